What follows belongs to an exercise in optimizing a design on an open flow for a short achievable clock period and few clock cycles per item; a production flow would make more cautious choices.
The RTL was checked by simulation tests, not by an equivalence proof against the original design.
Runs are listed by start time; runs that overlapped did not see each other's results, and the first one shown may already differ from the original design.
Some runs may be left out. An edit can pass the tests and still lose a function that they never use.
No activity file was given, so power comes from the tool's default toggle rates.

## flow/config.mk

```make
export PLATFORM = sky130hd
export DESIGN_NAME = lc4_top
export DESIGN_NICKNAME = lc4_top
export VERILOG_FILES = /design/flow/design.v
export SDC_FILE = /design/flow/constraint.sdc
export NUM_CORES = 4
export LEC_CHECK = 0
export CAP_MARGIN = 20
export CORE_MARGIN = 2
export CORE_UTILIZATION = 40
export SLEW_MARGIN = 20
```

## flow/constraint.sdc

```tcl
create_clock -name core_clock -period 8.0 [get_ports {clk}]
set_input_delay 1.6000 -clock core_clock [delete_from_list [all_inputs] [get_ports {clk}]]
set_output_delay 1.6000 -clock core_clock [all_outputs]
set_load 0.01 [all_outputs]
```

## flow/design.v

```verilog
package lc4_pkg;
    localparam int WORD_W    = 16;
    localparam int REG_IDX_W = 3;
    localparam int NUM_REGS  = 8;
    localparam logic [WORD_W-1:0] RESET_PC = 16'h8200;
    localparam logic [3:0] OP_ARITH = 4'd1;
    localparam logic [3:0] OP_LOGIC = 4'd5;
    localparam logic [3:0] OP_LDR   = 4'd6;
    localparam logic [3:0] OP_STR   = 4'd7;
    localparam logic [3:0] OP_CONST = 4'd9;
    localparam logic [1:0] SUB_ADD = 2'b00;
    localparam logic [1:0] SUB_SUB = 2'b10;
    localparam logic [1:0] SUB_AND = 2'b00;
    localparam logic [1:0] SUB_OR  = 2'b10;
    localparam logic [1:0] SUB_XOR = 2'b11;
    localparam logic [2:0] ALU_ADD  = 3'd0;
    localparam logic [2:0] ALU_SUB  = 3'd1;
    localparam logic [2:0] ALU_AND  = 3'd2;
    localparam logic [2:0] ALU_OR   = 3'd3;
    localparam logic [2:0] ALU_XOR  = 3'd4;
    localparam logic [2:0] ALU_PASS = 3'd5;  
    typedef logic [WORD_W-1:0]    word_t;
    typedef logic [REG_IDX_W-1:0] reg_idx_t;
    typedef struct packed {
        logic [3:0] opcode;
        reg_idx_t   rd;
        reg_idx_t   rs;
        logic       imm_flag;
        logic [1:0] sub_op;
        reg_idx_t   rt;
    } insn_reg_t;
    typedef struct packed {
        logic [3:0] opcode;
        reg_idx_t   rd_rt;  
        reg_idx_t   rs;
        logic [5:0] offset6;
    } insn_off_t;
    typedef struct packed {
        logic [3:0] opcode;
        reg_idx_t   rd;
        logic [8:0] imm9;
    } insn_cst_t;
    typedef union packed {
        insn_reg_t rv;
        insn_off_t ov;
        insn_cst_t cv;
    } insn_u;
    typedef struct packed {
        reg_idx_t   r1;
        logic       r1_re;
        reg_idx_t   r2;
        logic       r2_re;
        reg_idx_t   rd;
        logic       rf_we;
        logic       is_load;
        logic       is_store;
        logic [2:0] alu_op;
        word_t      imm;
        logic       imm_sel;
    } ctrl_t;
    typedef struct packed {
        logic  valid;
        word_t pc;
        insn_u insn;
        ctrl_t ctrl;
        word_t r1_data;
        word_t r2_data;
        word_t result;  
    } slot_t;
    typedef struct packed {
        logic     valid;
        word_t    pc;
        word_t    insn;
        logic     rf_we;
        reg_idx_t wsel;
        word_t    wdata;
        logic     dmem_we;
        word_t    dmem_addr;
        word_t    dmem_data;
    } retire_t;
    typedef struct packed {
        logic     we;
        reg_idx_t rd;
        word_t    value;
    } fwd_t;
endpackage
`timescale 1ns/1ps
module lc4_decoder (
    input  lc4_pkg::insn_u i_insn,
    output lc4_pkg::ctrl_t o_ctrl
);
    always_comb begin
        o_ctrl    = '0;  
        o_ctrl.r1 = i_insn.rv.rs;
        o_ctrl.r2 = i_insn.rv.rt;
        o_ctrl.rd = i_insn.rv.rd;
        case (i_insn.rv.opcode)
            lc4_pkg::OP_ARITH: begin
                if (i_insn.rv.imm_flag) begin
                    o_ctrl.imm     = {{11{i_insn.rv.sub_op[1]}}, i_insn.rv.sub_op, i_insn.rv.rt};
                    o_ctrl.imm_sel = 1'b1;
                    o_ctrl.rf_we   = 1'b1;
                end else if (i_insn.rv.sub_op == lc4_pkg::SUB_ADD || i_insn.rv.sub_op == lc4_pkg::SUB_SUB) begin
                    o_ctrl.alu_op = (i_insn.rv.sub_op == lc4_pkg::SUB_SUB) ? lc4_pkg::ALU_SUB : lc4_pkg::ALU_ADD;
                    o_ctrl.rf_we  = 1'b1;
                    o_ctrl.r2_re  = 1'b1;
                end
                o_ctrl.r1_re = o_ctrl.rf_we;  
            end
            lc4_pkg::OP_LOGIC: begin
                if (!i_insn.rv.imm_flag) begin
                    o_ctrl.rf_we = 1'b1;
                    case (i_insn.rv.sub_op)
                        lc4_pkg::SUB_AND: o_ctrl.alu_op = lc4_pkg::ALU_AND;
                        lc4_pkg::SUB_OR:  o_ctrl.alu_op = lc4_pkg::ALU_OR;
                        lc4_pkg::SUB_XOR: o_ctrl.alu_op = lc4_pkg::ALU_XOR;
                        default: o_ctrl.rf_we  = 1'b0;  
                    endcase
                end
                o_ctrl.r1_re = o_ctrl.rf_we;
                o_ctrl.r2_re = o_ctrl.rf_we;
            end
            lc4_pkg::OP_LDR, lc4_pkg::OP_STR: begin
                o_ctrl.r1       = i_insn.ov.rs;
                o_ctrl.r1_re    = 1'b1;
                o_ctrl.imm      = {{10{i_insn.ov.offset6[5]}}, i_insn.ov.offset6};
                o_ctrl.imm_sel  = 1'b1;  
                o_ctrl.is_load  = (i_insn.ov.opcode == lc4_pkg::OP_LDR);
                o_ctrl.is_store = (i_insn.ov.opcode == lc4_pkg::OP_STR);
                o_ctrl.rf_we    = o_ctrl.is_load;
                o_ctrl.rd       = i_insn.ov.rd_rt;
                o_ctrl.r2       = i_insn.ov.rd_rt;
                o_ctrl.r2_re    = o_ctrl.is_store;
            end
            lc4_pkg::OP_CONST: begin
                o_ctrl.rd      = i_insn.cv.rd;
                o_ctrl.rf_we   = 1'b1;
                o_ctrl.imm     = {{7{i_insn.cv.imm9[8]}}, i_insn.cv.imm9};
                o_ctrl.imm_sel = 1'b1;
                o_ctrl.alu_op  = lc4_pkg::ALU_PASS;
            end
            default: ;
        endcase
    end
endmodule
`timescale 1ns/1ps
module lc4_hazard_unit (
    input  lc4_pkg::ctrl_t i_ctrl_a,
    input  lc4_pkg::ctrl_t i_ctrl_b,
    input  lc4_pkg::slot_t i_x_slot_a,
    input  lc4_pkg::slot_t i_x_slot_b,
    output logic  o_hold,
    output logic  o_swap,
    output logic  o_kill_a,
    output logic  o_kill_b
);
    logic load_use_a;
    logic load_use_b;
    logic pair_dep;
    function automatic logic reads_reg(input lc4_pkg::ctrl_t c, input lc4_pkg::reg_idx_t rd);
        reads_reg = (c.r1_re && c.r1 == rd) || (c.r2_re && !c.is_store && c.r2 == rd);
    endfunction
    function automatic logic load_hit(input lc4_pkg::ctrl_t c, input lc4_pkg::slot_t x);
        load_hit = x.valid && x.ctrl.is_load && reads_reg(c, x.ctrl.rd);
    endfunction
    assign load_use_a = load_hit(i_ctrl_a, i_x_slot_a) || load_hit(i_ctrl_a, i_x_slot_b);
    assign load_use_b = load_hit(i_ctrl_b, i_x_slot_a) || load_hit(i_ctrl_b, i_x_slot_b);
    assign pair_dep = (i_ctrl_a.rf_we && reads_reg(i_ctrl_b, i_ctrl_a.rd))
                    || ((i_ctrl_a.is_load || i_ctrl_a.is_store)
                        && (i_ctrl_b.is_load || i_ctrl_b.is_store));  
    assign o_hold   = load_use_a;
    assign o_swap   = !load_use_a && (pair_dep || load_use_b);
    assign o_kill_a = load_use_a;
    assign o_kill_b = load_use_a || o_swap;
endmodule
`timescale 1ns/1ps
module lc4_regfile (
    input  logic     gwe,
    input  logic     i_arst_n,
    input  lc4_pkg::reg_idx_t i_rs_a,
    input  lc4_pkg::reg_idx_t i_rt_a,
    input  lc4_pkg::reg_idx_t i_rs_b,
    input  lc4_pkg::reg_idx_t i_rt_b,
    input  lc4_pkg::fwd_t     i_wr_a,
    input  lc4_pkg::fwd_t     i_wr_b,
    output lc4_pkg::word_t    o_rs_data_a,
    output lc4_pkg::word_t    o_rt_data_a,
    output lc4_pkg::word_t    o_rs_data_b,
    output lc4_pkg::word_t    o_rt_data_b
);
    lc4_pkg::word_t regs [lc4_pkg::NUM_REGS];
    always_ff @(posedge gwe or negedge i_arst_n) begin
        if (!i_arst_n) begin
            for (int i = 0; i < lc4_pkg::NUM_REGS; i++) begin
                regs[i] <= '0;
            end
        end else begin
            if (i_wr_a.we) regs[i_wr_a.rd] <= i_wr_a.value;
            if (i_wr_b.we) regs[i_wr_b.rd] <= i_wr_b.value;  
        end
    end
    function automatic lc4_pkg::word_t read_port(input lc4_pkg::reg_idx_t idx);
        if (i_wr_b.we && i_wr_b.rd == idx) read_port = i_wr_b.value;
        else if (i_wr_a.we && i_wr_a.rd == idx) read_port = i_wr_a.value;
        else read_port = regs[idx];
    endfunction
    always_comb begin
        o_rs_data_a = read_port(i_rs_a);
        o_rt_data_a = read_port(i_rt_a);
        o_rs_data_b = read_port(i_rs_b);
        o_rt_data_b = read_port(i_rt_b);
    end
endmodule
`timescale 1ns/1ps
module lc4_fetch (
    input  logic  gwe,
    input  logic  i_arst_n,
    input  logic  i_hold,
    input  logic  i_swap,
    input  lc4_pkg::insn_u i_insn_a,
    input  lc4_pkg::insn_u i_insn_b,
    output lc4_pkg::word_t o_pc,
    output lc4_pkg::slot_t o_d_slot_a,
    output lc4_pkg::slot_t o_d_slot_b
);
    lc4_pkg::word_t pc_q;
    lc4_pkg::word_t fetch_pc;
    lc4_pkg::slot_t nxt_a;
    lc4_pkg::slot_t nxt_b;
    assign fetch_pc = i_swap ? o_d_slot_b.pc : pc_q;
    assign o_pc     = fetch_pc;
    always_comb begin
        nxt_a       = '0;
        nxt_a.valid = 1'b1;
        nxt_a.pc    = fetch_pc;
        nxt_a.insn  = i_insn_a;
        nxt_b       = '0;
        nxt_b.valid = 1'b1;
        nxt_b.pc    = fetch_pc + 16'd1;
        nxt_b.insn  = i_insn_b;
    end
    always_ff @(posedge gwe or negedge i_arst_n) begin
        if (!i_arst_n) begin
            pc_q       <= lc4_pkg::RESET_PC;
            o_d_slot_a <= '0;  
            o_d_slot_b <= '0;
        end else if (!i_hold) begin
            pc_q       <= fetch_pc + 16'd2;
            o_d_slot_a <= nxt_a;
            o_d_slot_b <= nxt_b;
        end
    end
endmodule
`timescale 1ns/1ps
module lc4_execute (
    input  lc4_pkg::slot_t i_slot,
    input  lc4_pkg::fwd_t  i_m_a,
    input  lc4_pkg::fwd_t  i_m_b,
    input  lc4_pkg::fwd_t  i_w_a,
    input  lc4_pkg::fwd_t  i_w_b,
    output lc4_pkg::slot_t o_slot
);
    lc4_pkg::word_t op_a;
    lc4_pkg::word_t op_b;
    lc4_pkg::word_t rt_val;
    function automatic lc4_pkg::word_t bypass(input lc4_pkg::reg_idx_t idx, input lc4_pkg::word_t rf_val);
        if (i_m_b.we && i_m_b.rd == idx) bypass = i_m_b.value;
        else if (i_m_a.we && i_m_a.rd == idx) bypass = i_m_a.value;
        else if (i_w_b.we && i_w_b.rd == idx) bypass = i_w_b.value;
        else if (i_w_a.we && i_w_a.rd == idx) bypass = i_w_a.value;
        else bypass = rf_val;
    endfunction
    always_comb begin
        op_a   = bypass(i_slot.ctrl.r1, i_slot.r1_data);
        rt_val = bypass(i_slot.ctrl.r2, i_slot.r2_data);
        op_b   = i_slot.ctrl.imm_sel ? i_slot.ctrl.imm : rt_val;
        o_slot         = i_slot;
        o_slot.r1_data = op_a;
        o_slot.r2_data = rt_val;  
        case (i_slot.ctrl.alu_op)
            lc4_pkg::ALU_ADD:  o_slot.result = op_a + op_b;  
            lc4_pkg::ALU_SUB:  o_slot.result = op_a - op_b;
            lc4_pkg::ALU_AND:  o_slot.result = op_a & op_b;
            lc4_pkg::ALU_OR:   o_slot.result = op_a | op_b;
            lc4_pkg::ALU_XOR:  o_slot.result = op_a ^ op_b;
            lc4_pkg::ALU_PASS: o_slot.result = op_b;
            default:  o_slot.result = '0;
        endcase
    end
endmodule
`timescale 1ns/1ps
module lc4_mem_stage (
    input  logic    gwe,
    input  logic    i_arst_n,
    input  lc4_pkg::slot_t   i_m_slot_a,
    input  lc4_pkg::slot_t   i_m_slot_b,
    input  lc4_pkg::word_t   i_dmem_rdata,
    output lc4_pkg::word_t   o_dmem_addr,
    output lc4_pkg::word_t   o_dmem_wdata,
    output logic    o_dmem_we,
    output lc4_pkg::fwd_t    o_w_a,
    output lc4_pkg::fwd_t    o_w_b,
    output lc4_pkg::retire_t o_retire_a,
    output lc4_pkg::retire_t o_retire_b
);
    logic  acc_a;
    logic  acc_b;
    logic  use_b;
    lc4_pkg::word_t st_data_a;
    lc4_pkg::word_t st_data_b;
    lc4_pkg::slot_t w_a;
    lc4_pkg::slot_t w_b;
    lc4_pkg::word_t w_addr_a;
    lc4_pkg::word_t w_addr_b;
    assign acc_a = i_m_slot_a.valid && (i_m_slot_a.ctrl.is_load || i_m_slot_a.ctrl.is_store);
    assign acc_b = i_m_slot_b.valid && (i_m_slot_b.ctrl.is_load || i_m_slot_b.ctrl.is_store);
    assign use_b = acc_b && !acc_a;
    function automatic lc4_pkg::word_t wm_bypass(input lc4_pkg::reg_idx_t idx, input lc4_pkg::word_t val);
        if (o_w_b.we && o_w_b.rd == idx) wm_bypass = o_w_b.value;
        else if (o_w_a.we && o_w_a.rd == idx) wm_bypass = o_w_a.value;
        else wm_bypass = val;
    endfunction
    always_comb begin
        st_data_a = wm_bypass(i_m_slot_a.ctrl.r2, i_m_slot_a.r2_data);
        st_data_b = wm_bypass(i_m_slot_b.ctrl.r2, i_m_slot_b.r2_data);
        if (i_m_slot_a.valid && i_m_slot_a.ctrl.rf_we
                && i_m_slot_a.ctrl.rd == i_m_slot_b.ctrl.r2) begin
            st_data_b = i_m_slot_a.result;
        end
    end
    assign o_dmem_addr  = use_b ? i_m_slot_b.result : i_m_slot_a.result;
    assign o_dmem_wdata = use_b ? st_data_b : st_data_a;
    assign o_dmem_we    = (acc_a && i_m_slot_a.ctrl.is_store) || (acc_b && i_m_slot_b.ctrl.is_store);
    function automatic lc4_pkg::slot_t to_wb(input lc4_pkg::slot_t m, input lc4_pkg::word_t st_data, input lc4_pkg::word_t rdata);
        lc4_pkg::slot_t w;
        w         = m;
        w.r2_data = st_data;
        if (m.ctrl.is_load) w.result = rdata;
        to_wb = w;
    endfunction
    always_ff @(posedge gwe or negedge i_arst_n) begin
        if (!i_arst_n) begin
            w_a <= '0;
            w_b <= '0;
        end else begin
            w_a <= to_wb(i_m_slot_a, st_data_a, i_dmem_rdata);
            w_b <= to_wb(i_m_slot_b, st_data_b, i_dmem_rdata);
        end
    end
    always_ff @(posedge gwe) begin
        w_addr_a <= i_m_slot_a.result;  
        w_addr_b <= i_m_slot_b.result;
    end
    assign o_w_a = {w_a.valid && w_a.ctrl.rf_we, w_a.ctrl.rd, w_a.result};
    assign o_w_b = {w_b.valid && w_b.ctrl.rf_we, w_b.ctrl.rd, w_b.result};
    function automatic lc4_pkg::retire_t to_retire(input lc4_pkg::slot_t w, input lc4_pkg::word_t addr);
        lc4_pkg::retire_t r;
        r.valid     = w.valid;
        r.pc        = w.pc;
        r.insn      = w.insn;
        r.rf_we     = w.ctrl.rf_we;
        r.wsel      = w.ctrl.rd;
        r.wdata     = w.result;
        r.dmem_we   = w.ctrl.is_store;
        r.dmem_addr = (w.ctrl.is_load || w.ctrl.is_store) ? addr : '0;
        r.dmem_data = w.ctrl.is_store ? w.r2_data : (w.ctrl.is_load ? w.result : '0);
        to_retire = r;
    endfunction
    assign o_retire_a = to_retire(w_a, w_addr_a);
    assign o_retire_b = to_retire(w_b, w_addr_b);
endmodule
`timescale 1ns/1ps
module lc4_core (
    input  logic    gwe,
    input  logic    i_arst_n,
    output lc4_pkg::word_t   o_pc,
    input  lc4_pkg::insn_u   i_insn_a,
    input  lc4_pkg::insn_u   i_insn_b,
    output lc4_pkg::word_t   o_dmem_addr,
    output logic    o_dmem_we,
    output lc4_pkg::word_t   o_dmem_wdata,
    input  lc4_pkg::word_t   i_dmem_rdata,
    output lc4_pkg::retire_t o_retire_a,
    output lc4_pkg::retire_t o_retire_b
);
    logic  hold;
    logic  swap;
    logic  kill_a;
    logic  kill_b;
    lc4_pkg::slot_t d_slot_a;  
    lc4_pkg::slot_t d_slot_b;
    lc4_pkg::ctrl_t ctrl_a;
    lc4_pkg::ctrl_t ctrl_b;
    lc4_pkg::word_t rs_data_a;
    lc4_pkg::word_t rt_data_a;
    lc4_pkg::word_t rs_data_b;
    lc4_pkg::word_t rt_data_b;
    lc4_pkg::slot_t dec_a;
    lc4_pkg::slot_t dec_b;
    lc4_pkg::slot_t x_slot_a;  
    lc4_pkg::slot_t x_slot_b;
    lc4_pkg::slot_t x_out_a;
    lc4_pkg::slot_t x_out_b;
    lc4_pkg::slot_t m_slot_a;  
    lc4_pkg::slot_t m_slot_b;
    lc4_pkg::fwd_t  m_fwd_a;
    lc4_pkg::fwd_t  m_fwd_b;
    lc4_pkg::fwd_t  w_fwd_a;
    lc4_pkg::fwd_t  w_fwd_b;
    lc4_fetch fetch_i (
        .gwe(gwe), .i_arst_n(i_arst_n), .i_hold(hold), .i_swap(swap),
        .i_insn_a(i_insn_a), .i_insn_b(i_insn_b), .o_pc(o_pc),
        .o_d_slot_a(d_slot_a), .o_d_slot_b(d_slot_b)
    );
    lc4_decoder dec_a_i (.i_insn(d_slot_a.insn), .o_ctrl(ctrl_a));
    lc4_decoder dec_b_i (.i_insn(d_slot_b.insn), .o_ctrl(ctrl_b));
    lc4_hazard_unit hazard_i (
        .i_ctrl_a(ctrl_a), .i_ctrl_b(ctrl_b), .i_x_slot_a(x_slot_a), .i_x_slot_b(x_slot_b),
        .o_hold(hold), .o_swap(swap), .o_kill_a(kill_a), .o_kill_b(kill_b)
    );
    lc4_regfile regfile_i (
        .gwe(gwe), .i_arst_n(i_arst_n),
        .i_rs_a(ctrl_a.r1), .i_rt_a(ctrl_a.r2), .i_rs_b(ctrl_b.r1), .i_rt_b(ctrl_b.r2),
        .i_wr_a(w_fwd_a), .i_wr_b(w_fwd_b),
        .o_rs_data_a(rs_data_a), .o_rt_data_a(rt_data_a),
        .o_rs_data_b(rs_data_b), .o_rt_data_b(rt_data_b)
    );
    function automatic lc4_pkg::slot_t fill_slot(input lc4_pkg::slot_t s, input lc4_pkg::ctrl_t c, input lc4_pkg::word_t r1,
                                        input lc4_pkg::word_t r2, input logic kill);
        lc4_pkg::slot_t f;
        f         = s;
        f.ctrl    = c;
        f.r1_data = r1;
        f.r2_data = r2;
        if (kill) f = '0;
        fill_slot = f;
    endfunction
    assign dec_a = fill_slot(d_slot_a, ctrl_a, rs_data_a, rt_data_a, kill_a);
    assign dec_b = fill_slot(d_slot_b, ctrl_b, rs_data_b, rt_data_b, kill_b);
    always_ff @(posedge gwe or negedge i_arst_n) begin
        if (!i_arst_n) begin
            x_slot_a <= '0;
            x_slot_b <= '0;
            m_slot_a <= '0;
            m_slot_b <= '0;
        end else begin
            x_slot_a <= dec_a;
            x_slot_b <= dec_b;
            m_slot_a <= x_out_a;
            m_slot_b <= x_out_b;
        end
    end
    lc4_execute exec_a_i (
        .i_slot(x_slot_a), .i_m_a(m_fwd_a), .i_m_b(m_fwd_b),
        .i_w_a(w_fwd_a), .i_w_b(w_fwd_b), .o_slot(x_out_a)
    );
    lc4_execute exec_b_i (
        .i_slot(x_slot_b), .i_m_a(m_fwd_a), .i_m_b(m_fwd_b),
        .i_w_a(w_fwd_a), .i_w_b(w_fwd_b), .o_slot(x_out_b)
    );
    assign m_fwd_a = {m_slot_a.valid && m_slot_a.ctrl.rf_we && !m_slot_a.ctrl.is_load, m_slot_a.ctrl.rd, m_slot_a.result};
    assign m_fwd_b = {m_slot_b.valid && m_slot_b.ctrl.rf_we && !m_slot_b.ctrl.is_load, m_slot_b.ctrl.rd, m_slot_b.result};
    lc4_mem_stage mem_i (
        .gwe(gwe), .i_arst_n(i_arst_n),
        .i_m_slot_a(m_slot_a), .i_m_slot_b(m_slot_b), .i_dmem_rdata(i_dmem_rdata),
        .o_dmem_addr(o_dmem_addr), .o_dmem_wdata(o_dmem_wdata), .o_dmem_we(o_dmem_we),
        .o_w_a(w_fwd_a), .o_w_b(w_fwd_b), .o_retire_a(o_retire_a), .o_retire_b(o_retire_b)
    );
endmodule
`timescale 1ns/1ps
module lc4_top (
    input  logic        clk,
    input  logic        rst_n,
    output logic [15:0] o_pc,
    input  logic [15:0] i_insn_a,
    input  logic [15:0] i_insn_b,
    output logic [15:0] o_dmem_addr,
    output logic        o_dmem_we,
    output logic [15:0] o_dmem_wdata,
    input  logic [15:0] i_dmem_rdata,
    output logic        o_ret_a_valid,
    output logic [15:0] o_ret_a_pc,
    output logic [15:0] o_ret_a_insn,
    output logic        o_ret_a_rf_we,
    output logic [2:0]  o_ret_a_wsel,
    output logic [15:0] o_ret_a_wdata,
    output logic        o_ret_a_dmem_we,
    output logic [15:0] o_ret_a_dmem_addr,
    output logic [15:0] o_ret_a_dmem_data,
    output logic        o_ret_b_valid,
    output logic [15:0] o_ret_b_pc,
    output logic [15:0] o_ret_b_insn,
    output logic        o_ret_b_rf_we,
    output logic [2:0]  o_ret_b_wsel,
    output logic [15:0] o_ret_b_wdata,
    output logic        o_ret_b_dmem_we,
    output logic [15:0] o_ret_b_dmem_addr,
    output logic [15:0] o_ret_b_dmem_data
);
    lc4_pkg::retire_t ret_a;
    lc4_pkg::retire_t ret_b;
    lc4_core core_i (
        .gwe(clk), .i_arst_n(rst_n), .o_pc(o_pc), .i_insn_a(i_insn_a), .i_insn_b(i_insn_b),
        .o_dmem_addr(o_dmem_addr), .o_dmem_we(o_dmem_we), .o_dmem_wdata(o_dmem_wdata),
        .i_dmem_rdata(i_dmem_rdata), .o_retire_a(ret_a), .o_retire_b(ret_b)
    );
    assign o_ret_a_valid     = ret_a.valid;
    assign o_ret_a_pc        = ret_a.pc;
    assign o_ret_a_insn      = ret_a.insn;
    assign o_ret_a_rf_we     = ret_a.rf_we;
    assign o_ret_a_wsel      = ret_a.wsel;
    assign o_ret_a_wdata     = ret_a.wdata;
    assign o_ret_a_dmem_we   = ret_a.dmem_we;
    assign o_ret_a_dmem_addr = ret_a.dmem_addr;
    assign o_ret_a_dmem_data = ret_a.dmem_data;
    assign o_ret_b_valid     = ret_b.valid;
    assign o_ret_b_pc        = ret_b.pc;
    assign o_ret_b_insn      = ret_b.insn;
    assign o_ret_b_rf_we     = ret_b.rf_we;
    assign o_ret_b_wsel      = ret_b.wsel;
    assign o_ret_b_wdata     = ret_b.wdata;
    assign o_ret_b_dmem_we   = ret_b.dmem_we;
    assign o_ret_b_dmem_addr = ret_b.dmem_addr;
    assign o_ret_b_dmem_data = ret_b.dmem_data;
endmodule
```

## flow/run.sh

```bash
#!/bin/bash
# synth_recipe.tcl (not shown) runs the flow's synth.tcl, then flattens the netlist and writes it again
# the make line also repeats each setting of config.mk as NAME=value (left out here)
make -C /OpenROAD-flow-scripts/flow DESIGN_CONFIG=/design/flow/config.mk WORK_HOME=/design/flow/orfs CLKGATE_MAP_FILE= SYNTH_SCRIPT=/design/flow/synth_recipe.tcl finish
```

==> flow_results.org, run 1 <==
** Outcome
- Outcome :: no timing/DRC/antenna violations

** Final layout
- Non-filler cells in the finished layout :: 5,775
- The area growth from synthesis to layout is 15.5%.
- After the last flow step, the layout net total stands at 4,562.
- Post-Route Utilization :: 0.464
- Post-Layout Inst Area :: 46,300 sq um
- Sequential cell area :: 17,000 sq um
- In the final layout, the share of cells above drive strength 1 is 0.102.
- The layout has 9,357 filler cells.
- In the final layout, the multi-input gates occupy 20,700 sq um.

** STA
- RSZ-0062 raised after global routing :: no
- For the pin with the worst max-slew slack, the measured transition is 1.18 ns.
- Portion of the clock cycle consumed by the worst path in the final layout :: 0.852
- In the final timing run, aggregate negative setup slack is 0 ns.
- Static timing analysis puts the maximum clock frequency at 0.147 GHz.
- The count of endpoints failing hold in the final timing report is 0.
- Measured against its own limit, the worst slew margin works out to 0.210.
- Worst Clk Skew :: 0.0288 ns
- Max Transition Viols Final :: 0
- Number of endpoints failing setup at the final stage :: 0
- The clock period could shrink to 6.82 ns.

** Placement
- Total placed instance area :: 43,400 sq um
- IO Port Bufs :: 270
- Half-perimeter wire length of the detailed placement result :: 103,000 um
- Placer's final routability congestion estimate :: 0.963
- Counting tap cells, the placed design contains a total of 5,626 instances.

** Yosys
- Counting flops and latches in the post-synthesis netlist gives 686.
- Number of flops mapped to enable cells by yosys :: 0
- Synthesized netlist net count :: 4,557
- Async set-or-reset flop fraction in the synthesized netlist :: 0.953
- Flip-flop cell with the highest count after synthesis :: dfrtp_1
- After technology mapping, the gate count stands at 4,405.
- The synthesized netlist contains 88 unique library cells.
- Syn. warnings :: 8
- The cell area that synthesis handed to floorplanning was 40,100 sq um.
- Average cell area after synthesis :: 9.09 sq um
- Of the synthesized area, sequential elements account for 0.425.

** Die
- Die Width :: 320 um
- The initial utilization of the core area, before any placement, comes to 0.402.
- Core Area :: 99,700 sq um
- The initialized floorplan defines 116 standard-cell rows.
- Die Height :: 320 um
- IO Pins :: 271
- Die ar. :: 103,000 sq um

** Critical path
- The worst register-to-register path ends at core_i.m_slot_a[15].
- STA puts the critical path data required time at 6.40 ns.
- Category of the most critical setup path :: reg2out
- Critical Path Sink Type :: output pin
- Worst r2r src :: core_i.mem_i.w_a[114]
- Path depth of the worst reg2reg path :: 18
- The worst setup path is launched from a register.
- The setup check on the worst reg-to-reg path leaves a slack of 1.32 ns.
- Arrival time at the worst endpoint :: 5.22 ns
- Of all nets on the critical path, the largest fanout is 57.

** Hold path
- Min-Delay Endpoint :: core_i.m_slot_a[110]
- WHS Path Cells :: 0
- HP Start :: core_i.x_slot_a[110]
- The tightest min-delay check is of the reg2reg type.

** Power and ir drop
- Power spread over the standard cell area amounts to 356 nW/um^2.
- Leakage :: 19.4 nW
- Overall power after layout :: 16.5 mW
- VDD IR max :: 0.230 mV

** Routing
- Once detail routing completed, the nets flagged for antenna violations numbered 0.
- For this run, design rule violations remaining after detail routing come to 0.
- Dividing the detail-routed wire length by the instance count gives 25.7 um.
- DRC violation total after the first TritonRoute iteration :: 3,597
- In the routed layout, each cell is associated on average with a via count of 5.78.
- Number of search-and-repair iterations in the first detailed-routing pass :: 8
- The detailed router placed 33,400 vias in this run.
- For this block, the routed nets add up to 149,000 um of wire.

** CTS
- Clock-pin slew on the worst setup and hold paths :: 0.06 ns
- Clock tree from TritonCTS :: done
- Skew-Pair Late Insertion Delay :: 0.68 ns
- The tree is rooted in a clkbuf_16.
- Clock tree synthesis inserted a total of 79 buffers.
- No sink is reached through more buffers than the 3 on the longest clock path.
- Number of buffers inserted for hold repair after clock tree synthesis :: 0
- Post-CTS resize count :: 0
- The number of setup buffers added after CTS is 0.
- The H-tree generated during clock tree synthesis spans 3 levels.
- The clock drives 686 sinks.

** Global route
- Gr usage total :: 0.286
- The first global-routing pass estimated 220,000 um of wire.
- The initial antenna violation count is 3.
- Via count of the first global-routing pass :: 32,100
- Largest net degree at the start of global routing :: 162
- The total overflow left after global routing is 0.

** Flow run
- The tool flagged a number of max-cap violations equal to 0.
## Yosys cell counts, types with 11 or more instances
cell type	n	share of area
dfrtp_1	652	0.41
nand2_1	643	0.060
o21ai_0	425	0.053
nor2_1	382	0.036
mux2i_1	334	0.083
clkbuf_1	292	0.027
a21oi_1	248	0.031
inv_1	117	0.011
xnor2_1	108	0.024
buf_4	104	0.019
ha_1	100	0.031
and2_1	82	0.013
xor2_1	78	0.017
mux2_2	73	0.021
o22ai_1	49	0.0077
mux4_2	45	0.025
nor2b_1	45	0.0070
a31oi_1	44	0.0069
nand3_1	40	0.0050
a211oi_1	38	0.0071
o211ai_1	38	0.0071
buf_1	37	0.0035
dfxtp_1	32	0.016
a22oi_1	30	0.0056
nor3_1	29	0.0036
nor4_1	24	0.0037
a221oi_1	23	0.0050
buf_2	21	0.0026
a21o_1	17	0.0032
nand2b_1	16	0.0025
nand4_1	16	0.0025
o21a_1	14	0.0026
o21ai_1	13	0.0016
a222oi_1	12	0.0030
and3_1	11	0.0017
## metal layers
layer | part of all wire | vias to the layer above | global-route usage
li1 | - | 15200 | -
met5 | 0.000087 | - | 0
met4 | 0.054 | 2 | 0.140
met1 | 0.42 | 16300 | 0.382
met2 | 0.46 | 1514 | 0.455
met3 | 0.072 | 373 | 0.0438
## power by group
group / internal (mW) / switching (mW)
Clock: 2.38 / 1.58
Sequential: 4.60 / 1.53
Combinational: 2.72 / 3.65
Total: 9.70 / 6.76
## per-stage QoR
stage                     hold slack, ns  setup slack [ns]
after detailed placement           0.335              1.45
after global routing               0.342             0.862
after global placement             0.331              1.58
final                              0.330              1.18
after CTS                          0.338              1.17
after floorplan                    0.331              2.80
## area by class of cell
class | instances | share of cell area
Sequential cell | 686 | 0.368
Multi-Input combinational cell | 3143 | 0.448
Clock buffer | 109 | 0.0500
Timing Repair Buffer | 381 | 0.0774
Antenna cell | 2 | 0.000108
Clock inverter | 37 | 0.0123
Tap cell | 1298 | 0.0351
Inverter | 119 | 0.00965
## critical path, cell delays in order (launching register included)
cell and delay, ns:
dfrtp_1 0.46, nand3b_2 0.54, mux2i_4 0.73, xnor2_1 0.19, nor4_1 0.09, or3_4 0.65
a21oi_4 0.25, buf_4 0.52, mux2i_1 0.49, inv_1 0.07, clkdlybuf4s50_1 0.49
## flip-flops by register name, indices dropped and copies added (netlist names), 32 cells and up
register                   flops
core_i.x_slot_a               84
core_i.regfile_i.regs        128
core_i.fetch_i.o_d_slot_b     32
core_i.x_slot_b               84
core_i.m_slot_b               71
core_i.m_slot_a               71
core_i.mem_i.w_a              68
core_i.mem_i.w_b              68
core_i.fetch_i.o_d_slot_a     32
## layout by cell type, fill, tap and decap left out, drive strengths merged, types with 14 or more instances in the layout
cell type,netlist,layout
nand2,643,643
clkbuf,292,109
mux2,74,74
a21o,17,17
xnor2,108,108
nand2b,16,16
ha,100,100
and2,84,84
buf,165,112
dfxtp,32,32
o22ai,49,49
inv,117,123
a21oi,248,248
clkdlybuf4s50,0,269
xor2,80,80
clkinv,2,18
nand4,16,16
mux4,45,45
a22oi,30,30
o211ai,38,38
a211oi,38,38
nor3,29,29
nor2b,45,45
nand3,41,41
dfrtp,652,652
nor4,30,30
o21ai,442,442
a31oi,44,44
o21a,14,14
a221oi,24,24
nor2,382,382
mux2i,343,343
## how the worst max path moves through the flow
stage                                        startpoint                   to  slack [ns]
after detailed placement          core_i.mem_i.w_a[114]  core_i.m_slot_a[15]        1.45
final                     core_i.fetch_i.o_d_slot_a[97]             o_pc[13]        1.18
after global routing      core_i.fetch_i.o_d_slot_b[97]              o_pc[3]        0.86
after global placement            core_i.mem_i.w_a[114]  core_i.m_slot_a[15]        1.58
after CTS                 core_i.fetch_i.o_d_slot_a[97]             o_pc[15]        1.17
after floorplan                    core_i.mem_i.w_a[93]  core_i.m_slot_a[15]        2.80
## logic make-up after synthesis
| family | share of synthesized area |
|---|---|
| AO/OA/AOI/OAI | 0.155 |
| XOR/XNOR | 0.0426 |
| adder cells (fa/ha/maj) | 0.0322 |
| buffers and inverters | 0.0649 |
| flip-flops | 0.425 |
| multiplexers | 0.133 |
| AND/OR/NAND/NOR | 0.147 |
Testbench counts, summed over its fixed seeds: cycles 6,749, insns 9,600.
==> run 2: changes to the inputs <==
==> flow/design.v (replaced) <==
package lc4_pkg;
    localparam logic [15:0] RESET_PC = 16'h8200;
endpackage
`timescale 1ns/1ps
module lc4_decoder (
    input  logic [15:0] i_insn,
    output logic        o_rf_we,    
    output logic        o_re_a,     
    output logic        o_re_b,     
    output logic        o_re_s,     
    output logic        o_ld,
    output logic        o_st,
    output logic        o_sub,
    output logic        o_use_imm,
    output logic [15:0] o_imm,
    output logic [3:0]  o_rsel      
);
    logic [3:0] op;
    logic       arith_rr;
    logic       addi;
    logic       logic_rr;
    logic       cnst;
    assign op       = i_insn[15:12];
    assign arith_rr = (op == 4'd1) && !i_insn[5] && !i_insn[3];    
    assign addi     = (op == 4'd1) && i_insn[5];
    assign logic_rr = (op == 4'd5) && !i_insn[5] && (i_insn[4:3] != 2'b01);
    assign cnst     = (op == 4'd9);
    assign o_ld     = (op == 4'd6);
    assign o_st     = (op == 4'd7);
    assign o_rf_we   = arith_rr || addi || logic_rr || o_ld || cnst;
    assign o_re_a    = arith_rr || addi || logic_rr || o_ld || o_st;
    assign o_re_b    = arith_rr || logic_rr;
    assign o_re_s    = o_st;
    assign o_sub     = arith_rr && i_insn[4];
    assign o_use_imm = addi || o_ld || o_st || cnst;
    always_comb begin
        if (cnst)               o_imm = {{7{i_insn[8]}}, i_insn[8:0]};
        else if (o_ld || o_st)  o_imm = {{10{i_insn[5]}}, i_insn[5:0]};
        else                    o_imm = {{11{i_insn[4]}}, i_insn[4:0]};
    end
    assign o_rsel[0] = !logic_rr;
    assign o_rsel[1] = logic_rr && (i_insn[4:3] == 2'b00);
    assign o_rsel[2] = logic_rr && (i_insn[4:3] == 2'b10);
    assign o_rsel[3] = logic_rr && (i_insn[4:3] == 2'b11);
endmodule
`timescale 1ns/1ps
module lc4_opsel (
    input  logic [2:0] i_idx,
    input  logic [2:0] i_x_w,       
    input  logic [8:0] i_x_rd,      
    input  logic [2:0] i_x_ld,
    input  logic [2:0] i_m_w,
    input  logic [8:0] i_m_rd,
    input  logic [2:0] i_m_ld,
    output logic [3:0] o_xsel,      
    output logic       o_xld,       
    output logic [4:0] o_csel       
);
    logic [2:0] hx, hm, yx, ym;
    logic       mld;
    for (genvar s = 0; s < 3; s++) begin : g_hit
        assign hx[s] = i_x_w[s] && (i_x_rd[3*s +: 3] == i_idx);
        assign hm[s] = i_m_w[s] && (i_m_rd[3*s +: 3] == i_idx);
    end
    assign yx[2] = hx[2];
    assign yx[1] = !hx[2] && hx[1];
    assign yx[0] = !hx[2] && !hx[1] && hx[0];
    assign ym[2] = hm[2];
    assign ym[1] = !hm[2] && hm[1];
    assign ym[0] = !hm[2] && !hm[1] && hm[0];
    assign mld = |(ym & i_m_ld);
    assign o_xsel[1] = yx[0] && !i_x_ld[0];
    assign o_xsel[2] = yx[1] && !i_x_ld[1];
    assign o_xsel[3] = yx[2] && !i_x_ld[2];
    assign o_xld     = |(yx & i_x_ld);
    assign o_xsel[0] = !(|hx);
    assign o_csel[2:0] = ym & ~i_m_ld;
    assign o_csel[3]   = mld;
    assign o_csel[4]   = !(|hm);
endmodule
`timescale 1ns/1ps
module lc4_execute (
    input  logic [15:0] i_cap_a,
    input  logic [15:0] i_cap_b,
    input  logic [4:0]  i_sel_a,    
    input  logic [3:0]  i_seln_a,   
    input  logic [4:0]  i_sel_b,
    input  logic [15:0] i_ma,       
    input  logic [15:0] i_mb,
    input  logic [15:0] i_mc,
    input  logic [15:0] i_ma_n,     
    input  logic [15:0] i_mb_n,
    input  logic [15:0] i_mc_n,
    input  logic [15:0] i_rdata,
    input  logic [4:0]  i_selx_a,
    input  logic [3:0]  i_selnx_a,
    input  logic [4:0]  i_selx_b,
    input  logic        i_arithx,
    input  logic        i_pkx,
    input  logic        i_andx,
    input  logic        i_subx,
    input  logic        i_arith,    
    input  logic        i_pk,       
    input  logic        i_and,
    input  logic        i_sub,
    output logic [15:0] o_result
);
    logic [15:0] a;
    logic [15:0] b;
    logic [15:0] g, t, p;
    logic [15:0] c;
    logic [15:0] f;
    logic [4:0]  sa  [16];
    logic [3:0]  sna [16];
    logic [4:0]  sb  [16];
    logic [15:0] arith, pk, andv, sub;
    for (genvar i = 0; i < 16; i++) begin : g_sel
        assign sa[i]    = (i < 8) ? i_sel_a  : ~i_selx_a;
        assign sna[i]   = (i < 8) ? i_seln_a : ~i_selnx_a;
        assign sb[i]    = (i < 8) ? i_sel_b  : ~i_selx_b;
        assign arith[i] = (i < 8) ? i_arith  : ~i_arithx;
        assign pk[i]    = (i < 8) ? i_pk     : ~i_pkx;
        assign andv[i]  = (i < 8) ? i_and    : ~i_andx;
        assign sub[i]   = (i < 8) ? i_sub    : ~i_subx;
        assign a[i] = (sa[i][0] & i_cap_a[i])
                    | (sa[i][1] & i_ma[i])    | (sna[i][0] & i_ma_n[i])
                    | (sa[i][2] & i_mb[i])    | (sna[i][1] & i_mb_n[i])
                    | (sa[i][3] & i_mc[i])    | (sna[i][2] & i_mc_n[i])
                    | (sa[i][4] & i_rdata[i]) | (sna[i][3] & ~i_rdata[i]);
        assign b[i] = (sb[i][0] & i_cap_b[i]) | (sb[i][1] & i_ma[i])
                    | (sb[i][2] & i_mb[i])    | (sb[i][3] & i_mc[i])
                    | (sb[i][4] & i_rdata[i]);
    end
    assign g = a & (b & arith);
    assign t = a | b;
    assign p = t & ~(a & (b & pk));
    lc4_ks_carry ks_i (.i_g(g), .i_t(t), .o_c(c));
    assign f = (~andv & (p ^ sub)) | (a & (b & andv));
    assign o_result = f ^ c;
endmodule
module lc4_ks_carry (
    input  logic [15:0] i_g,
    input  logic [15:0] i_t,
    output logic [15:0] o_c
);
    logic [15:0] gl [5];
    logic [15:0] tl [5];
    assign gl[0] = i_g;
    assign tl[0] = i_t;
    for (genvar l = 1; l < 5; l++) begin : g_lvl
        for (genvar i = 0; i < 16; i++) begin : g_bit
            if (i >= (1 << (l - 1))) begin : g_op
                assign gl[l][i] = gl[l-1][i] | (tl[l-1][i] & gl[l-1][i - (1 << (l - 1))]);
                assign tl[l][i] = tl[l-1][i] & tl[l-1][i - (1 << (l - 1))];
            end else begin : g_pass
                assign gl[l][i] = gl[l-1][i];
                assign tl[l][i] = tl[l-1][i];
            end
        end
    end
    assign o_c = {gl[4][14:0], 1'b0};
endmodule
`timescale 1ns/1ps
module lc4_agu (
    input  logic [15:0] i_cap,
    input  logic [4:0]  i_sel,      
    input  logic [4:0]  i_selx,     
    input  logic [15:0] i_imm,
    input  logic        i_k,        
    input  logic [15:0] i_sd_cap,
    input  logic [4:0]  i_sd_sel,
    input  logic [4:0]  i_sd_selx,
    input  logic [15:0] i_ma,
    input  logic [15:0] i_mb,
    input  logic [15:0] i_mc,
    input  logic [15:0] i_rdata,
    output logic [15:0] o_addr,
    output logic [15:0] o_sdata
);
    logic [15:0] base;
    logic [15:0] c;
    logic [15:0] t;
    logic [15:0] p;
    logic [4:0] sl [16];
    logic [4:0] sd [16];
    for (genvar i = 0; i < 16; i++) begin : g_sel
        assign sl[i] = (i < 8) ? i_sel : ~i_selx;
        assign sd[i] = (i < 8) ? i_sd_sel : ~i_sd_selx;
        assign base[i] = (sl[i][0] & i_cap[i]) | (sl[i][1] & i_ma[i]) | (sl[i][2] & i_mb[i])
                       | (sl[i][3] & i_mc[i])  | (sl[i][4] & i_rdata[i]);
        assign o_sdata[i] = (sd[i][0] & i_sd_cap[i]) | (sd[i][1] & i_ma[i]) | (sd[i][2] & i_mb[i])
                          | (sd[i][3] & i_mc[i])     | (sd[i][4] & i_rdata[i]);
    end
    assign t = base | i_imm;
    assign p = t & ~(base & (i_imm & {16{i_k}}));
    lc4_ks_carry ks_i (.i_g(base & (i_imm & {16{i_k}})), .i_t(t), .o_c(c));
    assign o_addr = p ^ c;
endmodule
`timescale 1ns/1ps
module lc4_core (
    input  logic        clk,
    input  logic        rst_n,
    output logic [15:0] o_pc,
    input  logic [15:0] i_insn_a,
    input  logic [15:0] i_insn_b,
    output logic [15:0] o_dmem_addr,
    output logic        o_dmem_we,
    output logic [15:0] o_dmem_wdata,
    input  logic [15:0] i_dmem_rdata,
    output logic        o_ret_a_valid,
    output logic [15:0] o_ret_a_pc,
    output logic [15:0] o_ret_a_insn,
    output logic        o_ret_a_rf_we,
    output logic [2:0]  o_ret_a_wsel,
    output logic [15:0] o_ret_a_wdata,
    output logic        o_ret_a_dmem_we,
    output logic [15:0] o_ret_a_dmem_addr,
    output logic [15:0] o_ret_a_dmem_data,
    output logic        o_ret_b_valid,
    output logic [15:0] o_ret_b_pc,
    output logic [15:0] o_ret_b_insn,
    output logic        o_ret_b_rf_we,
    output logic [2:0]  o_ret_b_wsel,
    output logic [15:0] o_ret_b_wdata,
    output logic        o_ret_b_dmem_we,
    output logic [15:0] o_ret_b_dmem_addr,
    output logic [15:0] o_ret_b_dmem_data
);
    localparam int NS = 3;   
    localparam int QD = 8;   
    localparam int RK = 8;   
    logic [15:0]   pc_q;
    logic [15:0]   q_insn [QD];
    logic [QD-1:0] q_v;      
    logic [QD-1:0] q_pok;    
    logic [QD-1:0] q_pok2;   
    logic          room3;    
    logic [15:0]   fb_a;     
    logic [15:0]   fb_b;
    logic          fb_v;
    logic [15:0] rf [8];
    logic        x_v    [NS];
    logic        x_w    [NS];  
    logic        x_ld   [NS];  
    logic        x_st   [NS];  
    logic [2:0]  x_rd   [NS];
    logic [15:0] x_insn [NS];
    logic        x_arith[NS];
    logic        x_arithx[NS];  
    logic        x_pkx  [NS];
    logic        x_andx [NS];
    logic        x_subx [NS];
    logic [4:0]  x_selx_a[NS];
    logic [3:0]  x_selnx_a[NS];
    logic [4:0]  x_selx_b[NS];
    logic [4:0]  x_ag_selx;
    logic [4:0]  x_sd_selx;
    logic        x_pk   [NS];
    logic        x_and  [NS];
    logic        x_sub  [NS];
    logic [15:0] x_cap_a[NS];
    logic [15:0] x_cap_b[NS];
    logic [4:0]  x_sel_a[NS];  
    logic [3:0]  x_seln_a[NS];
    logic [4:0]  x_sel_b[NS];
    logic [15:0] x_ag_cap;
    logic [4:0]  x_ag_sel;
    logic [15:0] x_ag_imm;
    logic        x_ag_k;
    logic [15:0] x_sd_cap;
    logic [4:0]  x_sd_sel;
    logic        m_v   [NS];
    logic        m_w   [NS];
    logic        m_ld  [NS];
    logic        m_st  [NS];
    logic [2:0]  m_rd  [NS];
    logic [15:0] m_insn[NS];
    logic [15:0] m_res [NS];   
    logic [15:0] m_res1[NS];   
    logic [15:0] m_res2[NS];   
    logic [15:0] m_resa[NS];   
    logic [15:0] m_resn[NS];   
    logic [15:0] m_rsl [NS];   
    logic [15:0] dm_addr;
    logic        dm_we;
    logic [15:0] dm_wdata;
    logic [RK-1:0] r_v;
    logic [15:0] r_insn [RK];
    logic        r_we   [RK];
    logic [2:0]  r_rd   [RK];
    logic [15:0] r_wdata[RK];
    logic        r_st   [RK];
    logic [15:0] r_daddr[RK];
    logic [15:0] r_ddata[RK];
    logic        d_rf_we[NS];
    logic        d_re_a [NS];
    logic        d_re_b [NS];
    logic        d_re_s [NS];
    logic        d_ld   [NS];
    logic        d_st   [NS];
    logic        d_sub  [NS];
    logic        d_uimm [NS];
    logic [15:0] d_imm  [NS];
    logic [3:0]  d_rsel [NS];
    logic [2:0]  d_rs   [NS];
    logic [2:0]  d_rt   [NS];
    logic [2:0]  d_rsd  [NS];  
    logic [3:0]  d_xsel_a[NS];
    logic [3:0]  d_xsel_b[NS];
    logic [3:0]  d_xsel_s[NS];
    logic        d_xld_a [NS];
    logic        d_xld_b [NS];
    logic        d_xld_s [NS];
    logic [4:0]  d_csel_a[NS];
    logic [4:0]  d_csel_b[NS];
    logic [4:0]  d_csel_s[NS];
    logic [15:0] d_cap_a [NS];
    logic [15:0] d_cap_b [NS];
    logic [15:0] d_cap_s [NS];
    logic [2:0]  xw_v, xld_v, mw_v, mld_v;
    logic [8:0]  xrd_v, mrd_v;
    for (genvar s = 0; s < NS; s++) begin : g_pk
        assign xw_v[s]  = x_w[s];
        assign xld_v[s] = x_ld[s];
        assign xrd_v[3*s +: 3] = x_rd[s];
        assign mw_v[s]  = m_w[s];
        assign mld_v[s] = m_ld[s];
        assign mrd_v[3*s +: 3] = m_rd[s];
    end
    function automatic logic [15:0] capture(input logic [4:0] sel, input logic [2:0] idx,
                                            input logic [15:0] ma, input logic [15:0] mb,
                                            input logic [15:0] mc, input logic [15:0] ld,
                                            input logic [15:0] r0, input logic [15:0] r1,
                                            input logic [15:0] r2, input logic [15:0] r3,
                                            input logic [15:0] r4, input logic [15:0] r5,
                                            input logic [15:0] r6, input logic [15:0] r7);
        logic [15:0] rv;
        case (idx)
            3'd0: rv = r0;
            3'd1: rv = r1;
            3'd2: rv = r2;
            3'd3: rv = r3;
            3'd4: rv = r4;
            3'd5: rv = r5;
            3'd6: rv = r6;
            default: rv = r7;
        endcase
        capture = ({16{sel[0]}} & ma) | ({16{sel[1]}} & mb) | ({16{sel[2]}} & mc)
                | ({16{sel[3]}} & ld) | ({16{sel[4]}} & rv);
    endfunction
    for (genvar s = 0; s < NS; s++) begin : g_dec
        lc4_decoder dec_i (
            .i_insn(q_insn[s]), .o_rf_we(d_rf_we[s]), .o_re_a(d_re_a[s]), .o_re_b(d_re_b[s]),
            .o_re_s(d_re_s[s]), .o_ld(d_ld[s]), .o_st(d_st[s]), .o_sub(d_sub[s]),
            .o_use_imm(d_uimm[s]), .o_imm(d_imm[s]), .o_rsel(d_rsel[s])
        );
        assign d_rs[s]  = q_insn[s][8:6];
        assign d_rt[s]  = q_insn[s][2:0];
        assign d_rsd[s] = q_insn[s][11:9];
        lc4_opsel sel_a_i (
            .i_idx(d_rs[s]), .i_x_w(xw_v), .i_x_rd(xrd_v), .i_x_ld(xld_v),
            .i_m_w(mw_v), .i_m_rd(mrd_v), .i_m_ld(mld_v),
            .o_xsel(d_xsel_a[s]), .o_xld(d_xld_a[s]), .o_csel(d_csel_a[s])
        );
        lc4_opsel sel_b_i (
            .i_idx(d_rt[s]), .i_x_w(xw_v), .i_x_rd(xrd_v), .i_x_ld(xld_v),
            .i_m_w(mw_v), .i_m_rd(mrd_v), .i_m_ld(mld_v),
            .o_xsel(d_xsel_b[s]), .o_xld(d_xld_b[s]), .o_csel(d_csel_b[s])
        );
        lc4_opsel sel_s_i (
            .i_idx(d_rsd[s]), .i_x_w(xw_v), .i_x_rd(xrd_v), .i_x_ld(xld_v),
            .i_m_w(mw_v), .i_m_rd(mrd_v), .i_m_ld(mld_v),
            .o_xsel(d_xsel_s[s]), .o_xld(d_xld_s[s]), .o_csel(d_csel_s[s])
        );
        assign d_cap_a[s] = capture(d_csel_a[s], d_rs[s], m_rsl[0], m_rsl[1], m_rsl[2], i_dmem_rdata,
                                    rf[0], rf[1], rf[2], rf[3], rf[4], rf[5], rf[6], rf[7]);
        assign d_cap_b[s] = d_uimm[s] ? d_imm[s]
                          : capture(d_csel_b[s], d_rt[s], m_rsl[0], m_rsl[1], m_rsl[2], i_dmem_rdata,
                                    rf[0], rf[1], rf[2], rf[3], rf[4], rf[5], rf[6], rf[7]);
        assign d_cap_s[s] = capture(d_csel_s[s], d_rsd[s], m_rsl[0], m_rsl[1], m_rsl[2], i_dmem_rdata,
                                    rf[0], rf[1], rf[2], rf[3], rf[4], rf[5], rf[6], rf[7]);
    end
    logic iss [NS];
    function automatic logic pair_ok(input logic [15:0] x, input logic [15:0] y);
        logic x_we, y_ra, y_rb, y_rs, x_mem, y_mem;
        x_we  = (x[15:12] == 4'd1 && (x[5] || !x[3])) || (x[15:12] == 4'd5 && !x[5] && x[4:3] != 2'b01)
             || x[15:12] == 4'd6 || x[15:12] == 4'd9;
        y_ra  = (y[15:12] == 4'd1 && (y[5] || !y[3])) || (y[15:12] == 4'd5 && !y[5] && y[4:3] != 2'b01)
             || y[15:12] == 4'd6 || y[15:12] == 4'd7;
        y_rb  = (y[15:12] == 4'd1 && !y[5] && !y[3]) || (y[15:12] == 4'd5 && !y[5] && y[4:3] != 2'b01);
        y_rs  = y[15:12] == 4'd7;
        x_mem = x[15:13] == 3'b011;
        y_mem = y[15:13] == 3'b011;
        pair_ok = !(x_we && ((y_ra && y[8:6] == x[11:9]) || (y_rb && y[2:0] == x[11:9])
                            || (y_rs && y[11:9] == x[11:9])))
               && !(x_mem && y_mem);
    endfunction
    assign iss[0] = q_v[0];
    assign iss[1] = q_v[1] && q_pok[0];
    assign iss[2] = q_v[1] && q_pok[0] && q_v[2] && q_pok[1] && q_pok2[0] && room3;
    logic accept;
    logic [15:0]   q_cand    [NS+1][QD];
    logic [QD-1:0] v_cand    [NS+1];
    logic [QD-1:0] pok_cand  [NS+1];
    logic [QD-1:0] pok2_cand [NS+1];
    logic ok_last_in0, ok_in0_in1, ok_last2_in0, ok_last_in1;
    logic [1:0] n_iss;
    logic fetch_en;
    assign accept    = !q_v[QD-2] && fb_v;
    assign fetch_en  = !fb_v || !q_v[QD-2];
    assign o_pc      = pc_q;
    assign n_iss     = iss[2] ? 2'd3 : iss[1] ? 2'd2 : iss[0] ? 2'd1 : 2'd0;
    logic [4:0] last_i, last2_i;  
    function automatic logic [4:0] prod_info(input logic [15:0] x);
        prod_info = {(x[15:12] == 4'd1 && (x[5] || !x[3])) || (x[15:12] == 4'd5 && !x[5] && x[4:3] != 2'b01)
                         || x[15:12] == 4'd6 || x[15:12] == 4'd9,
                     x[11:9], x[15:13] == 3'b011};
    endfunction
    function automatic logic pair_ok_i(input logic [4:0] xi, input logic [15:0] y);
        logic y_ra, y_rb, y_rs, y_mem;
        y_ra  = (y[15:12] == 4'd1 && (y[5] || !y[3])) || (y[15:12] == 4'd5 && !y[5] && y[4:3] != 2'b01)
             || y[15:12] == 4'd6 || y[15:12] == 4'd7;
        y_rb  = (y[15:12] == 4'd1 && !y[5] && !y[3]) || (y[15:12] == 4'd5 && !y[5] && y[4:3] != 2'b01);
        y_rs  = y[15:12] == 4'd7;
        y_mem = y[15:13] == 3'b011;
        pair_ok_i = !(xi[4] && ((y_ra && y[8:6] == xi[3:1]) || (y_rb && y[2:0] == xi[3:1])
                               || (y_rs && y[11:9] == xi[3:1])))
                 && !(xi[0] && y_mem);
    endfunction
    always_ff @(posedge clk) begin
        if (accept) begin
            last_i  <= prod_info(fb_b);
            last2_i <= prod_info(fb_a);
        end
    end
    assign ok_last_in0  = pair_ok_i(last_i, fb_a);
    assign ok_last_in1  = pair_ok_i(last_i, fb_b);
    assign ok_last2_in0 = pair_ok_i(last2_i, fb_a);
    assign ok_in0_in1   = pair_ok(fb_a, fb_b);
    function automatic logic qv(input logic [QD-1:0] v, input int j);
        qv = (j >= 0 && j < QD) ? v[(j >= 0 && j < QD) ? j : 0] : 1'b0;
    endfunction
    always_comb begin
        for (int k = 0; k <= NS; k++) begin
            for (int i = 0; i < QD; i++) begin
                if (qv(q_v, i + k))
                    q_cand[k][i] = q_insn[(i + k < QD) ? i + k : 0];
                else if (i + k == 0 || qv(q_v, i + k - 1))
                    q_cand[k][i] = fb_a;
                else
                    q_cand[k][i] = fb_b;
                if (qv(q_v, i + k + 1))
                    pok_cand[k][i] = q_pok[(i + k < QD) ? i + k : 0];
                else if (qv(q_v, i + k))
                    pok_cand[k][i] = ok_last_in0;
                else
                    pok_cand[k][i] = ok_in0_in1;
                if (qv(q_v, i + k + 2))
                    pok2_cand[k][i] = q_pok2[(i + k < QD) ? i + k : 0];
                else if (qv(q_v, i + k + 1))
                    pok2_cand[k][i] = ok_last2_in0;
                else
                    pok2_cand[k][i] = ok_last_in1;
                v_cand[k][i] = qv(q_v, i + k) || (accept && (i + k < 2 || qv(q_v, i + k - 2)));
            end
        end
    end
    always_ff @(posedge clk) begin
        if (fetch_en) begin
            fb_a <= i_insn_a;
            fb_b <= i_insn_b;
        end
    end
    always_ff @(posedge clk) begin
        for (int i = 0; i < QD; i++)
            q_insn[i] <= iss[2] ? q_cand[3][i] : iss[1] ? q_cand[2][i] : iss[0] ? q_cand[1][i] : q_cand[0][i];
        q_pok  <= iss[2] ? pok_cand[3]  : iss[1] ? pok_cand[2]  : iss[0] ? pok_cand[1]  : pok_cand[0];
        q_pok2 <= iss[2] ? pok2_cand[3] : iss[1] ? pok2_cand[2] : iss[0] ? pok2_cand[1] : pok2_cand[0];
    end
    always_ff @(posedge clk or negedge rst_n) begin
        if (!rst_n) begin
            pc_q    <= lc4_pkg::RESET_PC;
            q_v     <= '0;
            fb_v    <= 1'b0;
        end else begin
            if (fetch_en) pc_q <= pc_q + 16'd2;
            if (fetch_en) fb_v <= 1'b1;
            q_v     <= iss[2] ? v_cand[3] : iss[1] ? v_cand[2] : iss[0] ? v_cand[1] : v_cand[0];
        end
    end
    logic mem_s [NS];  
    assign mem_s[0] = d_ld[0] || d_st[0];
    assign mem_s[1] = !mem_s[0] && (d_ld[1] || d_st[1]);
    assign mem_s[2] = !mem_s[0] && !mem_s[1];
    always_ff @(posedge clk or negedge rst_n) begin
        if (!rst_n) begin
            for (int s = 0; s < NS; s++) begin
                x_v[s]  <= 1'b0;
                x_w[s]  <= 1'b0;
                x_ld[s] <= 1'b0;
                x_st[s] <= 1'b0;
            end
        end else begin
            for (int s = 0; s < NS; s++) begin
                x_v[s]  <= iss[s];
                x_w[s]  <= iss[s] && d_rf_we[s];
                x_ld[s] <= iss[s] && d_ld[s];
                x_st[s] <= iss[s] && d_st[s];
            end
        end
    end
    always_ff @(posedge clk) begin
        for (int s = 0; s < NS; s++) begin
            x_rd[s]     <= d_rsd[s];
            x_insn[s]   <= q_insn[s];
            x_arith[s]  <= d_rsel[s][0];
            x_pk[s]     <= d_rsel[s][0] || d_rsel[s][3];
            x_and[s]    <= d_rsel[s][1];
            x_sub[s]    <= d_sub[s];
            x_cap_a[s]  <= d_sub[s] ? ~d_cap_a[s] : d_cap_a[s];
            x_cap_b[s]  <= d_cap_b[s];
            x_sel_a[s]  <= !d_re_a[s] ? 5'd0 : d_sub[s] ? {4'd0, d_xsel_a[s][0]} : {d_xld_a[s], d_xsel_a[s]};
            x_seln_a[s] <= (d_re_a[s] && d_sub[s]) ? {d_xld_a[s], d_xsel_a[s][3:1]} : 4'd0;
            x_sel_b[s]  <= d_uimm[s] ? 5'b00001 : (d_re_b[s] ? {d_xld_b[s], d_xsel_b[s]} : 5'd0);
            x_arithx[s]  <= ~d_rsel[s][0];
            x_pkx[s]     <= ~(d_rsel[s][0] || d_rsel[s][3]);
            x_andx[s]    <= ~d_rsel[s][1];
            x_subx[s]    <= ~d_sub[s];
            x_selx_a[s]  <= ~(!d_re_a[s] ? 5'd0 : d_sub[s] ? {4'd0, d_xsel_a[s][0]} : {d_xld_a[s], d_xsel_a[s]});
            x_selnx_a[s] <= ~((d_re_a[s] && d_sub[s]) ? {d_xld_a[s], d_xsel_a[s][3:1]} : 4'd0);
            x_selx_b[s]  <= ~(d_uimm[s] ? 5'b00001 : (d_re_b[s] ? {d_xld_b[s], d_xsel_b[s]} : 5'd0));
        end
        x_ag_cap <= mem_s[0] ? d_cap_a[0] : mem_s[1] ? d_cap_a[1] : d_cap_a[2];
        x_ag_sel <= mem_s[0] ? {d_xld_a[0], d_xsel_a[0]} : mem_s[1] ? {d_xld_a[1], d_xsel_a[1]}
                                                                     : {d_xld_a[2], d_xsel_a[2]};
        x_ag_imm <= mem_s[0] ? d_imm[0] : mem_s[1] ? d_imm[1] : d_imm[2];
        x_ag_k   <= mem_s[0] || mem_s[1] || d_ld[2] || d_st[2];
        x_sd_cap <= mem_s[0] ? d_cap_s[0] : mem_s[1] ? d_cap_s[1] : d_cap_s[2];
        x_sd_sel <= mem_s[0] ? {d_xld_s[0], d_xsel_s[0]} : mem_s[1] ? {d_xld_s[1], d_xsel_s[1]}
                                                                     : {d_xld_s[2], d_xsel_s[2]};
        x_ag_selx <= ~(mem_s[0] ? {d_xld_a[0], d_xsel_a[0]} : mem_s[1] ? {d_xld_a[1], d_xsel_a[1]}
                                                                       : {d_xld_a[2], d_xsel_a[2]});
        x_sd_selx <= ~(mem_s[0] ? {d_xld_s[0], d_xsel_s[0]} : mem_s[1] ? {d_xld_s[1], d_xsel_s[1]}
                                                                       : {d_xld_s[2], d_xsel_s[2]});
    end
    logic [15:0] x_result[NS];
    logic [15:0] x_agu;
    logic [15:0] x_sdata;
    for (genvar s = 0; s < NS; s++) begin : g_ex
        lc4_execute ex_i (
            .i_cap_a(x_cap_a[s]), .i_cap_b(x_cap_b[s]),
            .i_sel_a(x_sel_a[s]), .i_seln_a(x_seln_a[s]), .i_sel_b(x_sel_b[s]),
            .i_selx_a(x_selx_a[s]), .i_selnx_a(x_selnx_a[s]), .i_selx_b(x_selx_b[s]),
            .i_arithx(x_arithx[s]), .i_pkx(x_pkx[s]), .i_andx(x_andx[s]), .i_subx(x_subx[s]),
            .i_ma(s == 0 ? m_res[0] : s == 1 ? m_res1[0] : m_res2[0]),
            .i_mb(s == 0 ? m_res[1] : s == 1 ? m_res1[1] : m_res2[1]),
            .i_mc(s == 0 ? m_res[2] : s == 1 ? m_res1[2] : m_res2[2]),
            .i_ma_n(m_resn[0]), .i_mb_n(m_resn[1]), .i_mc_n(m_resn[2]), .i_rdata(i_dmem_rdata),
            .i_arith(x_arith[s]), .i_pk(x_pk[s]), .i_and(x_and[s]), .i_sub(x_sub[s]),
            .o_result(x_result[s])
        );
    end
    lc4_agu agu_i (
        .i_cap(x_ag_cap), .i_sel(x_ag_sel), .i_selx(x_ag_selx), .i_imm(x_ag_imm), .i_k(x_ag_k),
        .i_sd_cap(x_sd_cap), .i_sd_sel(x_sd_sel), .i_sd_selx(x_sd_selx),
        .i_ma(m_resa[0]), .i_mb(m_resa[1]), .i_mc(m_resa[2]), .i_rdata(i_dmem_rdata),
        .o_addr(x_agu), .o_sdata(x_sdata)
    );
    always_ff @(posedge clk or negedge rst_n) begin
        if (!rst_n) begin
            for (int s = 0; s < NS; s++) begin
                m_v[s]  <= 1'b0;
                m_w[s]  <= 1'b0;
                m_ld[s] <= 1'b0;
                m_st[s] <= 1'b0;
            end
            dm_we <= 1'b0;
        end else begin
            for (int s = 0; s < NS; s++) begin
                m_v[s]  <= x_v[s];
                m_w[s]  <= x_w[s];
                m_ld[s] <= x_ld[s];
                m_st[s] <= x_st[s];
            end
            dm_we <= x_st[0] || x_st[1] || x_st[2];
        end
    end
    always_ff @(posedge clk) begin
        for (int s = 0; s < NS; s++) begin
            m_rd[s]   <= x_rd[s];
            m_insn[s] <= x_insn[s];
            m_res[s]  <= x_result[s];
            m_res1[s] <= x_result[s] & {16{x_w[s]}};
            m_res2[s] <= x_result[s] | {16{~x_w[s]}};
            m_resa[s] <= x_result[s] & {16{x_w[s] && !x_ld[s]}};
            m_resn[s] <= ~x_result[s];
            m_rsl[s]  <= x_result[s] | {16{!x_w[s] || x_ld[s]}};
        end
        dm_addr  <= x_agu;
        dm_wdata <= x_sdata;
    end
    assign o_dmem_addr  = dm_addr;
    assign o_dmem_we    = dm_we;
    assign o_dmem_wdata = dm_wdata;
    always_ff @(posedge clk or negedge rst_n) begin
        if (!rst_n) begin
            for (int r = 0; r < 8; r++) rf[r] <= 16'd0;
        end else begin
            for (int r = 0; r < 8; r++) begin
                if (m_w[2] && m_rd[2] == 3'(r))      rf[r] <= m_ld[2] ? i_dmem_rdata : m_rsl[2];
                else if (m_w[1] && m_rd[1] == 3'(r)) rf[r] <= m_ld[1] ? i_dmem_rdata : m_rsl[1];
                else if (m_w[0] && m_rd[0] == 3'(r)) rf[r] <= m_ld[0] ? i_dmem_rdata : m_rsl[0];
            end
        end
    end
    logic [15:0]   n_wdata [NS];
    logic [15:0]   n_ddata [NS];
    logic [RK-1:0] r_v_nxt;
    logic          r_sel_old [RK];
    logic [NS-1:0] r_sel_m   [RK];
    for (genvar s = 0; s < NS; s++) begin : g_rin
        assign n_wdata[s] = m_ld[s] ? i_dmem_rdata : m_rsl[s];
        assign n_ddata[s] = m_ld[s] ? i_dmem_rdata : dm_wdata;
    end
    function automatic logic rqv(input logic [RK-1:0] v, input int j);
        if (j < 0)        rqv = 1'b1;
        else if (j >= RK) rqv = 1'b0;
        else              rqv = v[(j >= 0 && j < RK) ? j : 0];
    endfunction
    always_comb begin
        for (int i = 0; i < RK; i++) begin
            r_sel_old[i] = r_v[1] && rqv(r_v, i + 2);
            r_v_nxt[i]   = r_v[1] ? rqv(r_v, i + 2) : 1'b0;
            for (int s = 0; s < NS; s++) begin
                r_sel_m[i][s] = r_v[1] ? (!rqv(r_v, i + 2) && rqv(r_v, i + 1 - s) && !rqv(r_v, i + 2 - s))
                                       : (i == s);
                if (r_v[1]) r_v_nxt[i] = r_v_nxt[i] || (m_v[s] && rqv(r_v, i + 1 - s));
                else if (i == s) r_v_nxt[i] = r_v_nxt[i] || m_v[s];
            end
        end
    end
    always_ff @(posedge clk or negedge rst_n) begin
        if (!rst_n) r_v <= '0;
        else        r_v <= r_v_nxt;
    end
    always_ff @(posedge clk) begin
        for (int i = 0; i < RK; i++) begin
            r_insn[i]  <= {16{r_sel_old[i]}} & r_insn[(i + 2 < RK) ? i + 2 : 0];
            r_we[i]    <= r_sel_old[i] & r_we[(i + 2 < RK) ? i + 2 : 0];
            r_rd[i]    <= {3{r_sel_old[i]}} & r_rd[(i + 2 < RK) ? i + 2 : 0];
            r_wdata[i] <= {16{r_sel_old[i]}} & r_wdata[(i + 2 < RK) ? i + 2 : 0];
            r_st[i]    <= r_sel_old[i] & r_st[(i + 2 < RK) ? i + 2 : 0];
            r_daddr[i] <= {16{r_sel_old[i]}} & r_daddr[(i + 2 < RK) ? i + 2 : 0];
            r_ddata[i] <= {16{r_sel_old[i]}} & r_ddata[(i + 2 < RK) ? i + 2 : 0];
            for (int s = 0; s < NS; s++) begin
                if (r_sel_m[i][s]) begin
                    r_insn[i]  <= m_insn[s];
                    r_we[i]    <= m_w[s];
                    r_rd[i]    <= m_rd[s];
                    r_wdata[i] <= n_wdata[s];
                    r_st[i]    <= m_st[s];
                    r_daddr[i] <= dm_addr;
                    r_ddata[i] <= n_ddata[s];
                end
            end
        end
    end
    logic [3:0] rq_f;
    logic [3:0] rq_f_k [NS+1];
    function automatic logic [3:0] drain(input logic [3:0] c);
        drain = (c > 4'd2) ? c - 4'd2 : 4'd0;
    endfunction
    always_comb begin
        for (int k = 0; k <= NS; k++) rq_f_k[k] = drain(rq_f) + 4'(k);
    end
    always_ff @(posedge clk or negedge rst_n) begin
        if (!rst_n) begin
            rq_f  <= 4'd0;
            room3 <= 1'b1;
        end else begin
            rq_f  <= iss[2] ? rq_f_k[3] : iss[1] ? rq_f_k[2] : iss[0] ? rq_f_k[1] : rq_f_k[0];
            room3 <= iss[2] ? (rq_f_k[3] <= 4'(RK - 1)) : iss[1] ? (rq_f_k[2] <= 4'(RK - 1))
                   : iss[0] ? (rq_f_k[1] <= 4'(RK - 1)) : (rq_f_k[0] <= 4'(RK - 1));
        end
    end
    logic [15:0] ret_pc_a, ret_pc_b;
    always_ff @(posedge clk or negedge rst_n) begin
        if (!rst_n) begin
            ret_pc_a <= lc4_pkg::RESET_PC;
            ret_pc_b <= lc4_pkg::RESET_PC + 16'd1;
        end else if (r_v[1]) begin
            ret_pc_a <= ret_pc_a + 16'd2;
            ret_pc_b <= ret_pc_b + 16'd2;
        end else if (r_v[0]) begin
            ret_pc_a <= ret_pc_a + 16'd1;
            ret_pc_b <= ret_pc_b + 16'd1;
        end
    end
    assign o_ret_a_valid     = r_v[0];
    assign o_ret_a_pc        = ret_pc_a;
    assign o_ret_a_insn      = r_insn[0];
    assign o_ret_a_rf_we     = r_we[0];
    assign o_ret_a_wsel      = r_rd[0];
    assign o_ret_a_wdata     = r_wdata[0];
    assign o_ret_a_dmem_we   = r_st[0];
    assign o_ret_a_dmem_addr = r_daddr[0];
    assign o_ret_a_dmem_data = r_ddata[0];
    assign o_ret_b_valid     = r_v[1];
    assign o_ret_b_pc        = ret_pc_b;
    assign o_ret_b_insn      = r_insn[1];
    assign o_ret_b_rf_we     = r_we[1];
    assign o_ret_b_wsel      = r_rd[1];
    assign o_ret_b_wdata     = r_wdata[1];
    assign o_ret_b_dmem_we   = r_st[1];
    assign o_ret_b_dmem_addr = r_daddr[1];
    assign o_ret_b_dmem_data = r_ddata[1];
endmodule
`timescale 1ns/1ps
module lc4_top (
    input  logic        clk,
    input  logic        rst_n,
    output logic [15:0] o_pc,
    input  logic [15:0] i_insn_a,
    input  logic [15:0] i_insn_b,
    output logic [15:0] o_dmem_addr,
    output logic        o_dmem_we,
    output logic [15:0] o_dmem_wdata,
    input  logic [15:0] i_dmem_rdata,
    output logic        o_ret_a_valid,
    output logic [15:0] o_ret_a_pc,
    output logic [15:0] o_ret_a_insn,
    output logic        o_ret_a_rf_we,
    output logic [2:0]  o_ret_a_wsel,
    output logic [15:0] o_ret_a_wdata,
    output logic        o_ret_a_dmem_we,
    output logic [15:0] o_ret_a_dmem_addr,
    output logic [15:0] o_ret_a_dmem_data,
    output logic        o_ret_b_valid,
    output logic [15:0] o_ret_b_pc,
    output logic [15:0] o_ret_b_insn,
    output logic        o_ret_b_rf_we,
    output logic [2:0]  o_ret_b_wsel,
    output logic [15:0] o_ret_b_wdata,
    output logic        o_ret_b_dmem_we,
    output logic [15:0] o_ret_b_dmem_addr,
    output logic [15:0] o_ret_b_dmem_data
);
    lc4_core core_i (
        .clk(clk), .rst_n(rst_n), .o_pc(o_pc), .i_insn_a(i_insn_a), .i_insn_b(i_insn_b),
        .o_dmem_addr(o_dmem_addr), .o_dmem_we(o_dmem_we), .o_dmem_wdata(o_dmem_wdata),
        .i_dmem_rdata(i_dmem_rdata),
        .o_ret_a_valid(o_ret_a_valid), .o_ret_a_pc(o_ret_a_pc), .o_ret_a_insn(o_ret_a_insn),
        .o_ret_a_rf_we(o_ret_a_rf_we), .o_ret_a_wsel(o_ret_a_wsel), .o_ret_a_wdata(o_ret_a_wdata),
        .o_ret_a_dmem_we(o_ret_a_dmem_we), .o_ret_a_dmem_addr(o_ret_a_dmem_addr),
        .o_ret_a_dmem_data(o_ret_a_dmem_data),
        .o_ret_b_valid(o_ret_b_valid), .o_ret_b_pc(o_ret_b_pc), .o_ret_b_insn(o_ret_b_insn),
        .o_ret_b_rf_we(o_ret_b_rf_we), .o_ret_b_wsel(o_ret_b_wsel), .o_ret_b_wdata(o_ret_b_wdata),
        .o_ret_b_dmem_we(o_ret_b_dmem_we), .o_ret_b_dmem_addr(o_ret_b_dmem_addr),
        .o_ret_b_dmem_data(o_ret_b_dmem_data)
    );
endmodule
==> flow/flow/run.sh (new file) <==
#!/bin/bash
# Layout: the standard flow (standard.sh) with one change: the gate
# sizing in ORFS's repair steps may swap a cell for one of another footprint
# (MATCH_CELL_FOOTPRINT=0), so that drivers such as flip-flops can be
# upsized. Everything else (synthesis, floorplan, power grid, placement,
# clock tree, routing) is the standard flow's. The make output goes to
# flow_make.log here; ORFS's per-step logs stay under orfs/logs.
set -euo pipefail
sed 's/^make -C /make MATCH_CELL_FOOTPRINT=0 -C /' standard.sh > standard_free.sh
grep -q 'MATCH_CELL_FOOTPRINT=0' standard_free.sh
bash standard_free.sh > flow_make.log 2>&1
==> flow/standard.sh (new file) <==
#!/bin/bash
# synth_recipe.tcl (not shown) runs the flow's synth.tcl, then flattens the netlist and writes it again
# the make line also repeats each setting of config.mk as NAME=value (left out here)
make -C /OpenROAD-flow-scripts/flow DESIGN_CONFIG=/design/flow/config.mk WORK_HOME=/design/flow/orfs CLKGATE_MAP_FILE= SYNTH_SCRIPT=/design/flow/synth_recipe.tcl "${@:-finish}"
--- a/flow/config.mk
+++ b/flow/config.mk
@@ -7,5 +7,7 @@
 export LEC_CHECK = 0
 export CAP_MARGIN = 20
 export CORE_MARGIN = 2
-export CORE_UTILIZATION = 40
+export CORE_UTILIZATION = 35
+export SETUP_SLACK_MARGIN = 5
 export SLEW_MARGIN = 20
+export TNS_END_PERCENT = 100
removed: flow/run.sh
==> run 2 against run 1 <==
Effect of this change: cell count rose by 140%; combinational power rose to 4.6 times the previous value; first-iteration DRC count rose to 4.2 times the previous value; clock skew rose by 0.020 ns; sequential share of layout area fell by 4.2 points; critical path type is now in2reg.
==> flow_results.org, run 2 <==
** Outcome
- The flow ran to the end and the layout has no timing, DRC or antenna violations.

** STA
- The number of pins exceeding their max-slew limit in the final report is 0.
- Total count of hold-check failures in the final report :: 0
- Static timing analysis puts the maximum clock frequency at 0.265 GHz.
- Actual transition at the worst max-transition pin :: 1.35 ns
- Across all hold checks on the routed design, the worst slack comes to 0.324 ns.
- For the final database, setup skew stands at 0.0484 ns.
- Worst setup margin :: 4.22 ns
- Setup repair after global routing could not meet its margin everywhere.
- Worst rel slew slack :: 0.100
- Number of endpoints failing setup at the final stage :: 0
- For the final routed database, the setup TNS stands at 0 ns.
- Portion of the clock cycle consumed by the worst path in the final layout :: 0.472
- Post-route minimum period :: 3.78 ns

** Final layout
- Share of cells above drive strength 1 :: 0.193
- Once layout is complete, the utilization of the core stands at 0.431.
- Final net count :: 10,700
- Area of the multi-input gates :: 49,800 sq um
- Post-Layout Inst Area :: 105,000 sq um
- Commonest non-fill, non-tap cell in the layout :: dfxtp_1
- The top cell types in the final layout, fill and taps aside, are dfxtp_1, nor2_1, a21oi_1.
- Area Growth Syn to Fin :: 22.2%
- After filler insertion, the fill cell instance count of the layout stands at 23,800.
- Non-filler cells in the finished layout :: 14,000
- Sequential cell area :: 34,300 sq um

** Routing
- Number of search-and-repair iterations in the first detailed-routing pass :: 10
- Detailed routing inserted a total of 91,700 vias.
- In the routed layout, each cell is associated on average with a via count of 6.53.
- Summed over all layers, the routed wires come to 494,000 um.
- Number of nets with antenna violations after detailed routing :: 0
- DRC violation total after the first TritonRoute iteration :: 15,100
- Wirelength per Cell :: 35.2 um
- DR DRC count :: 0

** Critical path
- For the worst setup path, the data required time is 8.71 ns.
- Slowest cell on the critical path :: or4b_4
- Critical Path Sink Type :: register
- STA puts the critical path data arrival time at 4.49 ns.
- The cell that appears most often on the critical path is buf_12.
- Family with the most delay on the worst path :: compound AO/OA/AOI/OAI gates
- Chain of cells forming the critical path :: buf_12 > buf_12 > buf_4 > buf_6 > a222oi_1 > nand2_1 > a21boi_4 > maj3_2 > o211ai_4 > buf_12 > a21oi_4 > o21a_4 > or4b_4 > nand3_4 > nor2_1
- The largest single stage delay on the critical path is 0.54 ns.
- Category of the worst setup path launch point :: input port
- The critical path contains buffers and inverters numbering 5 combined.
- Category of the most critical setup path :: in2reg
- Critical path fanouts, max :: 6

** Yosys
- Number of unique standard cell types used by synthesis :: 106
- Cell area after technology mapping :: 86,000 sq um
- Syn. warnings :: 152
- Among all cell types in the netlist, the one instantiated most often is dfxtp_1.
- The share of the Yosys chip area taken by registers is 0.396.
- Async set-or-reset flop fraction in the synthesized netlist :: 0.137
- Synthesized netlist net count :: 10,600
- Among all flip-flop cells after synthesis, the most frequent one is dfxtp_1.
- In the synthesized netlist, the number of instances is 10,600.
- Sorting the synthesized cells by area gives the leading types as dfxtp_1, a21oi_1, dfrtp_1.
- Yosys reg bits :: 1,615
- Of the post-synthesis cell area, the dominant cell type holds 0.310.
- Average cell area after synthesis :: 8.14 sq um
- Number of flops mapped to enable cells by yosys :: 60
- Yosys top cell by area :: dfxtp_1
- By count the netlist is led by dfxtp_1, nor2_1, a21oi_1, nand2_1, clkbuf_1.

** Hold path
- The min-delay analysis places its worst path in the category reg2reg.

** Placement
- Total placed instance area :: 91,500 sq um
- Worst slack, placed :: 2.10 ns
- During placement, the flow inserted port buffers numbering 269.
- Half-perimeter wire length of the detailed placement result :: 333,000 um
- Cell count after placement :: 13,200
- Placer's final routability congestion estimate :: 1.05

** Power and ir drop
- In this run the power density over the cells is 502 nW/um^2.
- The share of total power dissipated in the clock network is 0.166.
- The analysis attributes to net switching a power of 26.9 mW.
- The internal power of the cells totals 25.9 mW.
- Fraction of power consumed by sequential logic :: 0.281
- Share of power burned in combinational logic :: 0.553
- Summing internal, switching and leakage power gives 52.7 mW.
- IR analysis of the VDD net gives a maximum drop of 0.242 mV.
- Summed over all cells, the static leakage comes to 42.2 nW.
- Switching fraction of total power :: 0.509

** CTS
- For this design, the sink count on the clock tree is 1,615.
- Clock tree from TritonCTS :: done
- The later pin in the worst-skew pair is clocked with a latency of 0.90 ns.
- Counting the buffers created by CTS gives 182.
- Clock tree synthesis selected as its root buffer the cell clkbuf_16.
- H-tree level count :: 4
- Clock-pin slew on the worst setup and hold paths :: 0.06 ns
- Clock Tree Buf Depth :: 3

** Die
- 271 I/O pins were placed.
- Core Area :: 244,000 sq um
- Starting density of the core :: 0.353
- The die covers 250,000 sq um.
- The die is 500 um wide.
- FP Rows :: 181
- Die Height :: 500 um

** Global route
- The initial antenna violation count is 58.
- Entering global routing, the biggest net connects 136 pins.
- The first global-routing pass estimated 669,000 um of wire.
- Gr usage total :: 0.375
- Via count of the first global-routing pass :: 82,800
- Summed over all layers, the global routing overflow is 0.

** Flow run
- Max-cap violations in this run came to 0.
run 2: changes by cell type after synthesis, moves of 167 or more:
cell | before | now
nor2_1 | 382 | 1215
clkbuf_1 | 292 | 909
inv_1 | 117 | 299
o21ai_0 | 425 | 783
dfrtp_1 | 652 | 214
a21oi_1 | 248 | 1126
nand2_1 | 643 | 947
o221ai_1 | 10 | 217
dfxtp_1 | 32 | 1333
a222oi_1 | 12 | 222
a221oi_1 | 23 | 190
run 2: logic make-up (layout without fill, tap and decap cells):
logic type	count (synthesis)	after routing	share of synthesized area
AO/OA/AOI/OAI	3607	3607	0.274
AND/OR/NAND/NOR	2900	2908	0.146
flip-flops	1615	1615	0.396
buffers and inverters	1404	1631	0.0621
multiplexers	677	677	0.0839
XOR/XNOR	346	346	0.0355
adder cells (fa/ha/maj)	17	17	0.00230
other	2	29	0.0000873
run 2: what timing repair did:
item,CTS,global route
gates cloned,12,10
endpoints found under the setup margin,1285,660
resized for setup,1065,320
hold endpoints to repair,0,0
hold buffers,0,0
pin swaps,127,120
setup buffers,302,126
run 2: final timing paths:
check,from,end,slack [ns],cells after the start
max in group asynchronous,rst_n,core_i.r_v[1],5.75,2
min reg2reg,core_i.x_insn[2][6],core_i.m_insn[2][6],0.32,0
max,i_dmem_rdata[0],core_i.m_resa[0][13],4.22,15
max reg2reg,core_i.x_selx_a[2][3],core_i.m_res2[2][15],4.39,11
min,core_i.x_insn[2][6],core_i.m_insn[2][6],0.32,0
min in group asynchronous,rst_n,core_i.q_v[6],0.68,1
run 2: worst register-to-register path: stages, from the launching register on:
cell and delay [ns]:
dfxtp_1 0.64, nor2b_1 0.10, a2111oi_0 0.63, nand3_1 0.37, o211a_1 0.29, o2111ai_1 0.28
a31oi_2 0.16, a311oi_4 0.29, nand4_1 0.19, buf_4 0.18, a22oi_2 0.22, nand3_1 0.12
run 2: routing by layer:
| metal | GRT usage | routed length (um) | vias to the layer above | part of all wire |
|---|---|---|---|---|
| li1 | - | - | 38500 | - |
| met4 | 0.258 | 41600 | 34 | 0.084 |
| met3 | 0.127 | 63700 | 1663 | 0.13 |
| met2 | 0.537 | 201000 | 6841 | 0.41 |
| met5 | 0.000965 | 237 | - | 0.00048 |
| met1 | 0.471 | 187000 | 44700 | 0.38 |
run 2: cell type report:
cell class | count | share of cell area
flip-flops and latches | 1615 | 0.326
multi-input cells | 7557 | 0.474
well taps | 3202 | 0.0381
clock inverters | 88 | 0.00944
diodes | 27 | 0.000643
clock buffers | 249 | 0.0498
inverters | 312 | 0.0115
repair buffers | 982 | 0.0902
run 2: power groups by stage:
stage	Combinational (mW)	Clock [mW]	Sequential (mW)
after global placement	23.9	0	15.0
final	29.2	8.77	14.8
after global routing	30.0	9.17	14.8
after detailed placement	24.2	0	15.0
after floorplan	15.1	0	12.1
after CTS	26.5	8.83	14.6
Testbench counts for the RTL of run 2, summed over its fixed seeds: cycles 5,329, insns 9,600.
==> run 3: changes to the inputs <==
--- a/flow/design.v
+++ b/flow/design.v
@@ -276,15 +276,17 @@
     logic [2:0]  m_rd  [NS];
     logic [15:0] m_insn[NS];
     logic [15:0] m_res [NS];   
-    logic [15:0] m_res1[NS];   
-    logic [15:0] m_res2[NS];   
-    logic [15:0] m_resa[NS];   
     logic [15:0] m_resn[NS];   
+    logic [15:0] m_resa[NS];   
     logic [15:0] m_rsl [NS];   
-    logic [15:0] dm_addr;
+    logic [15:0] dm_addr;    
+    logic [15:0] dm_addr_r;  
+    logic [15:0] dm_wdata_r;
     logic        dm_we;
     logic [15:0] dm_wdata;
-    logic [RK-1:0] r_v;
+    logic [RK-1:0] r_v;      
+    logic [RK-1:0] r_vn;     
+    logic [RK-1:0] r_vi;     
     logic [15:0] r_insn [RK];
     logic        r_we   [RK];
     logic [2:0]  r_rd   [RK];
@@ -552,9 +554,9 @@
             .i_sel_a(x_sel_a[s]), .i_seln_a(x_seln_a[s]), .i_sel_b(x_sel_b[s]),
             .i_selx_a(x_selx_a[s]), .i_selnx_a(x_selnx_a[s]), .i_selx_b(x_selx_b[s]),
             .i_arithx(x_arithx[s]), .i_pkx(x_pkx[s]), .i_andx(x_andx[s]), .i_subx(x_subx[s]),
-            .i_ma(s == 0 ? m_res[0] : s == 1 ? m_res1[0] : m_res2[0]),
-            .i_mb(s == 0 ? m_res[1] : s == 1 ? m_res1[1] : m_res2[1]),
-            .i_mc(s == 0 ? m_res[2] : s == 1 ? m_res1[2] : m_res2[2]),
+            .i_ma(s < 2 ? m_res[0] : ~m_resn[0]),
+            .i_mb(s < 2 ? m_res[1] : ~m_resn[1]),
+            .i_mc(s < 2 ? m_res[2] : ~m_resn[2]),
             .i_ma_n(m_resn[0]), .i_mb_n(m_resn[1]), .i_mc_n(m_resn[2]), .i_rdata(i_dmem_rdata),
             .i_arith(x_arith[s]), .i_pk(x_pk[s]), .i_and(x_and[s]), .i_sub(x_sub[s]),
             .o_result(x_result[s])
@@ -590,14 +592,14 @@
             m_rd[s]   <= x_rd[s];
             m_insn[s] <= x_insn[s];
             m_res[s]  <= x_result[s];
-            m_res1[s] <= x_result[s] & {16{x_w[s]}};
-            m_res2[s] <= x_result[s] | {16{~x_w[s]}};
             m_resa[s] <= x_result[s] & {16{x_w[s] && !x_ld[s]}};
             m_resn[s] <= ~x_result[s];
             m_rsl[s]  <= x_result[s] | {16{!x_w[s] || x_ld[s]}};
         end
-        dm_addr  <= x_agu;
-        dm_wdata <= x_sdata;
+        dm_addr    <= x_agu;
+        dm_wdata   <= x_sdata;
+        dm_addr_r  <= x_agu & {16{x_ld[0] || x_ld[1] || x_ld[2] || x_st[0] || x_st[1] || x_st[2]}};
+        dm_wdata_r <= x_sdata & {16{x_st[0] || x_st[1] || x_st[2]}};
     end
     assign o_dmem_addr  = dm_addr;
     assign o_dmem_we    = dm_we;
@@ -618,9 +620,10 @@
     logic [RK-1:0] r_v_nxt;
     logic          r_sel_old [RK];
     logic [NS-1:0] r_sel_m   [RK];
+    assign r_vi = ~r_vn;
     for (genvar s = 0; s < NS; s++) begin : g_rin
         assign n_wdata[s] = m_ld[s] ? i_dmem_rdata : m_rsl[s];
-        assign n_ddata[s] = m_ld[s] ? i_dmem_rdata : dm_wdata;
+        assign n_ddata[s] = m_ld[s] ? i_dmem_rdata : dm_wdata_r;
     end
     function automatic logic rqv(input logic [RK-1:0] v, input int j);
         if (j < 0)        rqv = 1'b1;
@@ -629,19 +632,24 @@
     endfunction
     always_comb begin
         for (int i = 0; i < RK; i++) begin
-            r_sel_old[i] = r_v[1] && rqv(r_v, i + 2);
-            r_v_nxt[i]   = r_v[1] ? rqv(r_v, i + 2) : 1'b0;
+            r_sel_old[i] = r_vi[1] && rqv(r_vi, i + 2);
+            r_v_nxt[i]   = r_vi[1] ? rqv(r_vi, i + 2) : 1'b0;
             for (int s = 0; s < NS; s++) begin
-                r_sel_m[i][s] = r_v[1] ? (!rqv(r_v, i + 2) && rqv(r_v, i + 1 - s) && !rqv(r_v, i + 2 - s))
+                r_sel_m[i][s] = r_vi[1] ? (!rqv(r_vi, i + 2) && rqv(r_vi, i + 1 - s) && !rqv(r_vi, i + 2 - s))
                                        : (i == s);
-                if (r_v[1]) r_v_nxt[i] = r_v_nxt[i] || (m_v[s] && rqv(r_v, i + 1 - s));
+                if (r_vi[1]) r_v_nxt[i] = r_v_nxt[i] || (m_v[s] && rqv(r_vi, i + 1 - s));
                 else if (i == s) r_v_nxt[i] = r_v_nxt[i] || m_v[s];
             end
         end
     end
     always_ff @(posedge clk or negedge rst_n) begin
-        if (!rst_n) r_v <= '0;
-        else        r_v <= r_v_nxt;
+        if (!rst_n) begin
+            r_v  <= '0;
+            r_vn <= '1;
+        end else begin
+            r_v  <= r_v_nxt;
+            r_vn <= ~r_v_nxt;
+        end
     end
     always_ff @(posedge clk) begin
         for (int i = 0; i < RK; i++) begin
@@ -659,7 +667,7 @@
                     r_rd[i]    <= m_rd[s];
                     r_wdata[i] <= n_wdata[s];
                     r_st[i]    <= m_st[s];
-                    r_daddr[i] <= dm_addr;
+                    r_daddr[i] <= dm_addr_r;
                     r_ddata[i] <= n_ddata[s];
                 end
             end
@@ -688,10 +696,10 @@
         if (!rst_n) begin
             ret_pc_a <= lc4_pkg::RESET_PC;
             ret_pc_b <= lc4_pkg::RESET_PC + 16'd1;
-        end else if (r_v[1]) begin
+        end else if (r_vi[1]) begin
             ret_pc_a <= ret_pc_a + 16'd2;
             ret_pc_b <= ret_pc_b + 16'd2;
-        end else if (r_v[0]) begin
+        end else if (r_vi[0]) begin
             ret_pc_a <= ret_pc_a + 16'd1;
             ret_pc_b <= ret_pc_b + 16'd1;
         end
==> flow/run.sh (new file) <==
#!/bin/bash
# synth_recipe.tcl (not shown) runs the flow's synth.tcl, then flattens the netlist and writes it again
# the make line also repeats each setting of config.mk as NAME=value (left out here)
make -C /OpenROAD-flow-scripts/flow DESIGN_CONFIG=/design/flow/config.mk WORK_HOME=/design/flow/orfs CLKGATE_MAP_FILE= SYNTH_SCRIPT=/design/flow/synth_recipe.tcl finish
--- a/flow/config.mk
+++ b/flow/config.mk
@@ -7,7 +7,7 @@
 export LEC_CHECK = 0
 export CAP_MARGIN = 20
 export CORE_MARGIN = 2
-export CORE_UTILIZATION = 35
+export CORE_UTILIZATION = 30
 export SETUP_SLACK_MARGIN = 5
 export SLEW_MARGIN = 20
-export TNS_END_PERCENT = 100
+export TNS_END_PERCENT = 20
removed: flow/flow/run.sh
removed: flow/standard.sh
==> run 3 against run 2 <==
Effect of this change: area after synthesis is 0.84% lower; cell area is 1.7% lower; total power decreased by 3.3%; setup slack gained 0.41 ns; maximum frequency up 12%; utilization is 6.5 points lower; global-route usage down 5.2 points; critical endpoint is now core_i.m_resn[1][13]; largest cell class unchanged.
==> flow_results.org, run 3 <==
** STA
- Setup violations remaining at the end of the flow were counted as 0.
- Total negative slack for setup checks :: 0 ns
- Actual transition at the worst max-transition pin :: 1.32 ns
- Derived from the worst setup path, the maximum achievable clock frequency is 0.297 GHz.
- Post-route minimum period :: 3.37 ns
- RSZ-0062 raised after global routing :: yes
- Between clock sinks in the finished design, the worst skew comes to 0.137 ns.
- The count of endpoints failing hold in the final timing report is 0.
- Max Transition Viols Final :: 0
- The worst pin sits at a relative slew slack of 0.114.
- In the finished design, the share of the clock period the worst path needs comes to 0.421.

** CTS
- Clock tree from TritonCTS :: done
- After clock tree synthesis, the clock-pin slew on the worst setup and hold paths is 0.07 ns.
- H-tree level count :: 4
- Skew-Pair Late Insertion Delay :: 0.95 ns
- Clock tree synthesis selected as its root buffer the cell clkbuf_16.
- The clock drives 1,553 sinks.
- Hold repair after CTS inserted 0 buffers.
- Counting the buffers created by CTS gives 178.
- No sink is reached through more buffers than the 4 on the longest clock path.

** Placement
- Half-perimeter wire length of the detailed placement result :: 336,000 um
- Buffers placed on the I/O ports in this run total 269.
- The congestion estimate from routability-driven global placement came to 1.06.

** Die
- Die ar. :: 289,000 sq um
- Starting density of the core :: 0.302
- FP Rows :: 195
- Core Area :: 283,000 sq um
- For this design the top-level I/O count stands at 271.
- Die Height :: 537 um
- Die Width :: 537 um

** Outcome
- The run finished with no timing, DRC or antenna violations.

** Yosys
- After synthesis the cells add up to 85,300 sq um.
- The number of nets in the synthesized netlist is 10,600.
- Ranking of synthesized cells by area :: dfxtp_1, dfrtp_1, mux2i_1
- Of all flip-flops after synthesis, the portion carrying an async set or reset was 0.144.
- During synthesis, Yosys emitted a total of 148 warnings.
- Synthesized netlist cell count :: 10,500
- Averaged over all synthesized cells, the footprint is 8.12 sq um.
- In the synthesized netlist the dominant register cell turns out to be dfxtp_1.
- In the synthesized netlist, the cells that appear most often are dfxtp_1, nand2_1, a21oi_1, clkbuf_1, nor2_1.
- Share of the yosys chip area belonging to registers :: 0.385
- Number of unique standard cell types used by synthesis :: 107
- By instance count, the leading cell after synthesis is dfxtp_1.
- Summed over all instances, the cell type with the most area after synthesis is dfxtp_1.
- Number of flops mapped to enable cells by yosys :: 60
- In this run, synthesis produced a sequential element count of 1,553.
- The share of synthesized area in the top cell type comes to 0.298.

** Critical path
- STA classifies the critical path endpoint as a register.
- Family with the most delay on the worst path :: simple AND/OR/NAND/NOR gates
- Minimum setup slack among reg-to-reg paths :: 4.69 ns
- Category of the worst setup path launch point :: input port
- Cell mode on critical path :: buf_12
- For this run, the slowest stage of the critical path takes 0.50 ns.
- STA puts the critical path data arrival time at 4.20 ns.
- The largest individual stage delay along the critical path comes from the cell or3_4.
- Chain of cells forming the critical path :: buf_12 > buf_12 > a222oi_1 > and3_1 > a31o_4 > a211oi_4 > or3_4 > a21o_1 > a21o_4 > or4_4 > and3_4
- Critical path fanouts, max :: 6
- The critical path is of the in2reg type.
- Data required time of the critical path :: 8.83 ns
- Together, buffers and inverters on the worst path number 2.

** Routing
- The final layout contains routed wiring with a total length of 487,000 um.
- In the routed design, unresolved DRC markers number 0.
- Number of nets with antenna violations after detailed routing :: 0
- Dividing the detail-routed wire length by the instance count gives 34.0 um.
- Number of search-and-repair iterations in the first detailed-routing pass :: 10
- Via total after detailed routing :: 89,700
- After detailed routing, the number of vias per cell comes to 6.25.
- In this run, the number of DRC markers left after iteration 0 of detailed routing was 14,800.

** Global route
- Initial antenna violation count :: 53
- The number of global-route vias before repair came to 79,400.
- Met2 Usage GRT :: 0.464
- In the global route stage, overall resource usage came out at 0.322.
- GRT met1 Usage :: 0.413
- Total congestion overflow after global routing :: 0
- For this run, global-route usage on met3 was measured as 0.0988.
- Largest net degree at the start of global routing :: 136
- The first global-routing pass estimated 662,000 um of wire.
- After global routing, the most crowded layer is met2.

** Final layout
- The library cells used most frequently in the layout, excluding fill and tap cells, are dfxtp_1, nand2_1, a21oi_1.
- Number of fill cells in the layout :: 29,100
- Area Growth Syn to Fin :: 21.1%
- Commonest non-fill, non-tap cell in the layout :: dfxtp_1
- In the final design database the tool counted 10,500 nets.
- Share of cells above drive strength 1 :: 0.162

** Power and ir drop
- VDD sags by at most 0.279 mV.
- Psw :: 26.4 mW
- Leakage :: 40.9 nW
- Internal power :: 24.6 mW
- Of the total power, the clock network draws 0.168.
- Total power for the finished layout comes to 51.0 mW.
- Of the total power, combinational logic draws 0.554.
- Fraction of power consumed by sequential logic :: 0.279
- Switching fraction of total power :: 0.518
- Power spread over the standard cell area amounts to 494 nW/um^2.

** Hold path
- The tightest min-delay check is of the reg2reg type.

** Flow run
- Number of max-cap violations :: 0
run 3: changes by cell type after synthesis, sizes merged, moves of 34 or more:
| cell | before | now |
|---|---|---|
| a211oi | 32 | 106 |
| dfxtp | 1333 | 1269 |
| o221ai | 217 | 173 |
| nor2 | 1215 | 934 |
| a22o | 124 | 79 |
| a21oi | 1127 | 1013 |
| a221oi | 192 | 234 |
| and2 | 38 | 93 |
| mux2i | 442 | 518 |
| nand2 | 947 | 1088 |
| o21ai | 802 | 955 |
| o211ai | 168 | 202 |
| inv | 304 | 266 |
run 3: layout make-up:
type / count / area, sq um / area share
multi-input combinational: 7587 / 50500 / 0.489
tap: 3743 / 4680 / 0.0453
timing repair buffer: 851 / 8020 / 0.0776
sequential: 1553 / 32900 / 0.319
antenna: 22 / 55.1 / 0.000533
clock inverter: 95 / 985 / 0.00953
clock buffer: 229 / 5040 / 0.0488
inverter: 272 / 1060 / 0.0102
run 3: power groups by stage:
stage | registers [mW] | logic (mW) | clock network, mW
2_1_floorplan | 11.6 | 15.2 | 0
3_3_place_gp | 14.3 | 24.5 | 0
3_5_place_dp | 14.3 | 24.5 | 0
4_1_cts | 14.1 | 25.8 | 8.60
5_1_grt | 14.3 | 29.0 | 8.92
6_report | 14.2 | 28.2 | 8.55
run 3: path summary, 6_finish.rpt:
path                                     startpoint              endpoint  cells after the start
worst min register to register  core_i.x_insn[0][0]   core_i.m_insn[0][0]                      0
worst min-delay path            core_i.x_insn[0][0]   core_i.m_insn[0][0]                      0
max in group asynchronous                     rst_n          core_i.dm_we                      2
worst max register to register  core_i.q_insn[0][9]    core_i.x_sd_cap[9]                      7
min in group asynchronous                     rst_n       core_i.pc_q[13]                      1
worst max-delay path                i_dmem_rdata[0]  core_i.m_resn[1][13]                     11
run 3: timing repair:
action | in CTS | in global routing
gates resized for setup | 826 | 237
setup buffers | 193 | 90
pin swaps | 165 | 79
endpoints found under the setup margin | 1186 | 908
hold endpoints to repair | 0 | 0
gates cloned | 11 | 1
run 3: kinds of logic (layout without fill, tap and decap cells):
kind of cell	after synthesis	after routing	synth area share
compound gates	3644	3645	0.278
xor+xnor	341	341	0.0350
fa+ha+maj	17	17	0.00229
buf+inv	1368	1447	0.0611
flops	1553	1553	0.385
mux	726	726	0.0906
other cells	2	24	0.0000880
simple gates	2854	2856	0.148
run 3: metal layers:
| metal | vias up | share of wire |
|---|---|---|
| li1 | 38100 | - |
| met1 | 43600 | 0.39 |
| met3 | 1479 | 0.12 |
| met4 | 32 | 0.085 |
| met2 | 6541 | 0.40 |
| met5 | - | 0.00074 |
run 3: worst register-to-register path, cell delays in order (launching register included):
cell and delay, ns:
dfxtp_4 0.58, nand2b_2 0.53, o221ai_1 0.36, o21ai_0 0.16
a21oi_1 0.88, o21ai_0 0.38, nand2_1 0.18, o221ai_1 0.12
run 3: stage by stage:
| stage | cells | hold WS (ns) | util | instance area, sq um | setup slack [ns] |
|---|---|---|---|---|---|
| floorplan | 10500 | 0.310 | - | 86000 | 4.06 |
| global placement | 13700 | 0.311 | 0.324 | 91600 | 2.21 |
| detailed placement | 13700 | 0.312 | 0.324 | 91600 | 2.34 |
| CTS | 14200 | 0.273 | 0.359 | 102000 | 4.69 |
| global route | 14300 | 0.293 | 0.365 | 103000 | 4.52 |
| finish | 14400 | 0.285 | 0.366 | 103000 | 4.63 |
Testbench counts for the RTL of run 3, summed over its fixed seeds: cycles 5,329, insns 9,600.
==> run 4: changes to the inputs <==
--- a/flow/config.mk
+++ b/flow/config.mk
@@ -10,4 +10,4 @@
 export CORE_UTILIZATION = 30
 export SETUP_SLACK_MARGIN = 5
 export SLEW_MARGIN = 20
-export TNS_END_PERCENT = 20
+export TNS_END_PERCENT = 5
==> run 4 against run 3 <==
Effect of this change: still clean on timing, DRC and antenna; combinational power about the same; non-clock buffer count up 10; cell area about the same; clock skew down 0.018 ns; sequential power about the same; clock-buffer cell count up 8; setup slack worse by 0.16 ns; maximum frequency down 4.6%; area after synthesis unchanged; critical path type is now reg2reg; largest power group unchanged.
==> flow_results.org, run 4 <==
** Yosys
- Counting flops with a built-in enable in the synthesized netlist gives 60.
- After synthesis the netlist holds a flip-flop and latch count of 1,553.
- Counting every net in the synthesized netlist gives 10,600.
- Share of the yosys chip area belonging to registers :: 0.385
- Counting flops with an async set or reset pin after synthesis yields a share of 0.144.
- Flip-flop cell with the highest count after synthesis :: dfxtp_1
- Yosys instantiated no cell more often than dfxtp_1.
- Yosys printed 148 warnings.
- Ranking of synthesized cells by area :: dfxtp_1, dfrtp_1, mux2i_1
- After synthesis, the mean cell area works out to 8.12 sq um.
- Of the post-synthesis cell area, the dominant cell type holds 0.298.
- Number of unique standard cell types used by synthesis :: 107
- Most frequent cells after synthesis :: dfxtp_1, nand2_1, a21oi_1, clkbuf_1, nor2_1
- Synthesized netlist cell count :: 10,500
- The biggest area contributor in the post-synthesis netlist is dfxtp_1.
- Cell area after technology mapping :: 85,300 sq um

** CTS
- Buffer type at the clock tree root :: clkbuf_16
- CTS Buf Count :: 183
- For this design, the sink count on the clock tree is 1,553.
- After clock tree synthesis, the clock-pin slew on the worst setup and hold paths is 0.07 ns.
- The H-tree generated during clock tree synthesis spans 4 levels.
- Clock tree from TritonCTS :: done
- For the worst-skew pair, the clock arrives at the later sink with an insertion delay of 0.93 ns.
- In this run the deepest clock path goes through 4 buffers.

** Die
- For this configuration, the core starts out at a cell density of 0.302.
- Die Height :: 537 um
- Core Area :: 283,000 sq um
- The initialized floorplan defines 195 standard-cell rows.
- Die ar. :: 289,000 sq um
- IO Pins :: 271
- The floorplan step set the die width to 537 um.

** Global route
- The first global-routing pass estimated 656,000 um of wire.
- The initial antenna violation count was 61.
- Via count of the first global-routing pass :: 80,500
- Largest net degree at the start of global routing :: 112
- Gr usage total :: 0.318
- Total congestion overflow after global routing :: 0

** Outcome
- The run finished with no timing, DRC or antenna violations.

** Hold path
- Path type of the worst min-delay path :: reg2reg
- Counting instances, the worst hold path has a depth of 0.
- HP Start :: core_i.x_insn[2][3]

** Final layout
- Compared with the post-synthesis result, the final layout area differs by 21.1%.
- Commonest non-fill, non-tap cell in the layout :: dfxtp_1
- Of the cells placed in the final design, the portion with a size suffix greater than 1 is 0.159.
- Final net count :: 10,500
- Once layout is complete, the utilization of the core stands at 0.366.
- The top cell types in the final layout, fill and taps aside, are dfxtp_1, nand2_1, a21oi_1.

** Critical path
- The largest single stage delay on the critical path is 0.89 ns.
- Worst r2r src :: core_i.m_ld[0]
- Measured in cells, the most critical reg-to-reg path has a length of 6.
- STA classifies the critical path startpoint as a register.
- The worst setup path is of the reg2reg kind.
- Data on the critical path arrives at its endpoint at 4.32 ns.
- Critical Path Sink Type :: register
- CP startpoint :: core_i.m_ld[0]
- Chain of cells forming the critical path :: buf_4 > buf_4 > nand2_1 > nand2_1 > a22oi_1 > o22ai_1
- Data required time of the critical path :: 8.78 ns
- Critical path fanouts, max :: 47
- On the critical path, the stage with the largest delay is an instance of nand2_1.

** STA
- Setup violations remaining at the end of the flow were counted as 0.
- The clock arrives with 0.119 ns of skew.
- Actual transition at the worst max-transition pin :: 1.30 ns
- Setup total negative slack on the finished layout was measured at 0 ns.
- RSZ-0062 raised after global routing :: yes
- Total count of hold-check failures in the final report :: 0
- Portion of the clock cycle consumed by the worst path in the final layout :: 0.442
- The number of pins exceeding their max-slew limit in the final report came to 0.
- Timing would allow up to 0.283 GHz.
- Post-route minimum period :: 3.53 ns
- In this run the tightest slew margin relative to its limit is 0.132.

** Placement
- IO Port Bufs :: 269
- At the end of routability-driven placement, the weighted congestion stood at 1.05.
- Half-perimeter wire length of the detailed placement result :: 332,000 um

** Routing
- For this run, design rule violations remaining after detail routing come to 0.
- Once detail routing completed, the nets flagged for antenna violations numbered 0.
- Number of search-and-repair iterations in the first detailed-routing pass :: 10
- For this block, the via count after detailed routing is 90,200.
- After detailed routing, the number of vias per cell comes to 6.27.
- Wirelength per Cell :: 33.3 um
- DRC violation total after the first TritonRoute iteration :: 14,700
- Routed WL :: 479,000 um

** Power and ir drop
- In this run the power density over the cells is 496 nW/um^2.
- Leakage :: 40.8 nW
- IR analysis of the VDD net gives a maximum drop of 0.259 mV.

** Flow run
- Number of max-cap violations :: 0
run 4: cell counts after synthesis:
Identical to the previous run, type by type.
run 4: where the power goes:
group | internal [mW] | switching, mW | total (mW)
logic | 9.31 | 18.8 | 28.1
clock network | 5.27 | 3.75 | 9.03
registers | 10.4 | 3.75 | 14.1
total | 24.9 | 26.3 | 51.2
run 4: final timing paths:
kind / to / slack, ns
max: core_i.r_wdata[1][1] / 4.47
min: core_i.m_insn[2][3] / 0.26
max reg2reg: core_i.r_wdata[1][1] / 4.47
min reg2reg: core_i.m_insn[2][3] / 0.26
max in group asynchronous: core_i.dm_we / 5.87
min in group asynchronous: core_i.pc_q[1] / 0.67
run 4: final cells by class:
class / count / area [sq um]
clock inverter: 102 / 1250
clock buffer: 237 / 5170
timing repair buffer: 861 / 7920
tap: 3743 / 4680
inverter: 272 / 1050
antenna: 32 / 80.1
fill: 29200 / 179000
multi-input combinational: 7586 / 50200
sequential: 1553 / 32900
run 4: layer usage:
| layer | global-route usage | vias to the layer above | wire, um |
|---|---|---|---|
| li1 | - | 38200 | - |
| met2 | 0.453 | 6530 | 193000 |
| met5 | 0.00247 | - | 207 |
| met3 | 0.0981 | 1640 | 57500 |
| met1 | 0.404 | 43900 | 186000 |
| met4 | 0.229 | 26 | 42900 |
run 4: worst max-delay path: cells and delay by family (launching register included):
family                 cells  cell delay, ns
buffers and inverters      2            1.09
DFF                        1            0.37
and+or+nand+nor            2            1.35
AOI/OAI and AO/OA          2            0.60
run 4: what timing repair did:
item | 4_1_cts | 5_1_grt
endpoints found under the setup margin | 1100 | 1031
hold buffers | 0 | 0
gates resized for setup | 659 | 231
pin swaps | 162 | 77
cloned | 5 | 2
setup buffers | 169 | 124
run 4: cells by family (layout without fill, tap and decap cells):
group / count (synthesis) / count (layout) / share of synthesized area
AND/OR/NAND/NOR: 2854 / 2855 / 0.148
adder cells (fa/ha/maj): 17 / 17 / 0.00229
XOR/XNOR: 341 / 341 / 0.0350
other: 2 / 34 / 0.0000880
AO/OA/AOI/OAI: 3644 / 3645 / 0.278
flip-flops: 1553 / 1553 / 0.385
buffers and inverters: 1368 / 1472 / 0.0611
multiplexers: 726 / 726 / 0.0906
run 4: metrics by stage:
step | setup WS (ns) | total power, mW | std cells | area (sq um) | hold slack (ns)
after floorplan | 4.06 | 26.7 | 10500 | 85600 | 0.310
after global placement | 2.50 | 38.5 | 13700 | 91500 | 0.310
after detailed placement | 2.46 | 38.5 | 13700 | 91500 | 0.312
after CTS | 4.62 | 48.6 | 14200 | 101000 | 0.274
after global routing | 4.51 | 52.4 | 14400 | 103000 | 0.292
final | 4.47 | 51.2 | 14400 | 103000 | 0.260

## afterwards: timing with drivers on the ports
In the flow no input, the clock included, has a driving cell. The finished layouts below were timed again as built, in two steps.
Step 1 (the two cells are an assumption about what drives the block):
set clk [get_ports {clk}]
set_driving_cell -lib_cell sky130_fd_sc_hd__clkbuf_16 $clk
set_driving_cell -lib_cell sky130_fd_sc_hd__buf_2 [delete_from_list [all_inputs] $clk]
Step 2 moves the port delays by t, midway between the first and last clock arrival at a register: inputs arrive t later, outputs are due t later. That takes back most of the time a late clock gives input paths.
Three values: no drivers, after step 1, after step 2; two values: the first two.
| run | t, ns | slack for setup (ns) | pins driven straight from the clock port |
|---|---|---|---|
| run 1 | 0.738 | 1.183 / 1.113 / 1.323 | 1 |
| run 2 | 0.970 | 4.224 / 4.269 / 3.299 | 1 |
| run 3 | 0.976 | 4.632 / 4.637 / 3.706 | 1 |
| run 4 | 0.963 | 4.468 / 4.468 / 3.607 | 1 |
After both steps every run listed still meets setup and hold. The setup slack of run 3, which loses most, moves by +0.005 ns with the drivers and by -0.926 ns with both steps.
